This design comes from an exercise in tuning for small area, a short achievable clock period and few clock cycles on the open sky130 flow, not from production work.
The RTL was checked by simulation tests, not by an equivalence proof against the original design.
Runs are listed by start time; runs that overlapped did not see each other's results, and the first one shown may already differ from the original design.
Some runs may be left out. An edit can pass the tests and still lose a function that they never use.
Power and IR drop assume default switching activity.

==> flow/design.v <==
`timescale 1ns / 1ps
package trtcm_pkg;
  localparam int WordW    = 64;
  localparam int HalfW    = WordW / 2;
  localparam int LenW     = 16;
  localparam int ColorW   = 2;
  localparam int CfgIdxW  = 3;
  localparam int InDataW  = 80;    
  localparam int OutDataW = 8;     
  localparam int DivSteps = WordW;
  localparam int DivCntW  = $clog2(DivSteps);
  localparam int MulSteps = 4;     
  localparam int MulCntW  = $clog2(MulSteps + 1);
  typedef logic [WordW-1:0]  word_t;
  typedef logic [ColorW-1:0] color_t;
  localparam color_t COLOR_GREEN  = 2'd0;
  localparam color_t COLOR_YELLOW = 2'd1;
  localparam color_t COLOR_RED    = 2'd2;
  localparam logic [CfgIdxW-1:0] CFG_PEAK_PERIOD  = 3'd0;
  localparam logic [CfgIdxW-1:0] CFG_PEAK_RATE    = 3'd1;
  localparam logic [CfgIdxW-1:0] CFG_COMM_PERIOD  = 3'd2;
  localparam logic [CfgIdxW-1:0] CFG_COMM_RATE    = 3'd3;
  localparam logic [CfgIdxW-1:0] CFG_PEAK_BURST   = 3'd4;
  localparam logic [CfgIdxW-1:0] CFG_COMM_BURST   = 3'd5;
  localparam logic [CfgIdxW-1:0] CFG_COUNT_BYTES  = 3'd6;
  typedef struct packed {
    logic load;        
    logic side;
    logic div_start;
    logic mul_start;
    logic fill;        
    logic decide;      
    logic pass;        
    logic out_load;
  } cmd_t;
  typedef struct packed {
    logic peak_zero;
    logic comm_zero;
    logic div_done;
    logic mul_done;
    logic out_free;
  } status_t;
endpackage
`timescale 1ns / 1ps
module trtcm_div (
  input  logic                 clk,
  input  logic                 rst,
  input  logic                 start,
  input  trtcm_pkg::word_t     dividend,
  input  trtcm_pkg::word_t     divisor,
  output logic                 done,
  output trtcm_pkg::word_t     quotient,
  output trtcm_pkg::word_t     remainder
);
  logic [trtcm_pkg::DivCntW-1:0] cnt;
  logic                          busy;
  trtcm_pkg::word_t              quo;
  trtcm_pkg::word_t              rem;
  logic [trtcm_pkg::WordW:0]     rem_sh;
  logic [trtcm_pkg::WordW:0]     diff;
  logic                          fits;
  assign rem_sh = {rem, quo[trtcm_pkg::WordW-1]};
  assign diff   = rem_sh - {1'b0, divisor};
  assign fits   = ~diff[trtcm_pkg::WordW];
  always_ff @(posedge clk) begin
    if (rst) begin
      busy <= 1'b0;
      done <= 1'b0;
      cnt  <= '0;
    end else begin
      done <= 1'b0;
      if (start) begin
        busy <= 1'b1;
        cnt  <= '0;
      end else if (busy) begin
        cnt <= cnt + 1'b1;
        if (cnt == trtcm_pkg::DivCntW'(trtcm_pkg::DivSteps - 1)) begin
          busy <= 1'b0;
          done <= 1'b1;
        end
      end
    end
  end
  always_ff @(posedge clk) begin
    if (start) begin
      quo <= dividend;
      rem <= '0;
    end else if (busy) begin
      rem <= fits ? diff[trtcm_pkg::WordW-1:0] : rem_sh[trtcm_pkg::WordW-1:0];
      quo <= {quo[trtcm_pkg::WordW-2:0], fits};
    end
  end
  assign quotient  = quo;
  assign remainder = rem;
endmodule
`timescale 1ns / 1ps
module trtcm_dp (
  input  logic                              clk,
  input  logic                              rst,
  input  logic                              cfg_we,
  input  logic [trtcm_pkg::CfgIdxW-1:0]     cfg_index,
  input  trtcm_pkg::word_t                  cfg_data,
  input  logic [trtcm_pkg::InDataW-1:0]     in_data,
  input  logic                              out_ready,
  input  trtcm_pkg::cmd_t                   cmd,
  output trtcm_pkg::status_t                status,
  output logic                              out_valid,
  output trtcm_pkg::color_t                 out_color
);
  trtcm_pkg::word_t peak_period, peak_rate, comm_period, comm_rate;
  trtcm_pkg::word_t peak_burst, comm_burst;
  logic             count_bytes;
  trtcm_pkg::word_t peak_stamp, comm_stamp, peak_tokens, comm_tokens;
  logic [trtcm_pkg::LenW-1:0] len;
  trtcm_pkg::word_t           now;
  trtcm_pkg::word_t           tp, tc, stamp_p_new, stamp_c_new;
  trtcm_pkg::color_t          color;
  trtcm_pkg::word_t div_dividend, div_divisor, div_quot, div_rem;
  logic             div_done;
  trtcm_pkg::word_t                mul_a, mul_b, pp;
  logic [trtcm_pkg::MulCntW-1:0]   mcnt;
  logic                            mbusy, mul_done, pp_valid;
  logic [1:0]                      pp_sh;
  logic [2*trtcm_pkg::WordW-1:0]   acc, pp_wide;
  logic [trtcm_pkg::HalfW-1:0]     a_half, b_half;
  trtcm_pkg::word_t           held, burst, tok, charge, prod;
  logic [trtcm_pkg::WordW:0]  sum;
  logic                       prod_sat, red, yellow;
  always_ff @(posedge clk) begin
    if (rst) begin
      peak_period <= '0;
      peak_rate   <= '0;
      comm_period <= '0;
      comm_rate   <= '0;
      peak_burst  <= '0;
      comm_burst  <= '0;
      count_bytes <= 1'b0;
    end else if (cfg_we) begin
      case (cfg_index)
        trtcm_pkg::CFG_PEAK_PERIOD: peak_period <= cfg_data;
        trtcm_pkg::CFG_PEAK_RATE:   peak_rate   <= cfg_data;
        trtcm_pkg::CFG_COMM_PERIOD: comm_period <= cfg_data;
        trtcm_pkg::CFG_COMM_RATE:   comm_rate   <= cfg_data;
        trtcm_pkg::CFG_PEAK_BURST:  peak_burst  <= cfg_data;
        trtcm_pkg::CFG_COMM_BURST:  comm_burst  <= cfg_data;
        trtcm_pkg::CFG_COUNT_BYTES: count_bytes <= cfg_data[0];
        default: ;
      endcase
    end
  end
  always_ff @(posedge clk) begin
    if (cmd.load) begin
      len <= in_data[trtcm_pkg::LenW-1:0];
      now <= in_data[trtcm_pkg::LenW +: trtcm_pkg::WordW];
    end
  end
  assign div_dividend = now - (cmd.side ? comm_stamp : peak_stamp);
  assign div_divisor  = cmd.side ? comm_period : peak_period;
  trtcm_div u_div (
    .clk       (clk),
    .rst       (rst),
    .start     (cmd.div_start),
    .dividend  (div_dividend),
    .divisor   (div_divisor),
    .done      (div_done),
    .quotient  (div_quot),
    .remainder (div_rem)
  );
  assign a_half  = mcnt[0] ? mul_a[trtcm_pkg::WordW-1:trtcm_pkg::HalfW]
                           : mul_a[trtcm_pkg::HalfW-1:0];
  assign b_half  = mcnt[1] ? mul_b[trtcm_pkg::WordW-1:trtcm_pkg::HalfW]
                           : mul_b[trtcm_pkg::HalfW-1:0];
  assign pp_wide = {{trtcm_pkg::WordW{1'b0}}, pp} << (trtcm_pkg::HalfW * pp_sh);
  always_ff @(posedge clk) begin
    if (rst) begin
      mbusy    <= 1'b0;
      mul_done <= 1'b0;
      mcnt     <= '0;
      pp_valid <= 1'b0;
    end else begin
      mul_done <= 1'b0;
      if (cmd.mul_start) begin
        mbusy    <= 1'b1;
        mcnt     <= '0;
        pp_valid <= 1'b0;
      end else if (mbusy) begin
        mcnt     <= mcnt + 1'b1;
        pp_valid <= (mcnt < trtcm_pkg::MulCntW'(trtcm_pkg::MulSteps));
        if (mcnt == trtcm_pkg::MulCntW'(trtcm_pkg::MulSteps)) begin
          mbusy    <= 1'b0;
          mul_done <= 1'b1;
        end
      end
    end
  end
  always_ff @(posedge clk) begin
    if (cmd.mul_start) begin
      mul_a <= (cmd.side && status.comm_zero) ? '0 : div_quot;
      mul_b <= cmd.side ? comm_rate : peak_rate;
      acc   <= '0;
    end else if (mbusy) begin
      pp    <= a_half * b_half;
      pp_sh <= 2'(mcnt[0]) + 2'(mcnt[1]);
      if (pp_valid) begin
        acc <= acc + pp_wide;
      end
    end
  end
  assign prod     = acc[trtcm_pkg::WordW-1:0];
  assign prod_sat = |acc[2*trtcm_pkg::WordW-1:trtcm_pkg::WordW];
  assign held     = cmd.side ? comm_tokens : peak_tokens;
  assign burst    = cmd.side ? comm_burst : peak_burst;
  assign sum      = {1'b0, held} + {1'b0, prod};
  assign tok      = (prod_sat || sum[trtcm_pkg::WordW] ||
                     (sum[trtcm_pkg::WordW-1:0] > burst)) ? burst
                                                         : sum[trtcm_pkg::WordW-1:0];
  always_ff @(posedge clk) begin
    if (cmd.fill) begin
      if (cmd.side) begin
        tc          <= tok;
        stamp_c_new <= status.comm_zero ? comm_stamp : now - div_rem;
      end else begin
        tp          <= tok;
        stamp_p_new <= now - div_rem;
      end
    end
  end
  assign charge = count_bytes ? trtcm_pkg::WordW'(len) : trtcm_pkg::WordW'(1);
  assign red    = charge > tp;
  assign yellow = charge > tc;
  always_ff @(posedge clk) begin
    if (rst) begin
      peak_stamp  <= '0;
      comm_stamp  <= '0;
      peak_tokens <= '0;
      comm_tokens <= '0;
    end else if (cmd.decide) begin
      peak_stamp  <= stamp_p_new;
      comm_stamp  <= stamp_c_new;
      peak_tokens <= red ? tp : tp - charge;
      comm_tokens <= (red || yellow) ? tc : tc - charge;
    end
  end
  always_ff @(posedge clk) begin
    if (cmd.pass) begin
      color <= trtcm_pkg::COLOR_GREEN;
    end else if (cmd.decide) begin
      color <= red ? trtcm_pkg::COLOR_RED :
               yellow ? trtcm_pkg::COLOR_YELLOW : trtcm_pkg::COLOR_GREEN;
    end
  end
  always_ff @(posedge clk) begin
    if (rst) begin
      out_valid <= 1'b0;
    end else if (cmd.out_load) begin
      out_valid <= 1'b1;
    end else if (out_ready) begin
      out_valid <= 1'b0;
    end
  end
  always_ff @(posedge clk) begin
    if (cmd.out_load) begin
      out_color <= color;
    end
  end
  assign status.peak_zero = (peak_period == '0);
  assign status.comm_zero = (comm_period == '0);
  assign status.div_done  = div_done;
  assign status.mul_done  = mul_done;
  assign status.out_free  = ~out_valid | out_ready;
endmodule
`timescale 1ns / 1ps
module trtcm_ctrl (
  input  logic                 clk,
  input  logic                 rst,
  input  logic                 s_tvalid,
  output logic                 s_tready,
  input  trtcm_pkg::status_t   status,
  output trtcm_pkg::cmd_t      cmd
);
  localparam logic [2:0] S_IDLE   = 3'd0;
  localparam logic [2:0] S_START  = 3'd1;
  localparam logic [2:0] S_DIV    = 3'd2;
  localparam logic [2:0] S_MUL    = 3'd3;
  localparam logic [2:0] S_SIDE2  = 3'd4;
  localparam logic [2:0] S_DECIDE = 3'd5;
  localparam logic [2:0] S_OUT    = 3'd6;
  logic [2:0] state, state_next;
  logic       side, side_next;
  always_ff @(posedge clk) begin
    if (rst) begin
      state <= S_IDLE;
      side  <= 1'b0;
    end else begin
      state <= state_next;
      side  <= side_next;
    end
  end
  assign s_tready = (state == S_IDLE);
  always_comb begin
    state_next = state;
    side_next  = side;
    cmd        = '0;
    cmd.side   = side;
    case (state)
      S_IDLE: begin
        if (s_tvalid) begin
          cmd.load   = 1'b1;
          side_next  = 1'b0;
          state_next = S_START;
        end
      end
      S_START: begin
        if (status.peak_zero) begin
          cmd.pass   = 1'b1;
          state_next = S_OUT;
        end else begin
          cmd.div_start = 1'b1;
          state_next    = S_DIV;
        end
      end
      S_DIV: begin
        if (status.div_done) begin
          cmd.mul_start = 1'b1;
          state_next    = S_MUL;
        end
      end
      S_MUL: begin
        if (status.mul_done) begin
          cmd.fill = 1'b1;
          if (side) begin
            state_next = S_DECIDE;
          end else begin
            side_next  = 1'b1;
            state_next = S_SIDE2;
          end
        end
      end
      S_SIDE2: begin
        if (status.comm_zero) begin
          cmd.mul_start = 1'b1;
          state_next    = S_MUL;
        end else begin
          cmd.div_start = 1'b1;
          state_next    = S_DIV;
        end
      end
      S_DECIDE: begin
        cmd.decide = 1'b1;
        state_next = S_OUT;
      end
      S_OUT: begin
        if (status.out_free) begin
          cmd.out_load = 1'b1;
          state_next   = S_IDLE;
        end
      end
      default: begin
        state_next = S_IDLE;
      end
    endcase
  end
endmodule
`timescale 1ns / 1ps
module two_rate_three_color_meter_core (
  input  logic                                clk,
  input  logic                                rst,
  input  logic                                cfg_we,
  input  logic [trtcm_pkg::CfgIdxW-1:0]       cfg_index,
  input  logic [trtcm_pkg::WordW-1:0]         cfg_data,
  input  logic                                s_tvalid,
  output logic                                s_tready,
  input  logic [trtcm_pkg::InDataW-1:0]       s_tdata,   
  output logic                                m_tvalid,
  input  logic                                m_tready,
  output logic [trtcm_pkg::OutDataW-1:0]      m_tdata    
);
  trtcm_pkg::cmd_t    cmd;
  trtcm_pkg::status_t status;
  trtcm_pkg::color_t  out_color;
  trtcm_ctrl u_ctrl (
    .clk      (clk),
    .rst      (rst),
    .s_tvalid (s_tvalid),
    .s_tready (s_tready),
    .status   (status),
    .cmd      (cmd)
  );
  trtcm_dp u_dp (
    .clk       (clk),
    .rst       (rst),
    .cfg_we    (cfg_we),
    .cfg_index (cfg_index),
    .cfg_data  (cfg_data),
    .in_data   (s_tdata),
    .out_ready (m_tready),
    .cmd       (cmd),
    .status    (status),
    .out_valid (m_tvalid),
    .out_color (out_color)
  );
  assign m_tdata = {{(trtcm_pkg::OutDataW - trtcm_pkg::ColorW){1'b0}}, out_color};
endmodule
==> flow/run.sh <==
#!/bin/bash
# synth_recipe.tcl (not shown) runs the flow's synth.tcl, then flattens the netlist and writes it again
# the make line also repeats each setting of config.mk as NAME=value (left out here)
make -C /OpenROAD-flow-scripts/flow DESIGN_CONFIG=/design/flow/config.mk WORK_HOME=/design/flow/orfs CLKGATE_MAP_FILE= SYNTH_SCRIPT=/design/flow/synth_recipe.tcl finish
==> flow/config.mk <==
export PLATFORM = sky130hd
export DESIGN_NAME = two_rate_three_color_meter_core
export DESIGN_NICKNAME = two_rate_three_color_meter_core
export VERILOG_FILES = /design/flow/design.v
export SDC_FILE = /design/flow/constraint.sdc
export NUM_CORES = 4
export LEC_CHECK = 0
export CAP_MARGIN = 20
export CORE_MARGIN = 2
export CORE_UTILIZATION = 40
export SLEW_MARGIN = 20
==> flow/constraint.sdc <==
create_clock -name core_clock -period 11.0 [get_ports {clk}]
set_input_delay 2.2000 -clock core_clock [delete_from_list [all_inputs] [get_ports {clk}]]
set_output_delay 2.2000 -clock core_clock [all_outputs]
set_load 0.01 [all_outputs]
==> results.json, run 1 <==
{
  "fin_cells": 16900,
  "rsz0062_at_grt": "false",
  "maxSlewHeadroom_pct": 24.71,
  "cp.required_ps": 11600,
  "clk_pin_slew_ps": 60,
  "end_kind": "register",
  "area_growth_pct": 9.397,
  "core_mm2": 0.2881,
  "dp.cells": 16590,
  "via_per_inst": 5.667,
  "gp_congestion": 1.005,
  "cap_violations": 0,
  "largest_reg_flops": 128,
  "combPwrFrac_pct": 48.0,
  "grt_pass1_wl_mm": 601.4,
  "drt_drc_violations_left": 0,
  "internal_power_uw": 14050,
  "final_util_pct": 44.02,
  "slowest_delay_ps": 910,
  "p_switching_uw": 9679,
  "grt_pass1_vias": 91030,
  "r2r_cells": 30,
  "hpwl_mm": 315.0,
  "hp-class": "reg2reg",
  "synthArstFlopShare_pct": 0,
  "final_common_cell": "nand2_1",
  "die_h_um": 542.4,
  "synth_edf_count": 596,
  "cts_tree": "built",
  "clock-sinks": 1450,
  "arrival_ps": 10830,
  "pwr-share-clk_pct": 23.9,
  "clockBufferDepth": 4,
  "grt_overflow_total": 0,
  "p_sw_share_pct": 40.78,
  "layout-drive-gt1-share_pct": 6.528,
  "cts-buffers-inserted": 171,
  "synth_seq_cells": 1450,
  "fin_crit_sh_pct": 92.96,
  "power_uw": 23730,
  "cts_resized": 0,
  "vias": 95790,
  "routed_wirelength_mm": 408.1,
  "grt_max_degree": 230,
  "tightest_slew_ps": 1121,
  "avgRoutedWirePerCell_um": 24.15,
  "synth_seq_area_share_pct": 30.18,
  "ant_nets": 0,
  "final_max_slew_viol_count": 0,
  "power_density_mw_per_mm2": 187.1,
  "postCtsHoldBufs": 0,
  "fin_crit_ps": 10230,
  "grt_usage_pct": 27.12,
  "finalSetupViolations": 0,
  "initial_utilization_pct": 40.24,
  "port_buffers": 155,
  "max_freq_mhz": 97.79,
  "status": "finished clean",
  "htree_levels": 4,
  "skew_ps": 89.40,
  "die-area_mm2": 0.2942,
  "final_cell_mix": "nand2_1, a21oi_1, inv_1",
  "cpMostUsedCell": "fa_1",
  "fin_nets": 14780,
  "cp-start-kind": "register",
  "leakagePower_uw": 0.05264,
  "hold_depth": 0,
  "die_w_um": 542.4,
  "synth_cell_types": 86,
  "syn_area_mm2": 0.1159,
  "fin_hold_ws_ps": 431.6,
  "synthCells": 13210,
  "fillers": 28200,
  "dr.pass1.iters": 7,
  "post_cts_buffers": 0,
  "drt_iter0_drc": 9831,
  "ioPinCount": 162,
  "yosysWarningCount": 3,
  "synthFlopType": "dfxtp_1",
  "root_buffer": "clkbuf_16",
  "setup_tns_ps": 0,
  "hold_violations": 0,
  "top_register": "u_dp.acc",
  "clkLatencyLatePin_ps": 860,
  "synth_area_per_cell_um2": 8.776,
  "seqPwrFrac_pct": 28.0,
  "critPathKind": "reg2reg",
  "rows": 197,
  "ir_drop_mv": 0.3358,
  "crit_fanout": 37,
  "slowest_stage": "mux2i_4",
  "antenna_found_initial": 15
}
[synthesized netlist by cell type (175+ instances only)]
library cell  count  area (µm²)
a21oi_1        1272        6366
mux2i_1         342        3423
nor3_1          175       875.8
xor2_1          188        1647
a21o_1          357        2680
xnor2_1         297        2601
inv_1          1128        4234
clkbuf_1        684        2567
dfxtp_1         854       17100
nand2_1        2187        8209
edfxtp_1        596       17900
ha_1            743        9296
nor2_1         1076        4039
o21ai_0         467        2337
fa_1            903       18080
mux2_2          249        2804
[metrics by stage]
stage	instance area (µm²)	setup slack (ps)
after floorplan	116000	1557
after global placement	121400	901.1
after detailed placement	121400	901.1
after CTS	126800	879.8
after global routing	126800	300.4
final	126800	774.0
[routing by layer]
| metal | vias to the layer above | GRT usage, % | share of wire, % |
|---|---|---|---|
| met2 | 3811 | 41.58 | 44 |
| met4 | 0 | 11.58 | 4.9 |
| met1 | 46880 | 38.05 | 44 |
| met5 | - | 0 | 0 |
| met3 | 720 | 3.901 | 7.8 |
| li1 | 44380 | - | - |
[power groups by stage]
stage | clock (µW) | sequential, µW | combinational, µW
final | 5670 | 6660 | 11400
after CTS | 5750 | 6640 | 11400
after global placement | 0 | 6760 | 11300
after floorplan | 0 | 6610 | 7850
after global routing | 5960 | 6670 | 12500
after detailed placement | 0 | 6760 | 11300
[worst max-delay path, delay by kind of cell (launching register included)]
family,cells,cell delay [ps]
AND/OR/NAND/NOR,1,160
AO/OA/AOI/OAI,11,3270
multiplexers,1,910
buffers and inverters,7,660
flip-flops,1,760
XOR/XNOR,1,80
adder cells (fa/ha/maj),9,4060
[cells by family after synthesis]
logic type,share of synthesized area (%)
mux,5.478
other cells,0.003234
flops,30.18
compound gates,14.85
xor+xnor,3.664
buf+inv,6.126
fa+ha+maj,23.61
simple gates,16.09
[layout make-up]
class                      count  area (µm²)  area share, %
antenna                        8       20.02        0.01578
inverter                    1130        4250          3.351
clock inverter                63       589.3         0.4646
multi-input combinational   9891       74330          58.60
sequential                  1450       35010          27.60
clock buffer                 237        4868          3.838
timing repair buffer         341        3040          2.397
tap                         3781        4731          3.730
[worst paths after layout]
| path | from | end | slack, ps |
|---|---|---|---|
| worst max-delay path | u_dp.mcnt[1] | u_dp.pp[63] | 770 |
| worst min-delay path | u_dp.color[1] | u_dp.out_color[1] | 430 |
| worst max register to register | u_dp.mcnt[1] | u_dp.pp[63] | 770 |
| worst min register to register | u_dp.color[1] | u_dp.out_color[1] | 430 |
Testbench counts, summed over its fixed seeds: cycles 282,248.
==> run 2, diff against run 1 <==
==> flow/design.v (replaced) <==
`timescale 1ns / 1ps
package trtcm_pkg;
  localparam int WordW    = 64;
  localparam int HalfW    = WordW / 2;
  localparam int LenW     = 16;
  localparam int ColorW   = 2;
  localparam int CfgIdxW  = 3;
  localparam int InDataW  = 80;    
  localparam int OutDataW = 8;     
  localparam int DivSteps = WordW;
  localparam int DivCntW  = $clog2(DivSteps);
  localparam int MulSteps = 4;     
  localparam int MulCntW  = $clog2(MulSteps + 1);
  typedef logic [WordW-1:0]  word_t;
  typedef logic [ColorW-1:0] color_t;
  localparam color_t COLOR_GREEN  = 2'd0;
  localparam color_t COLOR_YELLOW = 2'd1;
  localparam color_t COLOR_RED    = 2'd2;
  localparam logic [CfgIdxW-1:0] CFG_PEAK_PERIOD  = 3'd0;
  localparam logic [CfgIdxW-1:0] CFG_PEAK_RATE    = 3'd1;
  localparam logic [CfgIdxW-1:0] CFG_COMM_PERIOD  = 3'd2;
  localparam logic [CfgIdxW-1:0] CFG_COMM_RATE    = 3'd3;
  localparam logic [CfgIdxW-1:0] CFG_PEAK_BURST   = 3'd4;
  localparam logic [CfgIdxW-1:0] CFG_COMM_BURST   = 3'd5;
  localparam logic [CfgIdxW-1:0] CFG_COUNT_BYTES  = 3'd6;
  typedef struct packed {
    logic load;        
    logic side;
    logic div_start;
    logic mul_start;
    logic fill;        
    logic decide;      
    logic pass;        
    logic out_load;
  } cmd_t;
  typedef struct packed {
    logic peak_zero;
    logic comm_zero;
    logic div_done;
    logic mul_done;
    logic out_free;
  } status_t;
endpackage
`timescale 1ns / 1ps
module trtcm_div (
  input  logic                 clk,
  input  logic                 rst,
  input  logic                 start,      
  input  logic                 upd,        
  input  trtcm_pkg::word_t     now,
  input  trtcm_pkg::word_t     period,
  input  trtcm_pkg::word_t     rate,
  output logic                 busy,
  output trtcm_pkg::word_t     prod,
  output logic                 prod_sat
);
  localparam logic [1:0] B_DONE = 2'd0;
  localparam logic [1:0] B_LVL  = 2'd1;
  localparam logic [1:0] B_GROW = 2'd2;
  localparam logic [1:0] B_DIV  = 2'd3;
  logic [1:0]        bst;
  logic [5:0]        lvl;
  trtcm_pkg::word_t  nl, rem, dv, acc;
  logic              asat;
  logic [64:0] sub0, sub1, sub2, sub3;
  logic        ge0, ge1, ge2, ge3, ge4;
  trtcm_pkg::word_t sh1, sh2, sh3, sh4;
  assign sh1 = {period[62:0], 1'b0};
  assign sh2 = {period[61:0], 2'b0};
  assign sh3 = {period[60:0], 3'b0};
  assign sh4 = {period[59:0], 4'b0};
  assign sub0 = {1'b0, rem} - {1'b0, period};
  assign sub1 = {1'b0, rem} - {1'b0, sh1};
  assign sub2 = {1'b0, rem} - {1'b0, sh2};
  assign sub3 = {1'b0, rem} - {1'b0, sh3};
  assign ge0 = ~sub0[64];
  assign ge1 = ~sub1[64] & ~period[63];
  assign ge2 = ~sub2[64] & ~|period[63:62];
  assign ge3 = ~sub3[64] & ~|period[63:61];
  assign ge4 = (rem >= sh4) & ~|period[63:60];
  logic [64:0] dsub;
  logic        fits;
  logic [64:0] hsum;
  assign dsub = {1'b0, rem} - {1'b0, dv};
  assign fits = ~dsub[64];
  assign hsum = {1'b0, acc[62:0], 1'b0} + {1'b0, rate};
  always_ff @(posedge clk) begin
    if (rst) begin
      bst  <= B_DONE;
      nl   <= '0;
      rem  <= '0;
    end else if (start) begin
      acc  <= '0;
      asat <= 1'b0;
      if (upd) begin
        nl  <= now;
        rem <= now - nl + rem;
        bst <= B_LVL;
      end
    end else begin
      case (bst)
        B_LVL: begin
          if (!ge0) begin
            bst <= B_DONE;
          end else if (ge4) begin
            dv  <= sh4;
            lvl <= 6'd4;
            bst <= B_GROW;
          end else begin
            acc <= rate;
            if (ge3) begin
              rem <= sub3[63:0];
              dv  <= sh2;
              lvl <= 6'd2;
              bst <= B_DIV;
            end else if (ge2) begin
              rem <= sub2[63:0];
              dv  <= sh1;
              lvl <= 6'd1;
              bst <= B_DIV;
            end else if (ge1) begin
              rem <= sub1[63:0];
              dv  <= period;
              lvl <= 6'd0;
              bst <= B_DIV;
            end else begin
              rem <= sub0[63:0];
              bst <= B_DONE;
            end
          end
        end
        B_GROW: begin
          if (fits) begin
            if (dv[63]) begin
              bst <= B_DIV;
            end else begin
              dv  <= {dv[62:0], 1'b0};
              lvl <= lvl + 6'd1;
            end
          end else begin
            dv  <= {1'b0, dv[63:1]};
            lvl <= lvl - 6'd1;
            bst <= B_DIV;
          end
        end
        B_DIV: begin
          if (fits) begin
            rem  <= dsub[63:0];
            acc  <= hsum[63:0];
            asat <= asat | acc[63] | hsum[64];
          end else begin
            acc  <= {acc[62:0], 1'b0};
            asat <= asat | acc[63];
          end
          dv  <= {1'b0, dv[63:1]};
          lvl <= lvl - 6'd1;
          if (lvl == 6'd0) bst <= B_DONE;
        end
        default: ;
      endcase
    end
  end
  assign busy     = (bst != B_DONE);
  assign prod     = acc;
  assign prod_sat = asat;
endmodule
`timescale 1ns / 1ps
module trtcm_dp (
  input  logic [trtcm_pkg::WordW:0]    fx,       
  input  logic                         fo,       
  input  trtcm_pkg::word_t             burst,
  input  logic [trtcm_pkg::LenW-1:0]   charge,
  input  logic                         keep,     
  output logic                         lt,       
  output trtcm_pkg::word_t             ntok
);
  localparam int W = trtcm_pkg::WordW;
  localparam int L = trtcm_pkg::LenW;
  logic  over, lt_b, lt_x;
  trtcm_pkg::word_t x, b_d, x_d;
  assign x    = fx[W-1:0];
  assign over = fo | fx[W] | (x > burst);
  assign lt_b = (burst[W-1:L] == '0) && (burst[L-1:0] < charge);
  assign lt_x = (x[W-1:L] == '0) && (x[L-1:0] < charge);
  assign b_d  = burst - W'(charge);
  assign x_d  = x - W'(charge);
  assign lt   = over ? lt_b : lt_x;
  always_comb begin
    if (over) ntok = (lt_b || keep) ? burst : b_d;
    else      ntok = (lt_x || keep) ? x : x_d;
  end
endmodule
`timescale 1ns / 1ps
module trtcm_ctrl (
  input  logic                           clk,
  input  logic                           rst,
  input  logic                           push,
  input  trtcm_pkg::color_t              din,
  input  logic                           pop,
  output logic                           valid,
  output logic [trtcm_pkg::OutDataW-1:0] dout
);
  localparam int D = 4;
  trtcm_pkg::color_t q  [D];
  trtcm_pkg::color_t qs [D];
  logic [D-1:0]      v, vs, vn;
  trtcm_pkg::color_t qn [D];
  always_comb begin
    vs = pop ? {1'b0, v[D-1:1]} : v;
    for (int i = 0; i < D; i++) begin
      qs[i] = (pop && i < D - 1) ? q[(i + 1) % D] : q[i];
    end
    vn = vs;
    for (int i = 0; i < D; i++) begin
      qn[i] = qs[i];
      if (push && !vs[i] && (i == 0 || vs[(i + D - 1) % D])) begin
        vn[i] = 1'b1;
        qn[i] = din;
      end
    end
  end
  always_ff @(posedge clk) begin
    if (rst) v <= '0;
    else     v <= vn;
  end
  always_ff @(posedge clk) begin
    for (int i = 0; i < D; i++) q[i] <= qn[i];
  end
  assign valid = v[0];
  assign dout  = {{(trtcm_pkg::OutDataW - trtcm_pkg::ColorW){1'b0}}, q[0]};
endmodule
`timescale 1ns / 1ps
module two_rate_three_color_meter_core (
  input  logic                                clk,
  input  logic                                rst,
  input  logic                                cfg_we,
  input  logic [trtcm_pkg::CfgIdxW-1:0]       cfg_index,
  input  logic [trtcm_pkg::WordW-1:0]         cfg_data,
  input  logic                                s_tvalid,
  output logic                                s_tready,
  input  logic [trtcm_pkg::InDataW-1:0]       s_tdata,   
  output logic                                m_tvalid,
  input  logic                                m_tready,
  output logic [trtcm_pkg::OutDataW-1:0]      m_tdata    
);
  trtcm_pkg::word_t peak_period, peak_rate, comm_period, comm_rate, peak_burst, comm_burst;
  logic  count_bytes;
  trtcm_pkg::word_t cfg_wd;
  assign cfg_wd = rst ? '0 : cfg_data;
  always_ff @(posedge clk) begin
    if (rst || (cfg_we && cfg_index == trtcm_pkg::CFG_PEAK_PERIOD)) peak_period <= cfg_wd;
    if (rst || (cfg_we && cfg_index == trtcm_pkg::CFG_PEAK_RATE))   peak_rate   <= cfg_wd;
    if (rst || (cfg_we && cfg_index == trtcm_pkg::CFG_COMM_PERIOD)) comm_period <= cfg_wd;
    if (rst || (cfg_we && cfg_index == trtcm_pkg::CFG_COMM_RATE))   comm_rate   <= cfg_wd;
    if (rst || (cfg_we && cfg_index == trtcm_pkg::CFG_PEAK_BURST))  peak_burst  <= cfg_wd;
    if (rst || (cfg_we && cfg_index == trtcm_pkg::CFG_COMM_BURST))  comm_burst  <= cfg_wd;
    if (rst || (cfg_we && cfg_index == trtcm_pkg::CFG_COUNT_BYTES)) count_bytes <= cfg_wd[0];
  end
  logic peak_zero, comm_zero;
  assign peak_zero = (peak_period == '0);
  assign comm_zero = (comm_period == '0);
  logic [trtcm_pkg::InDataW-1:0] pin;
  logic               pin_v;
  logic               acc_pkt;
  always_ff @(posedge clk) begin
    pin <= s_tdata;
    if (rst) pin_v <= 1'b0;
    else     pin_v <= s_tvalid & ~acc_pkt;
  end
  logic  eng_has, eng_pass;
  logic  busy_p, busy_c, sat_p, sat_c;
  trtcm_pkg::word_t prod_p, prod_c;
  logic  f_go;
  logic [2:0] resv;
  logic  pop;
  assign f_go     = eng_has & ~busy_p & ~busy_c;
  assign acc_pkt  = pin_v & (~eng_has | f_go) & (resv != 3'd4);
  assign s_tready = acc_pkt;
  trtcm_div u_peak (
    .clk      (clk),
    .rst      (rst),
    .start    (acc_pkt & ~peak_zero),
    .upd      (1'b1),
    .now      (pin[trtcm_pkg::LenW +: trtcm_pkg::WordW]),
    .period   (peak_period),
    .rate     (peak_rate),
    .busy     (busy_p),
    .prod     (prod_p),
    .prod_sat (sat_p)
  );
  trtcm_div u_comm (
    .clk      (clk),
    .rst      (rst),
    .start    (acc_pkt & ~peak_zero),
    .upd      (~comm_zero),
    .now      (pin[trtcm_pkg::LenW +: trtcm_pkg::WordW]),
    .period   (comm_period),
    .rate     (comm_rate),
    .busy     (busy_c),
    .prod     (prod_c),
    .prod_sat (sat_c)
  );
  logic [trtcm_pkg::LenW-1:0] len_a;
  always_ff @(posedge clk) begin
    if (rst) begin
      eng_has  <= 1'b0;
    end else if (acc_pkt) begin
      eng_has  <= 1'b1;
    end else if (f_go) begin
      eng_has  <= 1'b0;
    end
  end
  always_ff @(posedge clk) begin
    if (acc_pkt) begin
      eng_pass <= peak_zero;
      len_a    <= pin[trtcm_pkg::LenW-1:0];
    end
  end
  trtcm_pkg::word_t           tok_p, tok_c;
  logic [trtcm_pkg::WordW:0]  fx_p, fx_c;
  logic            fo_p, fo_c;
  logic [trtcm_pkg::LenW-1:0] f_chg;
  logic            f_pass, c_v;
  always_ff @(posedge clk) begin
    if (rst) c_v <= 1'b0;
    else     c_v <= f_go;
  end
  always_ff @(posedge clk) begin
    if (f_go) begin
      fx_p   <= {1'b0, tok_p} + {1'b0, prod_p};
      fx_c   <= {1'b0, tok_c} + {1'b0, prod_c};
      fo_p   <= sat_p;
      fo_c   <= sat_c;
      f_chg  <= count_bytes ? len_a : trtcm_pkg::LenW'(1);
      f_pass <= eng_pass;
    end
  end
  logic   red, yellow;
  trtcm_pkg::word_t  ntok_p, ntok_c;
  trtcm_pkg::color_t color;
  trtcm_dp u_dec_p (
    .fx     (fx_p),
    .fo     (fo_p),
    .burst  (peak_burst),
    .charge (f_chg),
    .keep   (1'b0),
    .lt     (red),
    .ntok   (ntok_p)
  );
  trtcm_dp u_dec_c (
    .fx     (fx_c),
    .fo     (fo_c),
    .burst  (comm_burst),
    .charge (f_chg),
    .keep   (red),
    .lt     (yellow),
    .ntok   (ntok_c)
  );
  always_ff @(posedge clk) begin
    if (rst) begin
      tok_p <= '0;
      tok_c <= '0;
    end else if (c_v && !f_pass) begin
      tok_p <= ntok_p;
      tok_c <= ntok_c;
    end
  end
  assign color = f_pass ? trtcm_pkg::COLOR_GREEN :
                 red    ? trtcm_pkg::COLOR_RED   :
                 yellow ? trtcm_pkg::COLOR_YELLOW : trtcm_pkg::COLOR_GREEN;
  assign pop = m_tvalid & m_tready;
  always_ff @(posedge clk) begin
    if (rst) resv <= '0;
    else     resv <= resv + 3'(acc_pkt) - 3'(pop);
  end
  trtcm_ctrl u_q (
    .clk     (clk),
    .rst     (rst),
    .push    (c_v),
    .din     (color),
    .pop     (pop),
    .valid   (m_tvalid),
    .dout    (m_tdata)
  );
endmodule
==> results.json, run 2 <==
{
  "ioPinCount": 162,
  "grt_max_degree": 142,
  "synthArstFlopShare_pct": 0,
  "via_per_inst": 6.274,
  "arrival_ps": 8600,
  "synthFlopType": "edfxtp_1",
  "met1_length_mm": 221.7,
  "combPwrFrac_pct": 51.0,
  "largest_reg_flops": 80,
  "cap_violations": 0,
  "internal_power_uw": 13880,
  "seqPwrFrac_pct": 25.3,
  "r2r_cells": 16,
  "synth_cell_types": 94,
  "hold_violations": 0,
  "end_kind": "register",
  "rsz0062_at_grt": "false",
  "die-area_mm2": 0.3286,
  "synth_seq_cells": 1307,
  "power_density_mw_per_mm2": 178.3,
  "fillers": 32660,
  "grt_pass1_wl_mm": 794.2,
  "max_freq_mhz": 123.2,
  "drt_iter0_drc": 15130,
  "skew_ps": 73.68,
  "min-delay-start": "pin[14]",
  "fin_cells": 20390,
  "layout-drive-gt1-share_pct": 4.588,
  "synthTopCellsByArea": "edfxtp_1, ha_1, dfxtp_1, a21oi_1, xnor2_1",
  "grt_pass1_vias": 116300,
  "dr.max_layer_used": "met5",
  "root_buffer": "clkbuf_16",
  "reg.largest.list": "pin: 80 flops, fx_c: 65 flops, fx_p: 65 flops",
  "p_switching_uw": 11440,
  "cts_tree": "built",
  "final_common_cell": "a21oi_1",
  "syn_area_mm2": 0.1296,
  "die_h_um": 573.2,
  "setup.worst_path.start": "peak_period[0]",
  "multi_input_area_mm2": 0.08852,
  "yosysWarningCount": 7,
  "leakagePower_uw": 0.06074,
  "synthCells": 16010,
  "hold_depth": 0,
  "hpwl_mm": 422.2,
  "clkLatencyLatePin_ps": 910,
  "grt_overflow_total": 0,
  "die_w_um": 573.2,
  "synth_largest_area_cell": "edfxtp_1",
  "antenna_found_initial": 67,
  "cp.required_ps": 11480,
  "p_sw_share_pct": 45.18,
  "clockBufferDepth": 4,
  "drt_drc_violations_left": 0,
  "seq_area_mm2": 0.03446,
  "fin_crit_sh_pct": 73.76,
  "critPathKind": "reg2reg",
  "port_buffers": 155,
  "fin_crit_ps": 8114,
  "final_max_slew_viol_count": 0,
  "post_cts_buffers": 0,
  "synth.most_common_cell": "a21oi_1",
  "setup_tns_ps": 0,
  "ir_drop_mv": 0.1296,
  "gp_congestion": 1.027,
  "synth_seq_area_share_pct": 26.59,
  "postCtsHoldBufs": 0,
  "dp.cells": 19930,
  "cts_resized": 0,
  "wl_met2_mm": 242.5,
  "finalSetupViolations": 0,
  "cp-start-kind": "register",
  "grt_usage_pct": 32.10,
  "crit_fanout": 51,
  "pwr-share-clk_pct": 23.8,
  "hp-class": "reg2reg",
  "wl_met3_mm": 50.46,
  "clock-sinks": 1307,
  "synth_area_per_cell_um2": 8.097,
  "dr.pass1.iters": 13,
  "maxSlewHeadroom_pct": 14.35,
  "synth_commonest_cells": "a21oi_1, nand2_1, ha_1, nor2_1, inv_1",
  "synth_edf_count": 829,
  "core_mm2": 0.3232,
  "synth_top_cell_area_share_pct": 19.21,
  "ant_nets": 0,
  "routed_wirelength_mm": 554.3,
  "initial_utilization_pct": 40.10,
  "fin_nets": 17410,
  "vias": 127900,
  "cts-buffers-inserted": 166,
  "top_register": "pin",
  "status": "finished clean",
  "rrSetupSlack_ps": 2890,
  "avgRoutedWirePerCell_um": 27.19,
  "clk_pin_slew_ps": 70,
  "tightest_slew_ps": 1271,
  "final_cell_mix": "a21oi_1, nand2_1, ha_1",
  "rows": 209,
  "rr_startpoint": "peak_period[0]",
  "htree_levels": 4,
  "area_growth_pct": 9.604
}
## run 2: cell families after synthesis
logic type	count (synthesis)	share of synthesized area (%)
AOI/OAI and AO/OA	5685	28.45
xor gates and xnor gates	1127	7.615
adders and majority gates	1485	15.17
buffers and inverters	1920	5.599
DFF	1307	26.59
muxes	69	0.5522
other	1	0.002893
and+or+nand+nor	4413	16.01
## run 2: final timing paths
path | to
setup reg to reg | u_peak.dv[56]
hold / removal | len_a[14]
hold reg to reg | len_a[14]
setup / recovery | u_peak.dv[56]
## run 2: final cells by class
| class | count | area share [%] |
|---|---|---|
| Sequential cell | 1307 | 24.26 |
| Timing Repair Buffer | 370 | 2.264 |
| Tap cell | 4325 | 3.809 |
| Antenna cell | 149 | 0.2625 |
| Clock buffer | 210 | 3.201 |
| Multi-Input combinational cell | 12790 | 62.31 |
| Clock inverter | 95 | 0.8658 |
| Inverter | 1145 | 3.031 |
## run 2: critical path, stage by stage (launching register included)
cell and delay [ps]:
edfxtp_1 640, ha_1 340, fa_1 450, nand2b_1 200, a21oi_1 280, o2111ai_1 350
a21boi_0 970, o211ai_1 290, a211oi_1 500, or2_4 550, nor2_1 280, nand2_1 130
buf_4 220, o21ai_0 150, a2111oi_0 750, a21boi_4 800, buf_4 730
## run 2: per-layer routing
layer,vias to the layer above,global-route usage [%]
met5,-,0
met4,4,23.15
met3,1469,5.518
met2,6706,48.94
met1,60850,40.94
li1,58870,-
## run 2: metrics by stage
stage                     hold slack, ps  util, %  power (µW)  worst slack [ps]  cell area [µm²]
after floorplan                    385.5        -       14900              1576           129600
after global placement             387.4    42.04       19010              3588           135900
final                              404.3    43.95       25320              2886           142100
after detailed placement           388.7    42.05       18960              3479           135900
after CTS                          403.7    43.83       24990              3361           141700
after global routing               409.2    43.87       26500              2891           141800
## run 2: power groups by stage
stage,sequential [µW],combinational (µW),clock [µW]
3_3_place_gp,6460,12500,0
6_report,6400,12900,6020
4_1_cts,6370,12600,6050
5_1_grt,6410,13900,6220
3_5_place_dp,6470,12500,0
2_1_floorplan,6150,8750,0
Testbench counts for the RTL of run 2, summed over its fixed seeds: cycles 5,811.
==> run 3, diff against run 2 <==
==> flow/design.v (replaced) <==
`timescale 1ns / 1ps
package trtcm_pkg;
  localparam int WordW    = 64;
  localparam int HalfW    = WordW / 2;
  localparam int LenW     = 16;
  localparam int ColorW   = 2;
  localparam int CfgIdxW  = 3;
  localparam int InDataW  = 80;    
  localparam int OutDataW = 8;     
  localparam int DivSteps = WordW;
  localparam int DivCntW  = $clog2(DivSteps);
  localparam int MulSteps = 4;     
  localparam int MulCntW  = $clog2(MulSteps + 1);
  typedef logic [WordW-1:0]  word_t;
  typedef logic [ColorW-1:0] color_t;
  localparam color_t COLOR_GREEN  = 2'd0;
  localparam color_t COLOR_YELLOW = 2'd1;
  localparam color_t COLOR_RED    = 2'd2;
  localparam logic [CfgIdxW-1:0] CFG_PEAK_PERIOD  = 3'd0;
  localparam logic [CfgIdxW-1:0] CFG_PEAK_RATE    = 3'd1;
  localparam logic [CfgIdxW-1:0] CFG_COMM_PERIOD  = 3'd2;
  localparam logic [CfgIdxW-1:0] CFG_COMM_RATE    = 3'd3;
  localparam logic [CfgIdxW-1:0] CFG_PEAK_BURST   = 3'd4;
  localparam logic [CfgIdxW-1:0] CFG_COMM_BURST   = 3'd5;
  localparam logic [CfgIdxW-1:0] CFG_COUNT_BYTES  = 3'd6;
  typedef struct packed {
    logic load;        
    logic side;
    logic div_start;
    logic mul_start;
    logic fill;        
    logic decide;      
    logic pass;        
    logic out_load;
  } cmd_t;
  typedef struct packed {
    logic peak_zero;
    logic comm_zero;
    logic div_done;
    logic mul_done;
    logic out_free;
  } status_t;
endpackage
`timescale 1ns / 1ps
module trtcm_div #(
  parameter int FW = 16             
) (
  input  logic                 clk,
  input  logic                 rst,
  input  logic                 start,      
  input  logic                 zmode,      
  input  trtcm_pkg::word_t     delta,
  input  trtcm_pkg::word_t     period,
  input  trtcm_pkg::word_t     rate,
  output logic                 busy,
  output trtcm_pkg::word_t     prod,
  output logic                 prod_sat
);
  localparam int W = trtcm_pkg::WordW;
  localparam logic [1:0] B_DONE = 2'd0;
  localparam logic [1:0] B_ADD  = 2'd1;
  localparam logic [1:0] B_GROW = 2'd2;
  localparam logic [1:0] B_DIV  = 2'd3;
  logic [1:0]   bst;
  logic [5:0]   lvl;
  logic [W-1:0] rem, dv, acc;
  logic         asat;
  logic [FW-1:0] pp3;
  always_ff @(posedge clk) begin
    pp3 <= {period[FW-2:0], 1'b0} + period[FW-1:0];
  end
  logic [FW:0]   fe;
  logic [FW+1:0] a0, a1, a2, a3, a4, b1, b2, b3;
  logic          ge0, ge1, ge2, ge3, ge4, gb1, gb2, gb3;
  logic          fast;
  assign fe = {1'b0, delta[FW-1:0]} + {1'b0, rem[FW-1:0]};
  assign a0 = {1'b0, fe} - {2'b0, period[FW-1:0]};
  assign a1 = {1'b0, fe} - {1'b0, period[FW-1:0], 1'b0};
  assign a2 = {1'b0, fe} - {period[FW-1:0], 2'b0};
  assign a3 = {1'b0, fe} - {period[FW-2:0], 3'b0};
  assign a4 = {1'b0, fe} - {period[FW-3:0], 4'b0};
  assign b1 = {1'b0, fe} - {2'b0, pp3};
  assign b2 = {1'b0, fe} - {1'b0, pp3, 1'b0};
  assign b3 = {1'b0, fe} - {pp3, 2'b0};
  assign ge0 = ~a0[FW+1];
  assign ge1 = ~a1[FW+1];
  assign ge2 = ~a2[FW+1];
  assign ge3 = ~a3[FW+1];
  assign ge4 = ~a4[FW+1];
  assign gb1 = ~b1[FW+1];
  assign gb2 = ~b2[FW+1];
  assign gb3 = ~b3[FW+1];
  assign fast = (delta[W-1:FW] == '0) && (rem[W-1:FW] == '0) &&
                (period[W-1:FW-3] == '0) && !ge4 && !zmode;
  logic [W:0]   dsub;
  logic         fits, fits4;
  logic [W:0]   hsum;
  logic [W-1:0] ha, hb;
  assign dsub  = {1'b0, rem} - {1'b0, dv};
  assign fits  = ~dsub[W];
  assign fits4 = (dv[W-1:W-4] == '0) && (rem >= {dv[W-5:0], 4'b0});
  always_comb begin
    if (start) begin
      ha = {rate[W-2:0], 1'b0};
      hb = rate;
    end else if (bst == B_ADD) begin
      ha = rem;
      hb = dv;
    end else begin
      ha = {acc[W-2:0], 1'b0};
      hb = rate;
    end
  end
  assign hsum = {1'b0, ha} + {1'b0, hb};
  logic [W-1:0] top2;
  logic         top2_sat;
  always_comb begin
    top2     = {rate[W-2:0], 1'b0};
    top2_sat = rate[W-1];
    if ((ge3 && gb3) || (!ge3 && ge2 && gb2) || (!ge2 && gb1)) begin
      top2     = hsum[W-1:0];
      top2_sat = rate[W-1] | hsum[W];
    end
  end
  always_ff @(posedge clk) begin
    if (rst) begin
      bst <= B_DONE;
      rem <= '0;
    end else if (start) begin
      acc  <= '0;
      asat <= 1'b0;
      if (fast) begin
        if (!ge0) begin
          rem <= W'(fe);
        end else if (ge1) begin
          acc  <= top2;
          asat <= top2_sat;
          if (ge3) begin
            rem <= W'(gb3 ? b3[FW:0] : a3[FW:0]);
            dv  <= {period[W-2:0], 1'b0};
            lvl <= 6'd1;
            bst <= B_DIV;
          end else if (ge2) begin
            rem <= W'(gb2 ? b2[FW:0] : a2[FW:0]);
            dv  <= period;
            lvl <= 6'd0;
            bst <= B_DIV;
          end else begin
            rem <= W'(gb1 ? b1[FW:0] : a1[FW:0]);
          end
        end else begin
          acc <= rate;
          rem <= W'(a0[FW:0]);
        end
      end else begin
        dv  <= delta;
        bst <= B_ADD;
      end
    end else begin
      case (bst)
        B_ADD: begin
          rem <= hsum[W-1:0];
          dv  <= period;
          lvl <= '0;
          bst <= zmode ? B_DONE : B_GROW;
        end
        B_GROW: begin
          if (fits4) begin
            dv  <= {dv[W-5:0], 4'b0};
            lvl <= lvl + 6'd4;
          end else if (fits) begin
            if (dv[W-1]) begin
              bst <= B_DIV;
            end else begin
              dv  <= {dv[W-2:0], 1'b0};
              lvl <= lvl + 6'd1;
            end
          end else if (lvl == '0) begin
            bst <= B_DONE;
          end else begin
            dv  <= {1'b0, dv[W-1:1]};
            lvl <= lvl - 6'd1;
            bst <= B_DIV;
          end
        end
        B_DIV: begin
          if (fits) begin
            rem  <= dsub[W-1:0];
            acc  <= hsum[W-1:0];
            asat <= asat | acc[W-1] | hsum[W];
          end else begin
            acc  <= {acc[W-2:0], 1'b0};
            asat <= asat | acc[W-1];
          end
          dv  <= {1'b0, dv[W-1:1]};
          lvl <= lvl - 6'd1;
          if (lvl == '0) bst <= B_DONE;
        end
        default: ;
      endcase
    end
  end
  assign busy     = (bst != B_DONE);
  assign prod     = acc;
  assign prod_sat = asat;
endmodule
`timescale 1ns / 1ps
module trtcm_dp (
  input  trtcm_pkg::word_t             tq,
  input  logic [trtcm_pkg::LenW-1:0]   pend,
  input  trtcm_pkg::word_t             prod,
  input  logic                         sat,      
  input  trtcm_pkg::word_t             burst,
  input  logic [trtcm_pkg::LenW-1:0]   charge,
  output logic                         lt,       
  output trtcm_pkg::word_t             capped
);
  localparam int W = trtcm_pkg::WordW;
  localparam int L = trtcm_pkg::LenW;
  localparam int XW = W + 3;                 
  logic [XW-1:0] a, b, np, nb, nc;
  logic [XW-1:0] s1, c1, s2, c2, s3, c3;
  logic [XW:0]   xs, gs, hs;
  logic         over, lt_b, lt_x;
  assign a  = {3'b0, tq};
  assign b  = {3'b0, prod};
  assign np = ~{{(XW-L){1'b0}}, pend};
  assign nb = ~{3'b0, burst};
  assign nc = ~{{(XW-L){1'b0}}, charge};
  assign s1 = a ^ b ^ np;
  assign c1 = {((a & b) | (a & np) | (b & np)), 1'b0};
  assign s2 = s1 ^ c1 ^ nb;
  assign c2 = {((s1 & c1) | (s1 & nb) | (c1 & nb)), 1'b0};
  assign s3 = s1 ^ c1 ^ nc;
  assign c3 = {((s1 & c1) | (s1 & nc) | (c1 & nc)), 1'b0};
  assign xs = {s1, 1'b1} + {c1, 1'b1};             
  assign gs = {s2, 1'b1} + {c2, 1'b1};             
  assign hs = {s3, 1'b1} + {c3[XW-1:1], 2'b11};     
  assign over = sat | ~gs[XW];
  assign lt_x = hs[XW];
  assign lt_b = (burst[W-1:L] == '0) && (burst[L-1:0] < charge);
  assign lt   = over ? lt_b : lt_x;
  assign capped = over ? burst : xs[W:1];
endmodule
`timescale 1ns / 1ps
module trtcm_ctrl #(
  parameter int D = 4
) (
  input  logic                           clk,
  input  logic                           rst,
  input  logic                           push,
  input  trtcm_pkg::color_t              din,
  input  logic                           pop,
  output logic                           valid,
  output logic [trtcm_pkg::OutDataW-1:0] dout
);
  trtcm_pkg::color_t q  [D];
  trtcm_pkg::color_t qs [D];
  logic [D-1:0]      v, vs, vn;
  trtcm_pkg::color_t qn [D];
  always_comb begin
    vs = pop ? {1'b0, v[D-1:1]} : v;
    for (int i = 0; i < D; i++) begin
      qs[i] = (pop && i < D - 1) ? q[(i + 1) % D] : q[i];
    end
    vn = vs;
    for (int i = 0; i < D; i++) begin
      qn[i] = qs[i];
      if (push && !vs[i] && (i == 0 || vs[(i + D - 1) % D])) begin
        vn[i] = 1'b1;
        qn[i] = din;
      end
    end
  end
  always_ff @(posedge clk) begin
    if (rst) v <= '0;
    else     v <= vn;
  end
  always_ff @(posedge clk) begin
    for (int i = 0; i < D; i++) q[i] <= qn[i];
  end
  assign valid = v[0];
  assign dout  = {{(trtcm_pkg::OutDataW - trtcm_pkg::ColorW){1'b0}}, q[0]};
endmodule
`timescale 1ns / 1ps
module two_rate_three_color_meter_core (
  input  logic                                clk,
  input  logic                                rst,
  input  logic                                cfg_we,
  input  logic [trtcm_pkg::CfgIdxW-1:0]       cfg_index,
  input  logic [trtcm_pkg::WordW-1:0]         cfg_data,
  input  logic                                s_tvalid,
  output logic                                s_tready,
  input  logic [trtcm_pkg::InDataW-1:0]       s_tdata,   
  output logic                                m_tvalid,
  input  logic                                m_tready,
  output logic [trtcm_pkg::OutDataW-1:0]      m_tdata    
);
  localparam int W  = trtcm_pkg::WordW;
  localparam int LW = trtcm_pkg::LenW;
  localparam int QD = 6;                  
  logic [W-1:0] peak_period, peak_rate, comm_period, comm_rate, peak_burst, comm_burst;
  logic         count_bytes;
  logic [W-1:0] cfg_wd;
  assign cfg_wd = rst ? '0 : cfg_data;
  always_ff @(posedge clk) begin
    if (rst || (cfg_we && cfg_index == trtcm_pkg::CFG_PEAK_PERIOD)) peak_period <= cfg_wd;
    if (rst || (cfg_we && cfg_index == trtcm_pkg::CFG_PEAK_RATE))   peak_rate   <= cfg_wd;
    if (rst || (cfg_we && cfg_index == trtcm_pkg::CFG_COMM_PERIOD)) comm_period <= cfg_wd;
    if (rst || (cfg_we && cfg_index == trtcm_pkg::CFG_COMM_RATE))   comm_rate   <= cfg_wd;
    if (rst || (cfg_we && cfg_index == trtcm_pkg::CFG_PEAK_BURST))  peak_burst  <= cfg_wd;
    if (rst || (cfg_we && cfg_index == trtcm_pkg::CFG_COMM_BURST))  comm_burst  <= cfg_wd;
    if (rst || (cfg_we && cfg_index == trtcm_pkg::CFG_COUNT_BYTES)) count_bytes <= cfg_wd[0];
  end
  logic peak_zero, comm_zero;
  assign peak_zero = (peak_period == '0);
  assign comm_zero = (comm_period == '0);
  logic          i_v, d_v, e_v;
  logic          i_take, d_take, e_fin;
  logic          busy_p, busy_c;
  logic [2:0]    resv;
  logic          pop;
  assign e_fin  = e_v & ~busy_p & ~busy_c;
  assign d_take = d_v & (~e_v | e_fin);
  assign i_take = i_v & (~d_v | d_take);
  assign s_tready = (~i_v | i_take) & (resv != 3'(QD));
  logic [W-1:0]  i_now;
  logic [LW-1:0] i_len;
  always_ff @(posedge clk) begin
    if (rst) i_v <= 1'b0;
    else if (s_tready) i_v <= s_tvalid;
    else if (i_take) i_v <= 1'b0;
  end
  always_ff @(posedge clk) begin
    if (s_tready) begin
      i_now <= s_tdata[LW +: W];
      i_len <= s_tdata[LW-1:0];
    end
  end
  logic [W-1:0]  nl, d_delta;
  logic [LW-1:0] d_len;
  logic          d_pass;
  always_ff @(posedge clk) begin
    if (rst) begin
      d_v <= 1'b0;
      nl  <= '0;
    end else begin
      if (i_take) begin
        d_v <= 1'b1;
        if (!peak_zero) nl <= i_now;
      end else if (d_take) begin
        d_v <= 1'b0;
      end
    end
  end
  always_ff @(posedge clk) begin
    if (i_take) begin
      d_delta <= i_now - nl;
      d_len   <= i_len;
      d_pass  <= peak_zero;
    end
  end
  logic [W-1:0]  prod_p, prod_c;
  logic          sat_p, sat_c;
  logic [LW-1:0] e_chg;
  logic          e_pass;
  always_ff @(posedge clk) begin
    if (rst) e_v <= 1'b0;
    else if (d_take) e_v <= 1'b1;
    else if (e_fin) e_v <= 1'b0;
  end
  always_ff @(posedge clk) begin
    if (d_take) begin
      e_chg  <= count_bytes ? d_len : LW'(1);
      e_pass <= d_pass;
    end
  end
  trtcm_div u_peak (
    .clk      (clk),
    .rst      (rst),
    .start    (d_take & ~d_pass),
    .zmode    (1'b0),
    .delta    (d_delta),
    .period   (peak_period),
    .rate     (peak_rate),
    .busy     (busy_p),
    .prod     (prod_p),
    .prod_sat (sat_p)
  );
  trtcm_div u_comm (
    .clk      (clk),
    .rst      (rst),
    .start    (d_take & ~d_pass),
    .zmode    (comm_zero),
    .delta    (d_delta),
    .period   (comm_period),
    .rate     (comm_rate),
    .busy     (busy_c),
    .prod     (prod_c),
    .prod_sat (sat_c)
  );
  logic [W-1:0]         tq_p, tq_c, cap_p, cap_c;
  logic [LW-1:0]        pend_p, pend_c;
  logic                 red, yellow;
  trtcm_pkg::color_t    color;
  trtcm_dp u_dec_p (
    .tq     (tq_p),
    .pend   (pend_p),
    .prod   (prod_p),
    .sat    (sat_p),
    .burst  (peak_burst),
    .charge (e_chg),
    .lt     (red),
    .capped (cap_p)
  );
  trtcm_dp u_dec_c (
    .tq     (tq_c),
    .pend   (pend_c),
    .prod   (prod_c),
    .sat    (sat_c),
    .burst  (comm_burst),
    .charge (e_chg),
    .lt     (yellow),
    .capped (cap_c)
  );
  always_ff @(posedge clk) begin
    if (rst) begin
      tq_p   <= '0;
      tq_c   <= '0;
      pend_p <= '0;
      pend_c <= '0;
    end else if (e_fin && !e_pass) begin
      tq_p   <= cap_p;
      tq_c   <= cap_c;
      pend_p <= red ? '0 : e_chg;
      pend_c <= (red || yellow) ? '0 : e_chg;
    end
  end
  assign color = e_pass ? trtcm_pkg::COLOR_GREEN :
                 red    ? trtcm_pkg::COLOR_RED   :
                 yellow ? trtcm_pkg::COLOR_YELLOW : trtcm_pkg::COLOR_GREEN;
  assign pop = m_tvalid & m_tready;
  always_ff @(posedge clk) begin
    if (rst) resv <= '0;
    else     resv <= resv + 3'(s_tready & s_tvalid) - 3'(pop);
  end
  trtcm_ctrl #(.D(QD)) u_q (
    .clk     (clk),
    .rst     (rst),
    .push    (e_fin),
    .din     (color),
    .pop     (pop),
    .valid   (m_tvalid),
    .dout    (m_tdata)
  );
endmodule
--- a/flow/config.mk
+++ b/flow/config.mk
@@ -10,2 +10,3 @@
 export CORE_UTILIZATION = 40
+export SETUP_SLACK_MARGIN = 5
 export SLEW_MARGIN = 20
==> results.json, run 3 <==
{
  "skew_ps": 83.62,
  "vias": 109800,
  "layout-drive-gt1-share_pct": 8.419,
  "root_buffer": "clkbuf_16",
  "grt_usage_pct": 32.59,
  "rr_startpoint": "d_delta[0]",
  "synth_cell_types": 113,
  "crit_fanout": 36,
  "cp-start-kind": "register",
  "grt_max_degree": 169,
  "synth_seq_cells": 1245,
  "synth_commonest_cells": "a21oi_1, inv_1, ha_1, nor2_1, nand2_1",
  "cap_violations": 0,
  "final_max_slew_viol_count": 0,
  "syn_area_mm2": 0.1159,
  "antenna_found_initial": 69,
  "setup_slack_ps": 4910,
  "synth_seq_area_share_pct": 28.80,
  "ant_nets": 0,
  "grt_overflow_total": 0,
  "routed_wirelength_mm": 500.8,
  "dr.pass1.iters": 8,
  "min-delay-start": "i_len[8]",
  "fillers": 28570,
  "synth_edf_count": 845,
  "drt_drc_violations_left": 0,
  "cts_tree": "built",
  "arrival_ps": 6780,
  "core_mm2": 0.2881,
  "synth_area_per_cell_um2": 8.534,
  "die_w_um": 542.3,
  "clockBufferDepth": 4,
  "clkLatencyLatePin_ps": 890,
  "rsz0062_at_grt": "true",
  "fin_nets": 15390,
  "dp_slack_ps": 2926,
  "rrSetupSlack_ps": 4910,
  "final_common_cell": "inv_1",
  "drt_iter0_drc": 14040,
  "via_per_inst": 6.232,
  "cts-buffers-inserted": 163,
  "synthArstFlopShare_pct": 0,
  "ir_drop_mv": 0.2494,
  "clock-sinks": 1245,
  "setup.worst_path.start": "d_delta[0]",
  "maxSlewHeadroom_pct": 11.56,
  "finalSetupViolations": 0,
  "hold_violations": 0,
  "ioPinCount": 162,
  "synthFlopType": "edfxtp_1",
  "synth_largest_area_cell": "edfxtp_1",
  "fin_crit_ps": 6090,
  "die-area_mm2": 0.2941,
  "hp-class": "reg2reg",
  "grt_pass1_vias": 102400,
  "final_cell_mix": "inv_1, ha_1, a21oi_1",
  "end_kind": "register",
  "grt_pass1_wl_mm": 710.2,
  "fin_crit_sh_pct": 55.37,
  "port_buffers": 155,
  "htree_levels": 4,
  "synthCells": 13580,
  "tightest_slew_ps": 1321,
  "synthTopCellsByArea": "edfxtp_1, ha_1, dfxtp_1, a21oi_1, inv_1",
  "critPathKind": "reg2reg",
  "gp_congestion": 1.015,
  "synth_top_cell_area_share_pct": 21.89,
  "yosysWarningCount": 6,
  "status": "finished clean",
  "cp.required_ps": 11690,
  "rows": 197,
  "setup_tns_ps": 0,
  "power_density_mw_per_mm2": 238.6,
  "synth.most_common_cell": "a21oi_1",
  "clk_pin_slew_ps": 60,
  "die_h_um": 542.3,
  "avgRoutedWirePerCell_um": 28.42,
  "area_growth_pct": 12.55,
  "initial_utilization_pct": 40.22,
  "max_freq_mhz": 164.2,
  "hpwl_mm": 377.7,
  "leakagePower_uw": 0.05591
}
[run 3: cell type report]
cell class / count / area (µm²) / area share [%]
clock buffers: 206 / 4365 / 3.347
repair buffers: 510 / 5079 / 3.893
inverters: 1372 / 5155 / 3.952
multi-input cells: 10360 / 76700 / 58.81
well taps: 3781 / 4731 / 3.627
flip-flops and latches: 1245 / 33390 / 25.59
clock inverters: 87 / 868.3 / 0.6657
diodes: 60 / 150.1 / 0.1151
[run 3: repair_timing]
item,CTS,global route
setup buffers,73,49
gates cloned,10,15
pin swaps,40,49
hold buffers,0,0
setup endpoints to repair,507,419
gates resized for setup,169,155
[run 3: worst max-delay path, stage by stage, from the launching register on]
cell       delay, ps
edfxtp_1         460
ha_2             230
fa_2             360
a211o_1          330
a2111oi_4        350
o311a_1          310
o2bb2ai_4        170
o21bai_1          90
a21oi_1          160
xnor2_1          140
buf_4            190
ha_4             210
a21o_1           150
a21o_1           180
a221oi_2         310
o41ai_4          190
xnor2_2          180
buf_4            160
or3_4            380
or2_4            300
a21boi_4         260
nor2_4            60
buf_12           190
a221oi_1         330
o21ai_0          160
[run 3: logic make-up after synthesis]
logic type	Yosys count	share of synthesized area, %
adders and majority gates	1584	18.50
and+or+nand+nor	3301	13.27
AOI/OAI and AO/OA	4453	24.61
DFF	1245	28.80
xor gates and xnor gates	601	4.548
other	1	0.003236
muxes	408	3.693
buffers and inverters	1987	6.568
[run 3: metal layers]
| metal | global-route usage [%] | up-vias | share of wire, % |
|---|---|---|---|
| met2 | 49.01 | 6201 | 42 |
| li1 | - | 49660 | - |
| met5 | 0 | - | 0.036 |
| met4 | 15.69 | 28 | 5.5 |
| met3 | 8.228 | 1178 | 11 |
| met1 | 43.39 | 52740 | 41 |
[run 3: path summary, 6_finish.rpt]
kind                                  endpoint  cells past startpoint
worst max-delay path            u_comm.rem[59]                     24
worst min-delay path                  d_len[8]                      0
worst max register to register  u_comm.rem[59]                     24
worst min register to register        d_len[8]                      0
[run 3: per-stage QoR]
step           util, %  cells  total power, µW  area, µm²  hold WS, ps
3_3_place_gp     42.34  17120            23660     122000        404.1
5_1_grt          45.23  17570            32810     130300        428.9
6_report         45.27  17620            31120     130400        418.0
3_5_place_dp     42.35  17120            23660     122000        406.1
4_1_cts          44.73  17500            29830     128900        418.0
2_1_floorplan        -  13590            18340     115900        400.3
[run 3: report_power, final]
| group | switching (µW) | leakage, µW | internal [µW] |
|---|---|---|---|
| Clock | 2330 | 0.00253 | 3130 |
| Combinational | 11800 | 0.0420 | 7180 |
| Sequential | 936 | 0.0114 | 5700 |
Testbench counts for the RTL of run 3, summed over its fixed seeds: cycles 2,825.
==> run 4, diff against run 3 <==
--- a/flow/design.v
+++ b/flow/design.v
@@ -102,3 +102,3 @@
   always_comb begin
-    if (start) begin
+    if (bst == B_DONE) begin
       ha = {rate[W-2:0], 1'b0};
@@ -129,29 +129,14 @@
     end else if (start) begin
-      acc  <= '0;
-      asat <= 1'b0;
+      dv   <= !fast ? delta : ge3 ? {period[W-2:0], 1'b0} : period;
+      lvl  <= ge3 ? 6'd1 : 6'd0;
+      acc  <= !ge0 ? '0 : ge1 ? top2 : rate;
+      asat <= ge1 & top2_sat;
       if (fast) begin
-        if (!ge0) begin
-          rem <= W'(fe);
-        end else if (ge1) begin
-          acc  <= top2;
-          asat <= top2_sat;
-          if (ge3) begin
-            rem <= W'(gb3 ? b3[FW:0] : a3[FW:0]);
-            dv  <= {period[W-2:0], 1'b0};
-            lvl <= 6'd1;
-            bst <= B_DIV;
-          end else if (ge2) begin
-            rem <= W'(gb2 ? b2[FW:0] : a2[FW:0]);
-            dv  <= period;
-            lvl <= 6'd0;
-            bst <= B_DIV;
-          end else begin
-            rem <= W'(gb1 ? b1[FW:0] : a1[FW:0]);
-          end
-        end else begin
-          acc <= rate;
-          rem <= W'(a0[FW:0]);
-        end
+        if (!ge0)     rem <= W'(fe);
+        else if (ge3) rem <= W'(gb3 ? b3[FW:0] : a3[FW:0]);
+        else if (ge2) rem <= W'(gb2 ? b2[FW:0] : a2[FW:0]);
+        else if (ge1) rem <= W'(gb1 ? b1[FW:0] : a1[FW:0]);
+        else          rem <= W'(a0[FW:0]);
+        if (ge2) bst <= B_DIV;
       end else begin
-        dv  <= delta;
         bst <= B_ADD;
@@ -161,3 +146,5 @@
         B_ADD: begin
-          rem <= hsum[W-1:0];
+          acc  <= '0;
+          asat <= 1'b0;
+          rem  <= hsum[W-1:0];
           dv  <= period;
@@ -323,3 +310,3 @@
   assign e_fin  = e_v & ~busy_p & ~busy_c;
-  assign d_take = d_v & (~e_v | e_fin);
+  assign d_take = d_v & ~busy_p & ~busy_c;
   assign i_take = i_v & (~d_v | d_take);
==> results.json, run 4 <==
{
  "status": "finished clean",
  "cp.required_ps": 11760,
  "syn_area_mm2": 0.1154,
  "final_common_cell": "inv_1",
  "r2r_cells": 18,
  "synth_commonest_cells": "inv_1, ha_1, nand2_1, a21oi_1, o21ai_0",
  "crit_fanout": 70,
  "synth_top_cell_area_share_pct": 21.98,
  "die-area_mm2": 0.2929,
  "yosysWarningCount": 6,
  "synth_area_per_cell_um2": 8.491,
  "synthTopCellsByArea": "edfxtp_1, ha_1, dfxtp_1, a21oi_1, inv_1",
  "synth_edf_count": 845,
  "postCtsHoldBufs": 0,
  "ioPinCount": 162,
  "power_density_mw_per_mm2": 211.2,
  "initial_utilization_pct": 40.13,
  "fillers": 28530,
  "clock-sinks": 1245,
  "area_growth_pct": 11.43,
  "rrSetupSlack_ps": 5060,
  "synthArstFlopShare_pct": 0,
  "clk_pin_slew_ps": 60,
  "critical_path.cell_chain": "inv_1, fa_1, fa_1, inv_1, ha_1, a21o_1, a211oi_4, o211ai_1, a21oi_2, o21ai_1, a221o_1, a211oi_2, o21ai_4, buf_6, buf_12, and2_1, a222oi_1, inv_1",
  "cap_violations": 0,
  "cp-start-kind": "register",
  "cpMostUsedCell": "inv_1",
  "holdPathEnd": "d_len[5]",
  "slowest_delay_ps": 560,
  "htree_levels": 4,
  "clkLatencyLatePin_ps": 870,
  "final_max_slew_viol_count": 0,
  "antenna_found_initial": 70,
  "synth_seq_cells": 1245,
  "routed_wirelength_mm": 479.3,
  "wl_met3_mm": 50.68,
  "dr.pass1.iters": 10,
  "dp.cells": 17110,
  "synth.most_common_cell": "inv_1",
  "synthCells": 13590,
  "multi_input_area_mm2": 0.07577,
  "fin_crit_ps": 5940,
  "maxSlewHeadroom_pct": 15.04,
  "seq_area_mm2": 0.03340,
  "via_per_inst": 6.165,
  "vias": 108300,
  "grt_overflow_total": 0,
  "rsz0062_at_grt": "true",
  "final_cell_mix": "inv_1, ha_1, nand2_1",
  "ir_drop_mv": 0.1542,
  "hold_depth": 0,
  "grt_max_degree": 111,
  "min-delay-start": "i_len[5]",
  "core_mm2": 0.2877,
  "grt_pass1_vias": 99870,
  "end_kind": "register",
  "tightest_slew_ps": 1269,
  "fin_nets": 15320,
  "fin_crit_sh_pct": 54.00,
  "synth_cell_types": 97,
  "skew_ps": 55.42,
  "fin_cells": 17560,
  "synthFlopType": "edfxtp_1",
  "arrival_ps": 6700,
  "grt_pass1_wl_mm": 686.2,
  "leakagePower_uw": 0.05420,
  "max_freq_mhz": 168.4,
  "drt_iter0_drc": 14130,
  "r2r-end": "tq_p[58]",
  "rows": 197,
  "dr.max_layer_used": "met5",
  "gp_congestion": 1.023,
  "grt_usage_pct": 31.32,
  "slowest_stage": "fa_1",
  "critPathKind": "reg2reg",
  "rr_startpoint": "u_peak.acc[7]",
  "die_w_um": 541.2,
  "avgRoutedWirePerCell_um": 27.29,
  "layout-drive-gt1-share_pct": 6.218,
  "root_buffer": "clkbuf_16",
  "drt_drc_violations_left": 0,
  "setup_tns_ps": 0,
  "ant_nets": 0,
  "met1_length_mm": 198.1,
  "finalSetupViolations": 0,
  "cts_tree": "built",
  "clockBufferDepth": 4,
  "cts-buffers-inserted": 159,
  "synth_seq_area_share_pct": 28.92,
  "hold_violations": 0,
  "hpwl_mm": 365.8,
  "port_buffers": 155,
  "hp-class": "reg2reg",
  "synth_largest_area_cell": "edfxtp_1",
  "wl_met2_mm": 203.9,
  "die_h_um": 541.2
}
## run 4: cell count changes after synthesis, sizes merged, moves of 53 or more
cell | previous run | this run
a21o | 504 | 451
a21oi | 1383 | 1176
a221oi | 39 | 118
clkbuf | 487 | 547
mux2 | 157 | 16
mux2i | 251 | 355
nand2 | 996 | 1220
nor2 | 1017 | 807
nor3 | 200 | 260
o21ai | 930 | 1077
## run 4: where the power goes
part | leakage, µW | internal [µW] | switching, µW
logic | 0.0403 | 5740 | 9660
registers | 0.0114 | 5630 | 711
clock network | 0.00252 | 3140 | 2290
## run 4: worst max-delay path by stage
stage	start	endpoint	slack [ps]	cells past startpoint
after CTS	d_delta[0]	u_comm.acc[50]	4950	22
after global placement	d_delta[0]	u_comm.acc[50]	3770	18
after global routing	d_delta[0]	u_peak.acc[58]	4930	22
final	u_peak.acc[7]	tq_p[58]	5060	18
after detailed placement	d_delta[0]	u_comm.acc[50]	3660	18
after floorplan	rst	u_peak.acc[0]	4790	5
## run 4: repair_timing
action	in CTS	in global routing
endpoints found under the setup margin	388	327
pin swaps	14	25
setup buffers	26	51
gates resized for setup	93	117
gates cloned	5	7
## run 4: area by class of cell
cell class,instances,share of cell area (%)
clock buffer,208,3.395
multi-input combinational,10350,58.91
tap,3781,3.678
clock inverter,75,0.6381
timing repair buffer,448,3.259
inverter,1373,4.009
sequential,1245,25.96
antenna,77,0.1498
## run 4: cells by family after synthesis
logic type	count (synthesis)	share of synthesized area [%]
compound gates	4319	23.93
other cells	1	0.003249
simple gates	3437	13.95
flops	1245	28.92
buf+inv	2007	6.612
fa+ha+maj	1583	18.56
xor+xnor	631	4.788
mux	371	3.234
## run 4: worst max-delay path, delay by kind of cell, from the launching register on
family,cells,cell delay [ps]
buffers and inverters,5,910
AO/OA/AOI/OAI,9,2770
flip-flops,1,470
AND/OR/NAND/NOR,1,250
adder cells (fa/ha/maj),3,1390
## run 4: routing by layer
layer  global-route usage, %  up-vias
met5                  0.5754        -
met4                   15.24       22
met3                   7.066      982
met2                   47.16     5696
met1                   42.10    51960
li1                        -    49600
## run 4: stage by stage
stage	area (µm²)	utilization [%]	total power, µW	hold WS [ps]	setup WS [ps]
floorplan	115500	-	16180	400.3	4794
global placement	121400	42.20	20530	404.1	3771
detailed placement	121400	42.21	20540	405.5	3657
CTS	127300	44.27	26330	422.4	4946
global route	128500	44.67	28610	441.8	4931
finish	128600	44.72	27170	422.2	5060
Testbench counts for the RTL of run 4, summed over its fixed seeds: cycles 2,825.
==> run 5, diff against run 4 <==
--- a/flow/design.v
+++ b/flow/design.v
@@ -54,2 +54,3 @@
   input  trtcm_pkg::word_t     rate,
+  input  trtcm_pkg::word_t     burst,
   output logic                 busy,
@@ -59,7 +60,8 @@
   localparam int W = trtcm_pkg::WordW;
-  localparam logic [1:0] B_DONE = 2'd0;
-  localparam logic [1:0] B_ADD  = 2'd1;
-  localparam logic [1:0] B_GROW = 2'd2;
-  localparam logic [1:0] B_DIV  = 2'd3;
-  logic [1:0]   bst;
+  localparam logic [2:0] B_DONE = 3'd0;
+  localparam logic [2:0] B_ADD  = 3'd1;
+  localparam logic [2:0] B_GROW = 3'd2;
+  localparam logic [2:0] B_DIV  = 3'd3;
+  localparam logic [2:0] B_LD   = 3'd4;
+  logic [2:0]   bst;
   logic [5:0]   lvl;
@@ -75,3 +77,12 @@
   logic          fast;
-  assign fe = {1'b0, delta[FW-1:0]} + {1'b0, rem[FW-1:0]};
+  logic          ld, ld_ok;
+  logic [FW-1:0] dl, rl;
+  always_ff @(posedge clk) begin
+    if (rst) ld <= 1'b0;
+    else     ld <= (bst == B_GROW && lvl == '0 && ld_ok) ||
+                   (bst == B_LD && lvl != '0);
+  end
+  assign dl = ld ? {{(FW-2){1'b0}}, dv[W-1:W-2]} : delta[FW-1:0];
+  assign rl = ld ? {rem[FW-3:0], 2'b00} : rem[FW-1:0];
+  assign fe = {1'b0, dl} + {1'b0, rl};
   assign a0 = {1'b0, fe} - {2'b0, period[FW-1:0]};
@@ -98,5 +109,7 @@
   logic [W-1:0] ha, hb;
-  assign dsub  = {1'b0, rem} - {1'b0, dv};
-  assign fits  = ~dsub[W];
-  assign fits4 = (dv[W-1:W-4] == '0) && (rem >= {dv[W-5:0], 4'b0});
+  logic         ge_dv4;
+  trtcm_add #(.N(W)) u_dsub (.a(rem), .b(~dv), .ci(1'b1), .s(dsub[W-1:0]), .co(fits));
+  assign dsub[W] = ~fits;
+  trtcm_add #(.N(W)) u_dv4 (.a(rem), .b(~{dv[W-5:0], 4'b0}), .ci(1'b1), .s(), .co(ge_dv4));
+  assign fits4 = (dv[W-1:W-4] == '0) && ge_dv4;
   always_comb begin
@@ -113,3 +126,3 @@
   end
-  assign hsum = {1'b0, ha} + {1'b0, hb};
+  trtcm_add #(.N(W)) u_hsum (.a(ha), .b(hb), .ci(1'b0), .s(hsum[W-1:0]), .co(hsum[W]));
   logic [W-1:0] top2;
@@ -124,2 +137,12 @@
   end
+  logic [FW:0] fsel;
+  always_comb begin
+    if (!ge0)     fsel = fe;
+    else if (ge3) fsel = gb3 ? b3[FW:0] : a3[FW:0];
+    else if (ge2) fsel = gb2 ? b2[FW:0] : a2[FW:0];
+    else if (ge1) fsel = gb1 ? b1[FW:0] : a1[FW:0];
+    else          fsel = a0[FW:0];
+  end
+  assign ld_ok = (period[W-1:FW-3] == '0) && (rate != '0) &&
+                 (burst[W-1:FW] == '0) && (rem[W-1:32] != '0);
   always_ff @(posedge clk) begin
@@ -134,7 +157,3 @@
       if (fast) begin
-        if (!ge0)     rem <= W'(fe);
-        else if (ge3) rem <= W'(gb3 ? b3[FW:0] : a3[FW:0]);
-        else if (ge2) rem <= W'(gb2 ? b2[FW:0] : a2[FW:0]);
-        else if (ge1) rem <= W'(gb1 ? b1[FW:0] : a1[FW:0]);
-        else          rem <= W'(a0[FW:0]);
+        rem <= W'(fsel);
         if (ge2) bst <= B_DIV;
@@ -154,3 +173,14 @@
         B_GROW: begin
-          if (fits4) begin
+          if (lvl == '0 && ld_ok) begin
+            rem  <= '0;
+            asat <= 1'b1;
+            bst  <= B_LD;
+            if (rem[W-1:48] == '0) begin
+              dv  <= {rem[W-17:0], 16'b0};
+              lvl <= 6'd23;
+            end else begin
+              dv  <= rem;
+              lvl <= 6'd31;
+            end
+          end else if (fits4) begin
             dv  <= {dv[W-5:0], 4'b0};
@@ -185,2 +215,8 @@
         end
+        B_LD: begin
+          rem <= W'(fsel);
+          dv  <= {dv[W-3:0], 2'b00};
+          lvl <= lvl - 6'd1;
+          if (lvl == '0) bst <= B_DONE;
+        end
         default: ;
@@ -209,3 +245,3 @@
   logic [XW-1:0] s1, c1, s2, c2, s3, c3;
-  logic [XW:0]   xs, gs, hs;
+  trtcm_pkg::word_t x;
   logic         over, lt_b, lt_x;
@@ -222,10 +258,45 @@
   assign c3 = {((s1 & c1) | (s1 & nc) | (c1 & nc)), 1'b0};
-  assign xs = {s1, 1'b1} + {c1, 1'b1};             
-  assign gs = {s2, 1'b1} + {c2, 1'b1};             
-  assign hs = {s3, 1'b1} + {c3[XW-1:1], 2'b11};     
-  assign over = sat | ~gs[XW];
-  assign lt_x = hs[XW];
+  logic [XW-1:0] xsum, gsum, hsum;
+  trtcm_add #(.N(XW)) u_x (.a(s1), .b(c1), .ci(1'b1), .s(xsum), .co());    
+  trtcm_add #(.N(XW)) u_g (.a(s2), .b(c2), .ci(1'b1), .s(gsum), .co());    
+  trtcm_add #(.N(XW)) u_h (.a(s3), .b({c3[XW-1:1], 1'b1}), .ci(1'b1), .s(hsum), .co());  
+  assign over = sat | ~gsum[XW-1];
+  assign x    = xsum[W-1:0];
+  assign lt_x = hsum[XW-1];
   assign lt_b = (burst[W-1:L] == '0) && (burst[L-1:0] < charge);
   assign lt   = over ? lt_b : lt_x;
-  assign capped = over ? burst : xs[W:1];
+  assign capped = over ? burst : x;
+endmodule
+module trtcm_add #(
+  parameter int N = 64
+) (
+  input  logic [N-1:0] a,
+  input  logic [N-1:0] b,
+  input  logic         ci,
+  output logic [N-1:0] s,
+  output logic         co
+);
+  localparam int L = $clog2(N);
+  logic [N-1:0] p0, g0;
+  logic [N-1:0] gl [0:L];
+  logic [N-1:0] pl [0:L];
+  always_comb begin
+    p0 = a ^ b;
+    g0 = a & b;
+    gl[0] = g0;
+    pl[0] = p0;
+    gl[0][0] = g0[0] | (p0[0] & ci);
+    for (int l = 0; l < L; l++) begin
+      gl[l+1] = gl[l];
+      pl[l+1] = pl[l];
+      for (int i = 0; i < N; i++) begin
+        if (((i >> l) & 1) == 1) begin
+          gl[l+1][i] = gl[l][i] | (pl[l][i] & gl[l][((i >> l) << l) - 1]);
+          pl[l+1][i] = pl[l][i] & pl[l][((i >> l) << l) - 1];
+        end
+      end
+    end
+  end
+  assign s  = p0 ^ {gl[L][N-2:0], ci};
+  assign co = gl[L][N-1];
 endmodule
@@ -287,3 +358,3 @@
   localparam int LW = trtcm_pkg::LenW;
-  localparam int QD = 6;                  
+  localparam int QD = 7;                  
   logic [W-1:0] peak_period, peak_rate, comm_period, comm_rate, peak_burst, comm_burst;
@@ -342,5 +413,7 @@
   end
+  logic [W-1:0] i_delta;
+  trtcm_add #(.N(W)) u_delta (.a(i_now), .b(~nl), .ci(1'b1), .s(i_delta), .co());
   always_ff @(posedge clk) begin
     if (i_take) begin
-      d_delta <= i_now - nl;
+      d_delta <= i_delta;
       d_len   <= i_len;
@@ -372,2 +445,3 @@
     .rate     (peak_rate),
+    .burst    (peak_burst),
     .busy     (busy_p),
@@ -384,2 +458,3 @@
     .rate     (comm_rate),
+    .burst    (comm_burst),
     .busy     (busy_c),
@@ -389,5 +464,8 @@
   logic [W-1:0]         tq_p, tq_c, cap_p, cap_c;
-  logic [LW-1:0]        pend_p, pend_c;
+  logic [LW-1:0]        chg_l, pend_p, pend_c;
+  logic                 deb_p, deb_c;
   logic                 red, yellow;
   trtcm_pkg::color_t    color;
+  assign pend_p = deb_p ? chg_l : '0;
+  assign pend_c = deb_c ? chg_l : '0;
   trtcm_dp u_dec_p (
@@ -414,11 +492,16 @@
     if (rst) begin
-      tq_p   <= '0;
-      tq_c   <= '0;
-      pend_p <= '0;
-      pend_c <= '0;
+      tq_p  <= '0;
+      tq_c  <= '0;
+      deb_p <= 1'b0;
+      deb_c <= 1'b0;
     end else if (e_fin && !e_pass) begin
-      tq_p   <= cap_p;
-      tq_c   <= cap_c;
-      pend_p <= red ? '0 : e_chg;
-      pend_c <= (red || yellow) ? '0 : e_chg;
+      tq_p  <= cap_p;
+      tq_c  <= cap_c;
+      deb_p <= ~red;
+      deb_c <= ~(red | yellow);
+    end
+  end
+  always_ff @(posedge clk) begin
+    if (e_fin && !e_pass) begin
+      chg_l <= e_chg;
     end
@@ -428,2 +511,11 @@
                  yellow ? trtcm_pkg::COLOR_YELLOW : trtcm_pkg::COLOR_GREEN;
+  trtcm_pkg::color_t c_color;
+  logic              c_v;
+  always_ff @(posedge clk) begin
+    if (rst) c_v <= 1'b0;
+    else     c_v <= e_fin;
+  end
+  always_ff @(posedge clk) begin
+    c_color <= color;
+  end
   assign pop = m_tvalid & m_tready;
@@ -436,4 +528,4 @@
     .rst     (rst),
-    .push    (e_fin),
-    .din     (color),
+    .push    (c_v),
+    .din     (c_color),
     .pop     (pop),
==> results.json, run 5 <==
{
  "status": "finished clean",
  "grt_pass1_vias": 97420,
  "final_cell_mix": "ha_1, inv_1, a21oi_1",
  "antenna_found_initial": 54,
  "synth_seq_cells": 1241,
  "synth_largest_area_cell": "edfxtp_1",
  "die-area_mm2": 0.2874,
  "rsz0062_at_grt": "true",
  "maxSlewHeadroom_pct": 15.28,
  "grt_pass1_wl_mm": 667.2,
  "routed_wirelength_mm": 469.1,
  "leakagePower_uw": 0.05345,
  "synth_top_cell_area_share_pct": 22.89,
  "synth_area_per_cell_um2": 8.645,
  "grt_usage_pct": 31.15,
  "r2r_cells": 25,
  "clk_pin_slew_ps": 60,
  "initial_utilization_pct": 40.15,
  "clockBufferDepth": 4,
  "min-delay-start": "i_len[5]",
  "final_cell_area_mm2": 0.1282,
  "avgRoutedWirePerCell_um": 27.45,
  "tightest_slew_ps": 1260,
  "setup_slack_ps": 5023,
  "synth_cell_types": 98,
  "synth_seq_area_share_pct": 29.57,
  "dr.pass1.iters": 7,
  "vias": 104900,
  "combPwrFrac_pct": 67.3,
  "drt_drc_violations_left": 0,
  "port_buffers": 155,
  "hold_depth": 0,
  "synth_edf_count": 863,
  "critPathKind": "reg2reg",
  "synthTopCellsByArea": "edfxtp_1, ha_1, dfxtp_1, a21oi_1, fa_1",
  "ir_drop_mv": 0.3517,
  "syn_area_mm2": 0.1132,
  "synthFlopType": "edfxtp_1",
  "fin_nets": 14970,
  "final_util_pct": 45.46,
  "core_mm2": 0.2820,
  "power_density_mw_per_mm2": 304.7,
  "via_per_inst": 6.135,
  "max_freq_mhz": 167.3,
  "clock-sinks": 1241,
  "cp-start-kind": "register",
  "skew_ps": 80.99,
  "fin_crit_sh_pct": 54.33,
  "finalSetupViolations": 0,
  "pwr-share-clk_pct": 14.2,
  "cts_tree": "built",
  "setup.worst_path.start": "u_peak.ld",
  "cap_violations": 0,
  "layout-drive-gt1-share_pct": 8.610,
  "final_common_cell": "ha_1",
  "rrSetupSlack_ps": 5020,
  "fin_crit_ps": 5977,
  "gp_congestion": 1.010,
  "htree_levels": 4,
  "dp_slack_ps": 3371,
  "die_h_um": 536.1,
  "placed_cell_area_mm2": 0.1195,
  "hpwl_mm": 350.7,
  "seqPwrFrac_pct": 18.5,
  "clkLatencyLatePin_ps": 900,
  "end_kind": "register",
  "yosysWarningCount": 12,
  "ant_nets": 0,
  "die_w_um": 536.1,
  "internal_power_uw": 19240,
  "p_sw_share_pct": 50.76,
  "crit_fanout": 41,
  "postCtsHoldBufs": 0,
  "grt_overflow_total": 0,
  "cts-buffers-inserted": 154,
  "ioPinCount": 162,
  "cp.required_ps": 11730,
  "synthArstFlopShare_pct": 0,
  "synthCells": 13100,
  "rows": 195,
  "area_growth_pct": 13.23,
  "root_buffer": "clkbuf_16",
  "grt_max_degree": 133,
  "synth.most_common_cell": "ha_1",
  "synth_commonest_cells": "ha_1, inv_1, a21oi_1, nand2_1, o21ai_0",
  "drt_iter0_drc": 13730,
  "hold_violations": 0,
  "rr_startpoint": "u_peak.ld",
  "p_switching_uw": 19830,
  "hp-class": "reg2reg",
  "final_max_slew_viol_count": 0,
  "setup_tns_ps": 0,
  "arrival_ps": 6710
}
==> run 5: cell types whose count changed after synthesis, moves of 88 or more <==
cell,before,now
mux2_2,16,174
clkbuf_1,547,452
a21o_1,451,345
nand3_1,177,265
nand2_1,1220,1058
==> run 5: metrics by stage <==
step                hold slack (ps)  instances  total power [µW]
floorplan                     400.3      13100             23090
global placement              407.3      16640             30020
detailed placement            412.7      16640             30030
CTS                           414.0      16980             36790
global route                  431.6      17080             41170
finish                        409.5      17090             39070
==> run 5: critical path: stages, from the launching register on <==
cell      delay [ps]
dfxtp_4          370
buf_12           150
mux2_2           230
ha_1             170
inv_1             70
fa_2             380
nor2b_2          140
o21ai_2           90
o211ai_1         340
a21o_1           200
buf_4            140
xor2_4           310
ha_1             310
a21o_1           180
a21o_1           170
a211o_1          280
o211ai_1         100
a21oi_1          130
o31a_1           340
o2111a_1         330
o21a_1           270
o31ai_4           90
buf_6            390
nor4_1           130
a22oi_2          370
o22ai_1          140
==> run 5: final timing paths <==
| check | to |
|---|---|
| hold / removal | d_len[5] |
| hold reg to reg | d_len[5] |
| setup reg to reg | u_peak.rem[14] |
| setup / recovery | u_peak.rem[14] |
==> run 5: layer usage <==
layer	track usage [%]	routed length (µm)
met5	0	93
met2	45.23	191800
met4	14.43	26590
met1	42.72	193100
met3	8.483	57500
==> run 5: layout make-up <==
type | instances | area [µm²]
fillers | 27450 | 153800
multi-input cells | 9980 | 74450
flip-flops and latches | 1241 | 33500
repair buffers | 532 | 5345
inverters | 1301 | 4891
well taps | 3743 | 4683
clock buffers | 183 | 4086
clock inverters | 96 | 1224
diodes | 16 | 40.04
==> run 5: logic make-up (layout without fill, tap and decap cells) <==
group                    after synthesis  in the layout  share of synthesized area (%)
AO/OA/AOI/OAI                       4052           4054                          22.45
XOR/XNOR                             543            543                          4.200
adder cells (fa/ha/maj)             1613           1613                          19.48
buffers and inverters               1887           2112                          6.365
flip-flops                          1241           1241                          29.57
multiplexers                         471            471                          4.356
other                                  1             22                       0.003312
AND/OR/NAND/NOR                     3290           3293                          13.58
==> run 5: timing repair <==
item | in CTS | in global routing
cloned | 12 | 18
gates resized for setup | 148 | 213
setup endpoints to repair | 383 | 409
setup buffers | 40 | 83
pin swaps | 19 | 57
==> run 5: power groups by stage <==
stage                     combinational (µW)  clock [µW]  sequential [µW]
after global routing                   28200        5770             7200
after global placement                 22800           0             7200
final                                  26300        5540             7240
after detailed placement               22800           0             7190
after CTS                              24100        5600             7100
after floorplan                        16600           0             6450
Testbench counts for the RTL of run 5, summed over its fixed seeds: cycles 2,629.
==> run 6, diff against run 5 <==
--- a/flow/design.v
+++ b/flow/design.v
@@ -86,11 +86,24 @@
   assign rl = ld ? {rem[FW-3:0], 2'b00} : rem[FW-1:0];
+  function automatic logic [FW+1:0] dr_minus(input logic [FW-1:0] d,
+                                             input logic [FW-1:0] r,
+                                             input logic [FW+1:0] c);
+    logic [FW+1:0] x, y, nc, sm, k;
+    logic [FW+2:0] t;
+    x  = {2'b0, d};
+    y  = {2'b0, r};
+    nc = ~c;
+    sm = x ^ y ^ nc;
+    k  = {((x[FW:0] & y[FW:0]) | (x[FW:0] & nc[FW:0]) | (y[FW:0] & nc[FW:0])), 1'b0};
+    t  = {sm, 1'b1} + {k, 1'b1};
+    dr_minus = t[FW+2:1];
+  endfunction
   assign fe = {1'b0, dl} + {1'b0, rl};
-  assign a0 = {1'b0, fe} - {2'b0, period[FW-1:0]};
-  assign a1 = {1'b0, fe} - {1'b0, period[FW-1:0], 1'b0};
-  assign a2 = {1'b0, fe} - {period[FW-1:0], 2'b0};
-  assign a3 = {1'b0, fe} - {period[FW-2:0], 3'b0};
-  assign a4 = {1'b0, fe} - {period[FW-3:0], 4'b0};
-  assign b1 = {1'b0, fe} - {2'b0, pp3};
-  assign b2 = {1'b0, fe} - {1'b0, pp3, 1'b0};
-  assign b3 = {1'b0, fe} - {pp3, 2'b0};
+  assign a0 = dr_minus(dl, rl, {2'b0, period[FW-1:0]});
+  assign a1 = dr_minus(dl, rl, {1'b0, period[FW-1:0], 1'b0});
+  assign a2 = dr_minus(dl, rl, {period[FW-1:0], 2'b0});
+  assign a3 = dr_minus(dl, rl, {period[FW-2:0], 3'b0});
+  assign a4 = dr_minus(dl, rl, {period[FW-3:0], 4'b0});
+  assign b1 = dr_minus(dl, rl, {2'b0, pp3});
+  assign b2 = dr_minus(dl, rl, {1'b0, pp3, 1'b0});
+  assign b3 = dr_minus(dl, rl, {pp3, 2'b0});
   assign ge0 = ~a0[FW+1];
@@ -106,10 +119,7 @@
   logic [W:0]   dsub;
-  logic         fits, fits4;
+  logic         fits;
   logic [W:0]   hsum;
   logic [W-1:0] ha, hb;
-  logic         ge_dv4;
   trtcm_add #(.N(W)) u_dsub (.a(rem), .b(~dv), .ci(1'b1), .s(dsub[W-1:0]), .co(fits));
   assign dsub[W] = ~fits;
-  trtcm_add #(.N(W)) u_dv4 (.a(rem), .b(~{dv[W-5:0], 4'b0}), .ci(1'b1), .s(), .co(ge_dv4));
-  assign fits4 = (dv[W-1:W-4] == '0) && ge_dv4;
   always_comb begin
@@ -184,5 +194,2 @@
             end
-          end else if (fits4) begin
-            dv  <= {dv[W-5:0], 4'b0};
-            lvl <= lvl + 6'd4;
           end else if (fits) begin
==> flow/flow/run.sh (new file) <==
#!/bin/bash
# Own layout flow: the standard layout (standard.sh, unchanged synthesis,
# floorplan, placement, CTS, routing) with a larger setup margin for
# repair_timing, so the resizer aims for a shorter clock period than the 11 ns
# constraint asks for. The SDC, clock period and I/O constraints are the standard flow's.
# Each tool's output goes to a log file in the work folder: make's to
# flow_make.log, and ORFS keeps each step's log under orfs/logs/.
set -euo pipefail
cd "$(dirname "$0")/.."
cat flow/margin.mk >> config.mk
bash standard.sh > flow_make.log 2>&1
==> flow/flow/margin.mk (new file) <==
export SETUP_SLACK_MARGIN = 5.6
==> flow/standard.sh (new file) <==
#!/bin/bash
# synth_recipe.tcl (not shown) runs the flow's synth.tcl, then flattens the netlist and writes it again
# the make line also repeats each setting of config.mk as NAME=value (left out here)
make -C /OpenROAD-flow-scripts/flow DESIGN_CONFIG=/design/flow/config.mk WORK_HOME=/design/flow/orfs CLKGATE_MAP_FILE= SYNTH_SCRIPT=/design/flow/synth_recipe.tcl "${@:-finish}"
--- a/flow/config.mk
+++ b/flow/config.mk
@@ -10,3 +10,5 @@
 export CORE_UTILIZATION = 40
-export SETUP_SLACK_MARGIN = 5
+export CTS_CLUSTER_DIAMETER = 100
+export CTS_CLUSTER_SIZE = 20
 export SLEW_MARGIN = 20
+export SETUP_SLACK_MARGIN = 5.6
removed: flow/run.sh
==> results.json, run 6 <==
{
  "clockBufferDepth": 3,
  "synth_seq_area_share_pct": 29.55,
  "hold_violations": 0,
  "gp_congestion": 1.014,
  "area_growth_pct": 11.06,
  "maxSlewHeadroom_pct": 12.16,
  "core_mm2": 0.2820,
  "critical_path.cell_chain": "nor4_1, nand4_1, or3_1, nor3b_1, nand3_1, nor2_1, nand2_2, buf_4, nor2_4, nand2_1, o21ai_0, a221oi_1, a211oi_1",
  "clkLatencyLatePin_ps": 820,
  "via_per_inst": 5.968,
  "fin_crit_sh_pct": 48.78,
  "tightest_slew_ps": 1315,
  "avgRoutedWirePerCell_um": 26.39,
  "port_buffers": 155,
  "synth_area_per_cell_um2": 8.949,
  "slowest_stage": "nor4_1",
  "setup_slack_ps": 5634,
  "skew_ps": 69.36,
  "synthFlopType": "edfxtp_1",
  "drt_drc_violations_left": 0,
  "finalSetupViolations": 0,
  "ant_nets": 0,
  "vias": 99210,
  "synthCells": 12660,
  "htree_levels": 3,
  "fillers": 27530,
  "grt_usage_pct": 29.35,
  "grt_overflow_total": 0,
  "dp_slack_ps": 4058,
  "routed_wirelength_mm": 438.6,
  "ioPinCount": 162,
  "synth_commonest_cells": "inv_1, ha_1, a21oi_1, nor2_1, nand2_1",
  "cap_violations": 0,
  "hp-class": "reg2reg",
  "synthTopCellsByArea": "edfxtp_1, ha_1, fa_1, dfxtp_1, inv_1",
  "synth_top_cell_area_share_pct": 22.87,
  "clk_pin_slew_ps": 90,
  "hpwl_mm": 331.8,
  "ir_drop_mv": 0.3266,
  "cts-buffers-inserted": 95,
  "critPathKind": "reg2reg",
  "clock-sinks": 1241,
  "leakagePower_uw": 0.05319,
  "final_max_slew_viol_count": 0,
  "initial_utilization_pct": 40.18,
  "synth_seq_cells": 1241,
  "rows": 195,
  "slowest_delay_ps": 800,
  "fin_hold_ws_ps": 417.0,
  "grt_pass1_vias": 92370,
  "antenna_found_initial": 49,
  "grt_max_degree": 105,
  "fin_crit_ps": 5366,
  "final_common_cell": "inv_1",
  "yosysWarningCount": 12,
  "crit_fanout": 51,
  "rsz0062_at_grt": "true",
  "cp-start-kind": "register",
  "die_h_um": 536.2,
  "grt_pass1_wl_mm": 629.0,
  "synth_edf_count": 863,
  "synth_largest_area_cell": "edfxtp_1",
  "synth_cell_types": 118,
  "drt_iter0_drc": 11950,
  "status": "finished clean",
  "synth.most_common_cell": "inv_1",
  "cp.required_ps": 11610,
  "fin_nets": 14630,
  "power_density_mw_per_mm2": 299.1,
  "final_util_pct": 44.62,
  "syn_area_mm2": 0.1133,
  "synthArstFlopShare_pct": 0,
  "die_w_um": 536.2,
  "layout-drive-gt1-share_pct": 7.745,
  "die-area_mm2": 0.2876,
  "final_cell_mix": "inv_1, ha_1, a21oi_1",
  "root_buffer": "clkbuf_16",
  "arrival_ps": 5980,
  "setup_tns_ps": 0,
  "max_freq_mhz": 186.4,
  "crit_family": "simple AND/OR/NAND/NOR gates",
  "cts_tree": "built",
  "dr.pass1.iters": 9,
  "path_buf_inv": 1,
  "end_kind": "register"
}
[run 6: changes by cell type in the layout (fill, tap and decap cells not counted), sizes merged, moves of 114 or more]
| cell | change |
|---|---|
| o21ai | -271 |
| nand3 | -117 |
| inv | +240 |
| ha | -114 |
| o211ai | -146 |
| fa | +214 |
| nand2 | -164 |
[run 6: timing repair]
item | CTS | global route
setup buffers | 52 | 63
cloned | 19 | 13
pin swaps | 22 | 34
gates resized for setup | 187 | 125
hold buffers | 0 | 0
endpoints found under the setup margin | 640 | 565
[run 6: metrics by stage]
stage	total power (µW)	std cells	area, µm²
after CTS	36320	16510	124400
after global routing	40060	16610	125800
final	37640	16620	125800
after global placement	31380	16260	119500
after detailed placement	31450	16260	119500
after floorplan	24510	12670	113400
[run 6: final timing paths]
path	start	endpoint	slack (ps)	cells after the start
max	peak_period[53]	u_peak.dv[10]	5630	13
max reg2reg	peak_period[53]	u_peak.dv[10]	5630	13
min reg2reg	i_len[2]	d_len[2]	420	0
min	i_len[2]	d_len[2]	420	0
[run 6: cell type report]
class | count | area (µm²) | share of cell area [%]
diodes | 33 | 82.58 | 0.06562
repair buffers | 499 | 5147 | 4.090
clock buffers | 125 | 2552 | 2.028
well taps | 3743 | 4683 | 3.721
clock inverters | 53 | 676.9 | 0.5379
multi-input cells | 9398 | 73400 | 58.32
inverters | 1531 | 5796 | 4.605
flip-flops and latches | 1241 | 33510 | 26.63
[run 6: power by group]
| part | switching, µW | total, µW | internal (µW) |
|---|---|---|---|
| Sequential | 1400 | 7290 | 5880 |
| Combinational | 16200 | 26500 | 10300 |
| Clock | 2110 | 3880 | 1770 |
[run 6: cell families (layout without fill, tap and decap cells)]
kind of cell / after synthesis / after routing / synth area share [%]
AOI/OAI and AO/OA: 3546 / 3550 / 19.90
xor gates and xnor gates: 602 / 602 / 4.676
adders and majority gates: 1714 / 1714 / 22.00
buffers and inverters: 2044 / 2208 / 6.951
DFF: 1241 / 1241 / 29.55
muxes: 500 / 500 / 4.581
other: 1 / 39 / 0.003309
and+or+nand+nor: 3015 / 3026 / 12.34
[run 6: per-layer routing]
layer  routed length [µm]  part of all wire [%]  up-vias  GRT usage [%]
li1                     -                     -    45360              -
met1               178600                    41    47690          39.47
met4                24530                   5.6       22          13.54
met2               189300                    43     5158          44.82
met3                45910                    10      979          6.433
met5                  207                 0.047        -              0
[run 6: worst reg2reg max path, stage by stage (launching register included)]
cell and delay, ps:
edfxtp_1 400, nor4_1 800, nand4_1 160, or3_1 560, nor3b_1 660, nand3_1 310, nor2_1 740, nand2_2 70
buf_4 360, nor2_4 580, nand2_1 120, o21ai_0 130, a221oi_1 90, a211oi_1 200
Testbench counts for the RTL of run 6, summed over its fixed seeds: cycles 2,629.
==> run 7, diff against run 6 <==
--- a/flow/design.v
+++ b/flow/design.v
@@ -45,3 +45,3 @@
 module trtcm_div #(
-  parameter int FW = 16             
+  parameter int FW = 15             
 ) (
==> flow/flow/margin.mk (replaced) <==
export SETUP_SLACK_MARGIN = 6.0
--- a/flow/config.mk
+++ b/flow/config.mk
@@ -13,2 +13,2 @@
 export SLEW_MARGIN = 20
-export SETUP_SLACK_MARGIN = 5.6
+export SETUP_SLACK_MARGIN = 6.0
==> results.json, run 7 <==
{
  "ir_drop_mv": 0.2861,
  "cp.required_ps": 11740,
  "vias": 103100,
  "p_switching_uw": 22090,
  "via_per_inst": 6.078,
  "synth_largest_area_cell": "edfxtp_1",
  "area_growth_pct": 16.91,
  "tightest_slew_ps": 1237,
  "die_w_um": 535.3,
  "rrSetupSlack_ps": 5920,
  "clock-sinks": 1239,
  "drt_drc_violations_left": 0,
  "ant_nets": 0,
  "clk_pin_slew_ps": 90,
  "critical_path.cell_chain": "inv_1, ha_1, inv_1, fa_1, ha_1, nand4_1, nor2_1, and3_1, nand2_1, or4_1, a2111oi_2, a21oi_4, buf_12, buf_12, clkbuf_16, o41ai_4, nor2b_2, buf_6",
  "synth_cell_types": 103,
  "rows": 195,
  "grt_pass1_vias": 94720,
  "drt_iter0_drc": 14000,
  "gp_congestion": 1.006,
  "fin_cells": 16960,
  "final_cell_mix": "inv_1, ha_1, a21oi_1",
  "synth_seq_cells": 1239,
  "synth_edf_count": 863,
  "r2r_cells": 18,
  "port_buffers": 155,
  "hp-class": "reg2reg",
  "maxSlewHeadroom_pct": 17.15,
  "p_sw_share_pct": 52.35,
  "clockBufferDepth": 3,
  "path_buf_inv": 6,
  "crit_fanout": 5,
  "fin_crit_sh_pct": 46.16,
  "initial_utilization_pct": 40.11,
  "synthCells": 12750,
  "placed_cell_area_mm2": 0.1194,
  "layout-drive-gt1-share_pct": 13.34,
  "antenna_found_initial": 66,
  "finalSetupViolations": 0,
  "core_mm2": 0.2816,
  "end_kind": "register",
  "final_util_pct": 46.89,
  "htree_levels": 3,
  "critPathKind": "reg2reg",
  "root_buffer": "clkbuf_16",
  "leakagePower_uw": 0.05557,
  "final_max_slew_viol_count": 0,
  "synthTopCellsByArea": "edfxtp_1, ha_1, fa_1, dfxtp_1, inv_1",
  "synth.most_common_cell": "inv_1",
  "hold_violations": 0,
  "skew_ps": 69.41,
  "cts-buffers-inserted": 87,
  "fin_crit_ps": 5077,
  "cp-start-kind": "register",
  "synth_area_per_cell_um2": 8.858,
  "synthFlopType": "edfxtp_1",
  "dp.cells": 16320,
  "dr.pass1.iters": 11,
  "power_density_mw_per_mm2": 319.6,
  "yosysWarningCount": 12,
  "avgRoutedWirePerCell_um": 28.27,
  "syn_area_mm2": 0.1129,
  "final_cell_area_mm2": 0.1320,
  "grt_overflow_total": 0,
  "rsz0062_at_grt": "true",
  "holdPathEnd": "d_len[12]",
  "hpwl_mm": 329.1,
  "cts_tree": "built",
  "status": "finished clean",
  "die-area_mm2": 0.2866,
  "synthArstFlopShare_pct": 0,
  "cap_violations": 0,
  "crit_family": "simple AND/OR/NAND/NOR gates",
  "pwr-share-clk_pct": 8.9,
  "grt_pass1_wl_mm": 665.8,
  "hold_depth": 0,
  "routed_wirelength_mm": 479.5,
  "synth_commonest_cells": "inv_1, ha_1, a21oi_1, nor2_1, nand2_1",
  "ioPinCount": 162,
  "rr_startpoint": "u_peak.acc[60]",
  "final_common_cell": "inv_1",
  "slowest_delay_ps": 650,
  "internal_power_uw": 20110,
  "synth_seq_area_share_pct": 29.61,
  "max_freq_mhz": 197.0,
  "clkLatencyLatePin_ps": 820,
  "grt_usage_pct": 31.59,
  "slowest_stage": "or4_1",
  "combPwrFrac_pct": 73.4,
  "seqPwrFrac_pct": 17.8,
  "die_h_um": 535.3,
  "min-delay-start": "i_len[12]",
  "grt_max_degree": 94,
  "setup_tns_ps": 0,
  "fin_nets": 14910,
  "arrival_ps": 5810,
  "synth_top_cell_area_share_pct": 22.95,
  "r2r-end": "c_color[1]"
}
run 7: cell types whose count changed after synthesis, sizes merged, moves of 48 or more:
cell and delta:
o21ai -148, nor3 +48, clkbuf +48, nand3 +71
a211oi +79, o221ai +49, a221oi -53, inv +173
a21o -56
run 7: through the flow:
stage	power, µW	hold slack (ps)	setup WS [ps]
final	42200	415.9	5923
after global routing	44430	441.0	5785
after CTS	38520	419.0	5844
after detailed placement	31410	406.8	3764
after global placement	31340	402.5	3851
after floorplan	24370	400.3	6007
run 7: kinds of logic after synthesis:
family	count (synthesis)	share of synthesized area, %
other	1	0.003321
adders and majority gates	1689	21.77
AOI/OAI and AO/OA	3408	19.21
DFF	1239	29.61
muxes	515	4.721
and+or+nand+nor	3092	12.73
xor gates and xnor gates	577	4.482
buffers and inverters	2227	7.468
run 7: power by group through the flow:
stage               sequential, µW  clock (µW)  combinational, µW
finish                        7510        3730              31000
floorplan                     6620           0              17800
CTS                           7360        3750              27400
global route                  7450        3890              33100
global placement              7480           0              23900
detailed placement            7470           0              23900
run 7: how the worst max path moves through the flow:
stage	to	depth (start not counted)	from	slack, ps
3_3_place_gp	u_peak.acc[46]	15	u_peak.ld	3850
5_1_grt	tq_c[9]	23	u_comm.acc[11]	5780
6_report	c_color[1]	18	u_peak.acc[60]	5920
3_5_place_dp	u_peak.acc[63]	17	u_peak.ld	3760
2_1_floorplan	u_comm.acc[63]	20	u_comm.bst[0]	6010
4_1_cts	u_comm.rem[14]	19	u_comm.ld	5840
run 7: repair_timing:
action	4_1_cts	5_1_grt
hold buffers	0	0
setup buffers	173	148
setup endpoints to repair	671	555
cloned	43	35
pin swaps	192	334
gates resized for setup	602	604
run 7: cell type report:
cell class | count | area [µm²]
fillers | 26850 | 149500
multi-input cells | 9298 | 75870
flip-flops and latches | 1239 | 33490
repair buffers | 739 | 8396
inverters | 1705 | 6474
well taps | 3743 | 4683
clock buffers | 125 | 2361
clock inverters | 37 | 566.8
diodes | 72 | 180.2
run 7: metal layers:
layer / global-route usage, % / wire length (µm)
met1: 43.64 / 193500
met3: 9.035 / 62940
met5: 0 / 97
met4: 17.05 / 30820
met2: 44.13 / 192100
Testbench counts for the RTL of run 7, summed over its fixed seeds: cycles 2,629.
==> run 8, diff against run 7 <==
==> flow/flow/margin.mk (replaced) <==
export SETUP_SLACK_MARGIN = 5.8
--- a/flow/config.mk
+++ b/flow/config.mk
@@ -13,2 +13,2 @@
 export SLEW_MARGIN = 20
-export SETUP_SLACK_MARGIN = 6.0
+export SETUP_SLACK_MARGIN = 5.8
==> results.json, run 8 <==
{
  "grt_pass1_wl_mm": 655.9,
  "status": "finished clean",
  "die-area_mm2": 0.2866,
  "maxSlewHeadroom_pct": 10.94,
  "synth_commonest_cells": "inv_1, ha_1, a21oi_1, nor2_1, nand2_1",
  "hold_violations": 0,
  "fin_nets": 14770,
  "slowest_delay_ps": 510,
  "grt_overflow_total": 0,
  "die_h_um": 535.3,
  "drt_iter0_drc": 14000,
  "drt_drc_violations_left": 0,
  "hp-class": "reg2reg",
  "die_w_um": 535.3,
  "seq_area_mm2": 0.03348,
  "final_common_cell": "inv_1",
  "finalSetupViolations": 0,
  "antenna_found_initial": 55,
  "synth_seq_area_share_pct": 29.61,
  "synthFlopType": "edfxtp_1",
  "final_max_slew_viol_count": 0,
  "grt_usage_pct": 31.09,
  "setup_tns_ps": 0,
  "yosysWarningCount": 12,
  "synth_seq_cells": 1239,
  "clkLatencyLatePin_ps": 820,
  "synth_largest_area_cell": "edfxtp_1",
  "grt_max_degree": 114,
  "core_mm2": 0.2816,
  "vias": 102000,
  "end_kind": "register",
  "clockBufferDepth": 3,
  "power_uw": 39130,
  "synthTopCellsByArea": "edfxtp_1, ha_1, fa_1, dfxtp_1, inv_1",
  "multi_input_area_mm2": 0.07353,
  "final_cell_mix": "inv_1, ha_1, a21oi_1",
  "critical_path.cell_chain": "clkinvlp_4, fa_1, inv_2, fa_2, a21o_1, a21o_4, a31o_4, a311o_1, a311o_1, or4b_4, and3b_2, o41ai_4, nand4_1, buf_4, o41ai_4, xnor2_1, nand2_1, a221oi_2",
  "fillers": 27300,
  "avgRoutedWirePerCell_um": 27.65,
  "clock-sinks": 1239,
  "fin_crit_ps": 5168,
  "area_growth_pct": 13.00,
  "synth_top_cell_area_share_pct": 22.95,
  "root_buffer": "clkbuf_16",
  "arrival_ps": 5870,
  "dr.pass1.iters": 6,
  "skew_ps": 68.13,
  "crit_fanout": 4,
  "leakagePower_uw": 0.05392,
  "power_density_mw_per_mm2": 306.7,
  "fin_crit_sh_pct": 46.98,
  "max_freq_mhz": 193.5,
  "postCtsHoldBufs": 0,
  "synth_area_per_cell_um2": 8.858,
  "synth_edf_count": 863,
  "synth_cell_types": 103,
  "cts_tree": "built",
  "synthCells": 12750,
  "htree_levels": 3,
  "via_per_inst": 6.050,
  "synth.most_common_cell": "inv_1",
  "ioPinCount": 162,
  "critPathKind": "reg2reg",
  "cap_violations": 0,
  "cp-start-kind": "register",
  "ant_nets": 0,
  "layout-drive-gt1-share_pct": 9.239,
  "rows": 195,
  "cts-buffers-inserted": 86,
  "routed_wirelength_mm": 466.1,
  "synthArstFlopShare_pct": 0,
  "port_buffers": 155,
  "grt_pass1_vias": 92620,
  "syn_area_mm2": 0.1129,
  "initial_utilization_pct": 40.11,
  "clk_pin_slew_ps": 110,
  "cp.required_ps": 11700,
  "gp_congestion": 1.017,
  "rsz0062_at_grt": "true",
  "hpwl_mm": 331.4,
  "final_util_pct": 45.32,
  "ir_drop_mv": 0.3574,
  "slowest_stage": "fa_1",
  "tightest_slew_ps": 1330
}
run 8: logic make-up (layout without fill, tap and decap cells):
logic type	Yosys count	after routing	share of synthesized area [%]
AO/OA/AOI/OAI	3408	3413	19.21
AND/OR/NAND/NOR	3092	3102	12.73
buffers and inverters	2227	2469	7.468
adder cells (fa/ha/maj)	1689	1689	21.77
flip-flops	1239	1239	29.61
XOR/XNOR	577	577	4.482
multiplexers	515	515	4.721
other	1	113	0.003321
run 8: path summary, 6_finish.rpt:
kind | start | end | slack, ps | cells after the start
worst min register to register | i_len[4] | d_len[4] | 430 | 0
worst max register to register | u_peak.acc[0] | tq_p[62] | 5830 | 18
worst min-delay path | i_len[4] | d_len[4] | 430 | 0
worst max-delay path | u_peak.acc[0] | tq_p[62] | 5830 | 18
run 8: per-layer routing:
layer	global-route usage [%]	share of wire (%)	up-vias
li1	-	-	45660
met1	43.77	41	48820
met2	43.35	40	6321
met3	8.710	13	1164
met4	15.13	5.8	28
met5	0	0.045	-
run 8: metrics by stage:
stage | cell area [µm²] | hold WS (ps) | setup WS (ps) | instances
floorplan | 113000 | 400.3 | 4394 | 12750
global placement | 119400 | 402.8 | 4064 | 16330
detailed placement | 119400 | 404.5 | 4022 | 16330
CTS | 125100 | 428.3 | 5684 | 16640
global route | 127400 | 442.3 | 5664 | 16770
finish | 127600 | 427.3 | 5832 | 16860
run 8: repair_timing:
item                                    CTS  global route
endpoints found under the setup margin  614           548
gates cloned                             27            17
setup buffers                           114           100
endpoints found under the hold margin     0             0
pin swaps                                45            82
gates resized for setup                 303           234
run 8: area by class of cell:
type                       count  share of cell area [%]
multi-input combinational   9302                   57.62
sequential                  1239                   26.24
inverter                    1705                   5.061
timing repair buffer         602                   4.987
tap                         3743                   3.670
clock buffer                 124                   1.832
clock inverter                38                  0.3795
antenna                      107                  0.2098
run 8: where the power goes:
group	leakage (µW)	internal, µW	switching (µW)
clock	0.00136	1590	2030
combinational	0.0412	11000	16900
sequential	0.0114	5950	1590
run 8: critical path: cells and delay by family (launching register included):
kind | cells | cell delay, ps
buffers and inverters | 3 | 520
DFF | 1 | 490
xor gates and xnor gates | 1 | 190
adders and majority gates | 2 | 720
AOI/OAI and AO/OA | 8 | 2060
and+or+nand+nor | 4 | 1040

afterwards: timing with drivers on the ports:
In the flow no input, the clock included, has a driving cell. The finished layouts below were timed again as built, in two steps.
Step 1: set_driving_cell puts a clkbuf_16 on clk and a buf_2 on each other input, an assumption about the parent block.
Step 2 moves the port delays by t, midway between the first and last clock arrival at a register: inputs arrive t later, outputs are due t later. That takes back most of the time a late clock gives input paths.
Slacks: no drivers / after step 1 / after step 2; pairs: no drivers / after step 1.
run | shift t [ns] | setup WS [ns] | latest minus earliest clock arrival (ns) | slew at the worst register clock pin (ns)
run 1 | 0.921 | 0.774 / 0.774 / 0.774 | 0.091 / 0.091 | 0.07 / 0.07
run 2 | 0.976 | 2.886 / 2.886 / 2.886 | 0.074 / 0.074 | 0.07 / 0.07
run 3 | 0.950 | 4.910 / 4.910 / 4.910 | 0.084 / 0.084 | 0.07 / 0.07
run 4 | 0.943 | 5.060 / 5.060 / 5.060 | 0.062 / 0.062 | 0.08 / 0.08
run 5 | 0.978 | 5.023 / 4.989 / 5.023 | 0.081 / 0.081 | 0.07 / 0.07
run 6 | 0.883 | 5.634 / 5.634 / 5.421 | 0.069 / 0.069 | 0.10 / 0.10
run 7 | 0.893 | 5.923 / 5.923 / 5.840 | 0.069 / 0.070 | 0.10 / 0.10
run 8 | 0.875 | 5.832 / 5.766 / 5.718 | 0.068 / 0.068 | 0.11 / 0.11
After both steps every run listed still meets setup and hold. For run 6, which loses most, drivers alone change the setup slack by 0.000 ns; drivers and shift together by -0.213 ns.
